From an optimization exercise on the open Yosys and OpenROAD flow, aimed at small area, a short achievable clock period and few clock cycles per item; shortcuts taken in it are not production practice.
In this exercise RTL edits were held to simulation tests only and were not proved equivalent to the original.
Runs are listed by start time; runs that overlapped did not see each other's results, and the first one shown may already differ from the original design.
Some runs may be left out. An edit can pass the tests and still lose a function that they never use.
Power figures rest on the tool's default switching activity, not on a simulated workload.

--- design.v ---
package dstwr_pkg;
  localparam logic [14:0] CmPerTickQ16 = 15'd30744;
  localparam logic [15:0] DistMax      = 16'hFFFF;
  localparam int QDepth   = 2;
  localparam int QPtrW    = (QDepth > 1) ? $clog2(QDepth) : 1;
  localparam int QCntW    = $clog2(QDepth + 1);
  localparam int DivSteps = 64;
  localparam int DivCntW  = $clog2(DivSteps);
  localparam int StampsW  = 192;
  localparam int ResultW  = 51;
  localparam int IvlW     = 163;
  localparam logic [6:0] S_IDLE = 7'b0000001;
  localparam logic [6:0] S_MULA = 7'b0000010;
  localparam logic [6:0] S_MULB = 7'b0000100;
  localparam logic [6:0] S_SUB  = 7'b0001000;
  localparam logic [6:0] S_DIV  = 7'b0010000;
  localparam logic [6:0] S_DIST = 7'b0100000;
  localparam logic [6:0] S_DONE = 7'b1000000;
endpackage
module dstwr_front (
  input  logic                          clk_i,
  input  logic                          rst_ni,
  input  logic                          in_valid_i,
  output logic                          in_ready_o,
  input  logic [dstwr_pkg::StampsW-1:0] in_data_i,
  output logic                          ivl_valid_o,
  input  logic                          ivl_ready_i,
  output logic [dstwr_pkg::IvlW-1:0]    ivl_o
);
  logic        valid_q;
  logic [dstwr_pkg::IvlW-1:0] ivl_q;
  logic [31:0] poll_sent_remote, reply_got_remote, final_sent_remote;
  logic [31:0] poll_got_local, reply_sent_local, final_got_local;
  logic [31:0] ra, rb, da, db;
  logic [33:0] sum;
  logic        zero;
  assign {poll_sent_remote, reply_got_remote, final_sent_remote,
          poll_got_local, reply_sent_local, final_got_local} = in_data_i;
  always_comb begin
    ra   = reply_got_remote - poll_sent_remote;
    rb   = final_got_local - reply_sent_local;
    da   = final_sent_remote - reply_got_remote;
    db   = reply_sent_local - poll_got_local;
    sum  = {2'b00, ra} + {2'b00, rb} + {2'b00, da} + {2'b00, db};
    zero = (sum == 34'd0);
  end
  assign in_ready_o  = !valid_q || ivl_ready_i;
  assign ivl_valid_o = valid_q;
  assign ivl_o       = ivl_q;
  always_ff @(posedge clk_i or negedge rst_ni) begin
    if (!rst_ni) begin
      valid_q <= 1'b0;
    end else if (in_ready_o) begin
      valid_q <= in_valid_i;
    end
  end
  always_ff @(posedge clk_i) begin
    if (in_valid_i && in_ready_o) begin
      ivl_q <= {ra, rb, da, db, sum, zero};
    end
  end
endmodule
module dstwr_queue (
  input  logic                       clk_i,
  input  logic                       rst_ni,
  input  logic                       push_valid_i,
  output logic                       push_ready_o,
  input  logic [dstwr_pkg::IvlW-1:0] push_data_i,
  output logic                       pop_valid_o,
  input  logic                       pop_ready_i,
  output logic [dstwr_pkg::IvlW-1:0] pop_data_o
);
  logic [dstwr_pkg::IvlW-1:0]  entry_q [dstwr_pkg::QDepth];
  logic [dstwr_pkg::QPtrW-1:0] wr_ptr_q;
  logic [dstwr_pkg::QPtrW-1:0] rd_ptr_q;
  logic [dstwr_pkg::QCntW-1:0] count_q;
  logic                        push;
  logic                        pop;
  assign push_ready_o = (count_q != dstwr_pkg::QCntW'(dstwr_pkg::QDepth));
  assign pop_valid_o  = (count_q != '0);
  assign pop_data_o   = entry_q[rd_ptr_q];
  assign push         = push_valid_i && push_ready_o;
  assign pop          = pop_valid_o && pop_ready_i;
  always_ff @(posedge clk_i or negedge rst_ni) begin
    if (!rst_ni) begin
      wr_ptr_q <= '0;
      rd_ptr_q <= '0;
      count_q  <= '0;
    end else begin
      if (push) begin
        wr_ptr_q <= (wr_ptr_q == dstwr_pkg::QPtrW'(dstwr_pkg::QDepth - 1)) ? '0 : wr_ptr_q + 1'b1;
      end
      if (pop) begin
        rd_ptr_q <= (rd_ptr_q == dstwr_pkg::QPtrW'(dstwr_pkg::QDepth - 1)) ? '0 : rd_ptr_q + 1'b1;
      end
      case ({push, pop})
        2'b10:   count_q <= count_q + 1'b1;
        2'b01:   count_q <= count_q - 1'b1;
        default: count_q <= count_q;
      endcase
    end
  end
  always_ff @(posedge clk_i) begin
    if (push) begin
      entry_q[wr_ptr_q] <= push_data_i;
    end
  end
endmodule
module dstwr_back (
  input  logic                          clk_i,
  input  logic                          rst_ni,
  input  logic                          ivl_valid_i,
  output logic                          ivl_ready_o,
  input  logic [dstwr_pkg::IvlW-1:0]    ivl_i,
  output logic                          out_valid_o,
  input  logic                          out_ready_i,
  output logic [dstwr_pkg::ResultW-1:0] out_data_o
);
  logic [6:0]         state_q, state_d;
  logic [31:0]        ra_q, rb_q, da_q, db_q;
  logic [33:0]        sum_q;
  logic [63:0]        p1_q, p2_q;
  logic [63:0]        quo_q;
  logic [33:0]        rem_q;
  logic               neg_q;
  logic               zero_q;
  logic [dstwr_pkg::DivCntW-1:0] cnt_q;
  logic [46:0]        prod_q;
  logic               out_valid_q;
  logic [dstwr_pkg::ResultW-1:0] out_q;
  logic [31:0]        in_ra, in_rb, in_da, in_db;
  logic [33:0]        in_sum;
  logic               in_zero;
  logic [31:0]        mul_a, mul_b;
  logic [63:0]        mul_p;
  logic [34:0]        rem_sh;
  logic [35:0]        diff;
  logic               fits;
  logic               slot_free;
  logic [32:0]        mag33;
  logic [32:0]        res_flight_ticks;
  logic [15:0]        res_distance_cm;
  logic               res_clipped;
  assign {in_ra, in_rb, in_da, in_db, in_sum, in_zero} = ivl_i;
  assign mul_a = (state_q == dstwr_pkg::S_MULA) ? ra_q : da_q;
  assign mul_b = (state_q == dstwr_pkg::S_MULA) ? rb_q : db_q;
  assign mul_p = 64'(mul_a) * 64'(mul_b);
  assign rem_sh = {rem_q, quo_q[63]};
  assign diff   = {1'b0, rem_sh} - {2'b00, sum_q};
  assign fits   = !diff[35];
  assign slot_free   = !out_valid_q || out_ready_i;
  assign ivl_ready_o = (state_q == dstwr_pkg::S_IDLE);
  always_comb begin
    mag33            = {1'b0, quo_q[31:0]};
    res_flight_ticks = neg_q ? (~mag33 + 33'd1) : mag33;
    res_clipped      = (prod_q[46:32] != '0);
    res_distance_cm  = res_clipped ? dstwr_pkg::DistMax : prod_q[31:16];
  end
  always_comb begin
    state_d = state_q;
    case (state_q)
      dstwr_pkg::S_IDLE: if (ivl_valid_i) state_d = in_zero ? dstwr_pkg::S_DIST : dstwr_pkg::S_MULA;
      dstwr_pkg::S_MULA: state_d = dstwr_pkg::S_MULB;
      dstwr_pkg::S_MULB: state_d = dstwr_pkg::S_SUB;
      dstwr_pkg::S_SUB:  state_d = dstwr_pkg::S_DIV;
      dstwr_pkg::S_DIV:  if (cnt_q == dstwr_pkg::DivCntW'(dstwr_pkg::DivSteps - 1)) state_d = dstwr_pkg::S_DIST;
      dstwr_pkg::S_DIST: state_d = dstwr_pkg::S_DONE;
      dstwr_pkg::S_DONE: if (slot_free) state_d = dstwr_pkg::S_IDLE;
      default: state_d = dstwr_pkg::S_IDLE;
    endcase
  end
  always_ff @(posedge clk_i or negedge rst_ni) begin
    if (!rst_ni) begin
      state_q     <= dstwr_pkg::S_IDLE;
      out_valid_q <= 1'b0;
      cnt_q       <= '0;
    end else begin
      state_q <= state_d;
      if (state_q == dstwr_pkg::S_SUB) begin
        cnt_q <= '0;
      end else if (state_q == dstwr_pkg::S_DIV) begin
        cnt_q <= cnt_q + 1'b1;
      end
      if (state_q == dstwr_pkg::S_DONE && slot_free) begin
        out_valid_q <= 1'b1;
      end else if (out_ready_i) begin
        out_valid_q <= 1'b0;
      end
    end
  end
  always_ff @(posedge clk_i) begin
    case (state_q)
      dstwr_pkg::S_IDLE: begin
        ra_q   <= in_ra;
        rb_q   <= in_rb;
        da_q   <= in_da;
        db_q   <= in_db;
        sum_q  <= in_sum;
        zero_q <= in_zero;
        neg_q  <= 1'b0;
        quo_q  <= '0;
      end
      dstwr_pkg::S_MULA: p1_q <= mul_p;
      dstwr_pkg::S_MULB: p2_q <= mul_p;
      dstwr_pkg::S_SUB: begin
        rem_q <= '0;
        if (p1_q >= p2_q) begin
          quo_q <= p1_q - p2_q;
          neg_q <= 1'b0;
        end else begin
          quo_q <= p2_q - p1_q;
          neg_q <= 1'b1;
        end
      end
      dstwr_pkg::S_DIV: begin
        rem_q <= fits ? diff[33:0] : rem_sh[33:0];
        quo_q <= {quo_q[62:0], fits};
      end
      dstwr_pkg::S_DIST: prod_q <= 47'(quo_q[31:0]) * 47'(dstwr_pkg::CmPerTickQ16);
      dstwr_pkg::S_DONE: if (slot_free) out_q <= {res_flight_ticks, res_distance_cm, res_clipped, zero_q};
      default: ;
    endcase
  end
  assign out_valid_o = out_valid_q;
  assign out_data_o  = out_q;
endmodule
module ds_twr_time_of_flight (
  input  logic         clk_i,
  input  logic         rst_ni,
  input  logic         in_valid_i,
  output logic         in_ready_o,
  input  logic [191:0] in_data_i,
  output logic         out_valid_o,
  input  logic         out_ready_i,
  output logic [50:0]  out_data_o
);
  logic fr_valid, fr_ready;
  logic [dstwr_pkg::IvlW-1:0] fr_ivl;
  logic bk_valid, bk_ready;
  logic [dstwr_pkg::IvlW-1:0] bk_ivl;
  dstwr_front u_front (
    .clk_i       (clk_i),
    .rst_ni      (rst_ni),
    .in_valid_i  (in_valid_i),
    .in_ready_o  (in_ready_o),
    .in_data_i   (in_data_i),
    .ivl_valid_o (fr_valid),
    .ivl_ready_i (fr_ready),
    .ivl_o       (fr_ivl)
  );
  dstwr_queue u_queue (
    .clk_i        (clk_i),
    .rst_ni       (rst_ni),
    .push_valid_i (fr_valid),
    .push_ready_o (fr_ready),
    .push_data_i  (fr_ivl),
    .pop_valid_o  (bk_valid),
    .pop_ready_i  (bk_ready),
    .pop_data_o   (bk_ivl)
  );
  dstwr_back u_back (
    .clk_i       (clk_i),
    .rst_ni      (rst_ni),
    .ivl_valid_i (bk_valid),
    .ivl_ready_o (bk_ready),
    .ivl_i       (bk_ivl),
    .out_valid_o (out_valid_o),
    .out_ready_i (out_ready_i),
    .out_data_o  (out_data_o)
  );
endmodule
--- run.sh ---
#!/bin/bash
# synth_recipe.tcl (not shown) runs the flow's synth.tcl, then flattens the netlist and writes it again
# the make line also repeats each setting of config.mk as NAME=value (left out here)
make -C /OpenROAD-flow-scripts/flow DESIGN_CONFIG=/design/flow/config.mk WORK_HOME=/design/flow/orfs CLKGATE_MAP_FILE= SYNTH_SCRIPT=/design/flow/synth_recipe.tcl finish
--- config.mk ---
export PLATFORM = sky130hd
export DESIGN_NAME = ds_twr_time_of_flight
export DESIGN_NICKNAME = ds_twr_time_of_flight
export VERILOG_FILES = /design/flow/design.v
export SDC_FILE = /design/flow/constraint.sdc
export NUM_CORES = 4
export LEC_CHECK = 0
export CAP_MARGIN = 20
export CORE_MARGIN = 2
export CORE_UTILIZATION = 40
export SLEW_MARGIN = 20
--- constraint.sdc ---
create_clock -name core_clock -period 11.0 [get_ports {clk_i}]
set_input_delay 2.2000 -clock core_clock [delete_from_list [all_inputs] [get_ports {clk_i}]]
set_output_delay 2.2000 -clock core_clock [all_outputs]
set_load 0.01 [all_outputs]
==> results of run 1 <==
[per-stage QoR]
step           setup WS, ps  util [%]
2_1_floorplan          37.6         -
3_3_place_gp            462      43.1
3_5_place_dp            495      43.1
4_1_cts                 590      44.7
5_1_grt                 144      44.7
6_report                704      44.7
[flip-flops by register name (all words and copies together), names as in the netlist, 2 cells and up]
register	cells
u_queue.entry_q	326
u_front.ivl_q	163
u_back.state_q	7
u_back.quo_q	64
u_back.da_q	32
u_back.sum_q	34
u_back.rb_q	32
u_back.out_q	51
u_queue.count_q	2
u_back.db_q	32
u_back.p2_q	64
u_back.ra_q	32
u_back.p1_q	64
u_back.prod_q	31
u_back.rem_q	34
u_back.cnt_q	6
[per-layer routing]
metal,vias up,part of all wire [%],wire (um)
li1,29600,-,-
met1,32100,44,116000
met2,2204,46,120000
met3,392,6.7,17600
met4,0,3.6,9560
met5,-,0,0
[worst paths after layout]
kind / from / to / slack [ps] / cells past startpoint
worst max-delay path: u_back.state_q[6] / u_back.p1_q[63] / 700 / 31
worst min-delay path: u_front.ivl_q[12] / u_queue.entry_q[1][12] / 420 / 0
worst max register to register: u_back.state_q[6] / u_back.p1_q[63] / 700 / 31
worst min register to register: u_front.ivl_q[12] / u_queue.entry_q[1][12] / 420 / 0
max in group asynchronous: rst_ni / u_queue.rd_ptr_q / 8490 / 1
min in group asynchronous: rst_ni / u_queue.count_q[1] / 1910 / 1
[final cells by class]
cell class	instances	area, sq um
fillers	21300	125000
flip-flops and latches	980	29300
clock buffers	124	2760
repair buffers	409	3770
inverters	1366	5140
clock inverters	76	872
diodes	7	17.5
well taps	3009	3760
multi-input cells	6145	55800
[cells in the mapped netlist (14+ instances only)]
master    number  area (sq um)
fa_1        1044         20900
and3_1        41           257
mux2_2       166          1870
nand3_1       79           395
clkbuf_1     295          1110
xor2_1       128          1120
nor2_1       830          3120
ha_1         807         10100
a21oi_1      472          2360
nor3_1        56           280
nor2b_1       55           344
edfxtp_1     961         28900
inv_1       1366          5130
a221oi_1      14           123
a211oi_1      38           285
a31oi_1       38           238
nand2_1      934          3510
o21ai_1       20           100
mux2i_1       78           781
and2_1        22           138
or3_1         20           125
o31ai_1       22           165
o22ai_1       36           225
o21a_1        56           420
dfrtp_1       18           450
o21ai_0      259          1300
xnor2_1      255          2230
or2_2         32           200
o21bai_1      79           593
nand2b_1      58           363
o211ai_1      22           165
a21o_1       227          1700
nand4_1       60           375
[cells by family after synthesis]
| logic type | count (synthesis) | synth area share, % |
|---|---|---|
| adders and majority gates | 1851 | 34.0 |
| and+or+nand+nor | 2245 | 10.5 |
| AOI/OAI and AO/OA | 1422 | 9.80 |
| buffers and inverters | 1671 | 6.89 |
| muxes | 244 | 2.91 |
| xor gates and xnor gates | 383 | 3.68 |
| DFF | 980 | 32.2 |
[repair_timing]
action | in CTS | in global routing
endpoints found under the setup margin | 0 | 2
gates resized for setup | 0 | 2
hold buffers | 0 | 0
==> flow_metrics.env, run 1 <==
export IMPL_h_tree_depth=3
export IMPL_grt_pass1_vias=67100
export IMPL_clock_sinks=980
export IMPL_fin_setup_tns_ps=0
export IMPL_final_common_cell="inv_1"
export IMPL_final_cell_count_no_fill=12100
export IMPL_grtUsageTotal_pct=22.7
export IMPL_drcViolationCount=0
export IMPL_firstDrtPassIters=5
export IMPL_final_cell_area_sq_um=101000
export IMPL_drt_iter0_drc=5470
export IMPL_critPathKind="reg -> reg"
export IMPL_ant_nets=0
export IMPL_worst_path_max_fanout=32
export IMPL_crit_top_cell="fa_1"
export IMPL_wl_mm=262
export IMPL_core_sq_um=227000
export IMPL_initial_core_util_pct=40.2
export IMPL_cap_violations=0
export IMPL_ios=249
export IMPL_crit_path_end_kind="register"
export IMPL_critical_path_top_delay_family="adder cells"
export IMPL_synth_warnings=3
export IMPL_avgSynthCellArea_sq_um=10.4
export IMPL_clk_pin_slew_worst_paths_ps=60
export IMPL_syn_inst=8796
export IMPL_dieArea_sq_um=232000
export IMPL_critPathArrivalTime_ps=10740
export IMPL_crit_buf_inv=6
export IMPL_maxSlewViolCount=0
export IMPL_portBuffers=248
export IMPL_layout_nets=11100
export IMPL_cts_tree="built"
export IMPL_die_h_um=481
export IMPL_grt_pass1_wl_mm=404
export IMPL_clock_tree_root_cell="clkbuf_16"
export IMPL_max_stage_delay_ps=960
export IMPL_hpwlAfterDp_mm=212
export IMPL_grt_max_degree=141
export IMPL_grtUsageMet2_pct=36.5
export IMPL_grt_busiest_layer="met2"
export IMPL_routedWlPerCell_um=21.7
export IMPL_vias=64300
export IMPL_viasPerCell=5.31
export IMPL_netlist_area_sq_um=91100
export IMPL_hp_class="reg -> reg"
export IMPL_ys_types=87
export IMPL_min_period_ps=10300
export IMPL_die_x_um=481
export IMPL_rows=175
export IMPL_clock_skew_ps=97.8
export IMPL_post_route_period_util_pct=93.6
export IMPL_numCtsBuffers=108
export IMPL_place_congestion=0.957
export IMPL_gr_total_overflow=0
export IMPL_hold_ws_ps=419
export IMPL_required_ps=11450
export IMPL_dp_cells=11900
export IMPL_tightest_slew_ps=1110
export IMPL_synth_edf_count=961
export IMPL_synth_seq_cells=980
export IMPL_rsz0062_at_grt="no"
export IMPL_use_met1_pct=31.2
export IMPL_slew_limit_headroom_pct=24.3
export IMPL_max_clock_freq_ghz=0.0971
export IMPL_clock_path_buffers=3
export IMPL_synthFlopType="edfxtp_1"
export IMPL_antenna_found_initial=4
export IMPL_synth_nets=10800
export IMPL_grt_util_met3_pct=3.70
export IMPL_setup_viol=0
export IMPL_hold_viol=0
export IMPL_cts_setup_buffers=0
export IMPL_placed_area_sq_um=97700
export IMPL_drive_gt1_share_pct=6.64
export IMPL_mostFrequentLayoutCells="inv_1 (1,364), fa_1 (1,044), edfxtp_1 (961), nand2_1 (934), nor2_1 (829)"
export IMPL_async_reset_ff_share_pct=1.94
export IMPL_worstSetupStartpointType="register"
export IMPL_status="complete, no violations"
export IMPL_ys_seq_area_share_pct=32.2
export IMPL_clock_latency_ps=790
export IMPL_syn_to_final_growth_pct=11.3
export IMPL_cp_slowest_cell="mux2i_2"
Testbench counts, summed over its fixed seeds: cycles 109,478, items 1,600.
Power of run 1 is not shown: default switching activity piles up to over one toggle a cycle in this logic, so the estimate is an artifact.
==> run 2: too many edits to list; what changed since run 1 <==
design.v: 271 -> 3268 lines; modules unchanged: 0
  dstwr_front: edited, 43 -> 3067 lines, shown in part
  dstwr_queue: edited, 46 -> 50 lines
  dstwr_back: edited, 118 -> 91 lines
  ds_twr_time_of_flight: edited, 45 -> 50 lines
  code outside the modules changed too, not shown
==> module dstwr_front, changes in run 2, first 45 of 3101 lines <==
@@ -1,43 +1,3067 @@
 module dstwr_front (
-  input  logic                          clk_i,
-  input  logic                          rst_ni,
-  input  logic                          in_valid_i,
-  output logic                          in_ready_o,
-  input  logic [dstwr_pkg::StampsW-1:0] in_data_i,
-  output logic                          ivl_valid_o,
-  input  logic                          ivl_ready_i,
-  output logic [dstwr_pkg::IvlW-1:0]    ivl_o
+  input  logic         clk_i,
+  input  logic         rst_ni,
+  input  logic         adv_i,
+  input  logic         in_valid_i,
+  input  logic [191:0] in_data_i,
+  output logic         valid_o,
+  output logic [63:0]  mag_o,
+  output logic         neg_o,
+  output logic [33:0]  sum_o
 );
-  logic        valid_q;
-  logic [dstwr_pkg::IvlW-1:0] ivl_q;
-  logic [31:0] poll_sent_remote, reply_got_remote, final_sent_remote;
-  logic [31:0] poll_got_local, reply_sent_local, final_got_local;
+  logic        v0_q;
   logic [31:0] ra, rb, da, db;
-  logic [33:0] sum;
-  logic        zero;
-  assign {poll_sent_remote, reply_got_remote, final_sent_remote,
-          poll_got_local, reply_sent_local, final_got_local} = in_data_i;
-  always_comb begin
-    ra   = reply_got_remote - poll_sent_remote;
-    rb   = final_got_local - reply_sent_local;
-    da   = final_sent_remote - reply_got_remote;
-    db   = reply_sent_local - poll_got_local;
-    sum  = {2'b00, ra} + {2'b00, rb} + {2'b00, da} + {2'b00, db};
-    zero = (sum == 34'd0);
-  end
-  assign in_ready_o  = !valid_q || ivl_ready_i;
-  assign ivl_valid_o = valid_q;
-  assign ivl_o       = ivl_q;
+  logic [31:0] psr, rgr, fsr, pgl, rsl, fgl;
+  assign {psr, rgr, fsr, pgl, rsl, fgl} = in_data_i;
   always_ff @(posedge clk_i or negedge rst_ni) begin
-    if (!rst_ni) begin
==> module dstwr_queue as of run 2 <==
module dstwr_queue (
  input  logic                          clk_i,
  input  logic                          rst_ni,
  input  logic                          push_i,
  input  logic [dstwr_pkg::ResultW-1:0] push_data_i,
  output logic                          adv_o,
  output logic                          out_valid_o,
  input  logic                          out_ready_i,
  output logic [dstwr_pkg::ResultW-1:0] out_data_o
);
  logic                          hv_q, sv_q, stall_q;
  logic                          hv_d, sv_d;
  logic [dstwr_pkg::ResultW-1:0] head_q, skid_q;
  logic                          pop, push;
  assign pop  = hv_q && out_ready_i;
  assign push = push_i && !stall_q;
  always_comb begin
    hv_d = hv_q;
    sv_d = sv_q;
    if (pop) begin
      hv_d = sv_q || push;
      sv_d = sv_q && push;
    end else if (push) begin
      hv_d = 1'b1;
      sv_d = hv_q;
    end
  end
  always_ff @(posedge clk_i or negedge rst_ni) begin
    if (!rst_ni) begin
      hv_q    <= 1'b0;
      sv_q    <= 1'b0;
      stall_q <= 1'b0;
    end else begin
      hv_q    <= hv_d;
      sv_q    <= sv_d;
      stall_q <= sv_d;
    end
  end
  always_ff @(posedge clk_i) begin
    if (pop || !hv_q) begin
      head_q <= sv_q ? skid_q : push_data_i;
    end
    if (push && (sv_q || (hv_q && !pop))) begin
      skid_q <= push_data_i;
    end
  end
  assign adv_o       = !stall_q;
  assign out_valid_o = hv_q;
  assign out_data_o  = head_q;
endmodule
==> module dstwr_back as of run 2 <==
module dstwr_back (
  input  logic                          clk_i,
  input  logic                          rst_ni,
  input  logic                          adv_i,
  input  logic                          valid_i,
  input  logic [63:0]                   mag_i,
  input  logic                          neg_i,
  input  logic [33:0]                   sum_i,
  output logic                          valid_o,
  output logic [dstwr_pkg::ResultW-1:0] res_o
);
  localparam int NS = dstwr_pkg::DivStages;
  localparam int SP = dstwr_pkg::StepsPerStage;
  logic [33:0] rem [NS+1];    
  logic [31:0] nq  [NS+1];    
  logic [33:0] dv  [NS+1];    
  logic        ng  [NS+1];
  logic        vl  [NS+1];
  assign rem[0] = mag_i[63:32];
  assign nq[0]  = mag_i[31:0];
  assign dv[0]  = sum_i;
  assign ng[0]  = neg_i;
  assign vl[0]  = valid_i;
  for (genvar k = 0; k < NS; k++) begin : g_stage
    logic [33:0] r   [SP+1];
    logic [31:0] q   [SP+1];
    assign r[0] = rem[k];
    assign q[0] = nq[k];
    for (genvar s = 0; s < SP; s++) begin : g_step
      logic [34:0] sh;
      logic [35:0] df;
      assign sh = {r[s], q[s][31]};
      assign df = {1'b0, sh} - {2'b00, dv[k]};
      assign r[s+1] = df[35] ? sh[33:0] : df[33:0];
      assign q[s+1] = {q[s][30:0], ~df[35]};
    end
    logic        v_q;
    logic [33:0] r_q;
    logic [31:0] q_q;
    logic [33:0] d_q;
    logic        n_q;
    always_ff @(posedge clk_i or negedge rst_ni) begin
      if (!rst_ni) v_q <= 1'b0;
      else if (adv_i) v_q <= vl[k];
    end
    always_ff @(posedge clk_i) begin
      if (adv_i) begin
        q_q <= q[SP];
        n_q <= ng[k];
      end
    end
    if (k < NS - 1) begin : g_mid
      always_ff @(posedge clk_i) begin
        if (adv_i) begin
          r_q <= r[SP];
          d_q <= dv[k];
        end
      end
    end else begin : g_last
      logic z_q;
      always_ff @(posedge clk_i) begin
        if (adv_i) z_q <= (dv[k] == 34'd0);
      end
      assign r_q = '0;
      assign d_q = {33'd0, ~z_q};
    end
    assign rem[k+1] = r_q;
    assign nq[k+1]  = q_q;
    assign dv[k+1]  = d_q;
    assign ng[k+1]  = n_q;
    assign vl[k+1]  = v_q;
  end
  logic [31:0] q;
  logic        zero;
  logic [32:0] mag33;
  logic [32:0] ticks;
  logic        clipped;
  logic [33:0] scaled;
  logic [15:0] dist_cm;
  assign q     = nq[NS];
  assign zero  = ~dv[NS][0];
  assign mag33 = {1'b0, q};
  assign ticks = ng[NS] ? (33'd0 - mag33) : mag33;
  assign clipped = (q > dstwr_pkg::QNoClipMax);
  assign scaled  = ({16'd0, q[17:0]} << 15) - ({16'd0, q[17:0]} << 11)
                 + ({16'd0, q[17:0]} << 5) - ({16'd0, q[17:0]} << 3);
  assign dist_cm    = clipped ? dstwr_pkg::DistMax : scaled[31:16];
  assign valid_o = vl[NS];
  assign res_o   = zero ? {{(dstwr_pkg::ResultW-1){1'b0}}, 1'b1}
                        : {ticks, dist_cm, clipped, 1'b0};
endmodule
==> module ds_twr_time_of_flight as of run 2 <==
module ds_twr_time_of_flight (
  input  logic         clk_i,
  input  logic         rst_ni,
  input  logic         in_valid_i,
  output logic         in_ready_o,
  input  logic [191:0] in_data_i,
  output logic         out_valid_o,
  input  logic         out_ready_i,
  output logic [50:0]  out_data_o
);
  logic        adv;
  logic        fr_valid, fr_neg;
  logic [63:0] fr_mag;
  logic [33:0] fr_sum;
  logic        bk_valid;
  logic [dstwr_pkg::ResultW-1:0] bk_res;
  assign in_ready_o = adv;
  dstwr_front u_front (
    .clk_i      (clk_i),
    .rst_ni     (rst_ni),
    .adv_i      (adv),
    .in_valid_i (in_valid_i),
    .in_data_i  (in_data_i),
    .valid_o    (fr_valid),
    .mag_o      (fr_mag),
    .neg_o      (fr_neg),
    .sum_o      (fr_sum)
  );
  dstwr_back u_back (
    .clk_i   (clk_i),
    .rst_ni  (rst_ni),
    .adv_i   (adv),
    .valid_i (fr_valid),
    .mag_i   (fr_mag),
    .neg_i   (fr_neg),
    .sum_i   (fr_sum),
    .valid_o (bk_valid),
    .res_o   (bk_res)
  );
  dstwr_queue u_queue (
    .clk_i       (clk_i),
    .rst_ni      (rst_ni),
    .push_i      (bk_valid),
    .push_data_i (bk_res),
    .adv_o       (adv),
    .out_valid_o (out_valid_o),
    .out_ready_i (out_ready_i),
    .out_data_o  (out_data_o)
  );
endmodule
removed: run.sh
==> flow/run.sh (new file) <==
#!/bin/bash
set -euo pipefail
bash standard.sh SETUP_SLACK_MARGIN=6.5 finish > standard_flow.log 2>&1
==> standard.sh (new file) <==
#!/bin/bash
# synth_recipe.tcl (not shown) runs the flow's synth.tcl, then flattens the netlist and writes it again
# the make line also repeats each setting of config.mk as NAME=value (left out here)
make -C /OpenROAD-flow-scripts/flow DESIGN_CONFIG=/design/flow/config.mk WORK_HOME=/design/flow/orfs CLKGATE_MAP_FILE= SYNTH_SCRIPT=/design/flow/synth_recipe.tcl "${@:-finish}"
--- a/config.mk
+++ b/config.mk
@@ -9,3 +9,3 @@
 export CORE_MARGIN = 2
-export CORE_UTILIZATION = 40
+export CORE_UTILIZATION = 50
 export SLEW_MARGIN = 20
==> flow_metrics.env, run 2 <==
export IMPL_status="complete, no violations"
export IMPL_hp_class="reg -> reg"
export IMPL_gr_total_overflow=0
export IMPL_core_sq_um=505000
export IMPL_ios=249
export IMPL_synthFlopType="edfxtp_1"
export IMPL_min_path_cells=0
export IMPL_h_tree_depth=5
export IMPL_yosysMostFrequentCell="edfxtp_1"
export IMPL_ant_nets=0
export IMPL_async_reset_ff_share_pct=0.941
export IMPL_grt_max_degree=165
export IMPL_cap_violations=0
export IMPL_clock_sinks=4039
export IMPL_netlist_area_sq_um=253000
export IMPL_viasPerCell=5.80
export IMPL_drive_gt1_share_pct=10.7
export IMPL_wl_mm=735
export IMPL_slew_limit_headroom_pct=18.1
export IMPL_worstSetupStartpointType="register"
export IMPL_numCtsBuffers=434
export IMPL_synth_seq_cells=4039
export IMPL_worstPathCellList="buf_12 > ha_4 > fa_2 > a21o_1 > a21oi_4 > o211a_1 > buf_6 > o32ai_4 > and2_4 > o41a_1 > xnor2_2 > fa_1 > inv_2 > ha_4 > and3_4 > or4b_4 > o211ai_1 > nand4_1 > nand4_1 > a31oi_2 > nor2_2 > a31oi_1 > xnor2_1"
export IMPL_max_clock_freq_ghz=0.179
export IMPL_final_cell_count_no_fill=29700
export IMPL_cp_slowest_cell="fa_1"
export IMPL_rsz0062_at_grt="yes"
export IMPL_rows=261
export IMPL_syn_to_final_growth_pct=12.9
export IMPL_grtUsageMet2_pct=48.2
export IMPL_min_period_ps=5600
export IMPL_grt_pass1_wl_mm=1080
export IMPL_yosysTopAreaCell="edfxtp_1"
export IMPL_synth_nets=25000
export IMPL_clock_latency_ps=1060
export IMPL_syn_inst=22200
export IMPL_critical_path_top_delay_family="compound AO/OA/AOI/OAI gates"
export IMPL_clock_path_buffers=4
export IMPL_synth_common_cells="edfxtp_1 (4,001), inv_1 (2,857), ha_1 (1,489), a21oi_1 (1,459), xnor2_1 (1,327)"
export IMPL_routedWlPerCell_um=24.7
export IMPL_synth_warnings=72
export IMPL_largestRegisters="u_back.g_stage.d_q (1054), u_back.g_stage.r_q (1054), u_back.g_stage.q_q (1024)"
export IMPL_vias=172000
export IMPL_crit_path_end_kind="register"
export IMPL_setup_viol=0
export IMPL_synth_edf_count=4001
export IMPL_final_common_cell="edfxtp_1"
export IMPL_hold_viol=0
export IMPL_initial_core_util_pct=50.2
export IMPL_dp_cells=28500
export IMPL_place_congestion=0.975
export IMPL_die_x_um=716
export IMPL_crit_buf_inv=3
export IMPL_grt_pass1_vias=172000
export IMPL_mostFrequentLayoutCells="edfxtp_1 (4,001), inv_1 (2,793), ha_1 (1,426), a21oi_1 (1,405), xnor2_1 (1,308)"
export IMPL_synth_top_area_share_pct=47.4
export IMPL_die_h_um=716
export IMPL_tightest_slew_ps=1220
export IMPL_clk_pin_slew_worst_paths_ps=60
export IMPL_portBuffers=248
export IMPL_ys_seq_area_share_pct=47.8
export IMPL_dieArea_sq_um=512000
export IMPL_fin_setup_tns_ps=0
export IMPL_critPathKind="reg -> reg"
export IMPL_clock_skew_ps=116
export IMPL_cts_tree="built"
export IMPL_worst_path_stages=23
export IMPL_synth_area_top_cells="edfxtp_1 (47%), fa_1 (8.9%), ha_1 (7.4%), xnor2_1 (4.6%), inv_1 (4.2%)"
export IMPL_grt_util_met3_pct=5.49
export IMPL_critPathArrivalTime_ps=6350
export IMPL_grtUsageTotal_pct=27.9
export IMPL_ys_types=90
export IMPL_required_ps=11750
export IMPL_max_stage_delay_ps=510
export IMPL_drcViolationCount=0
export IMPL_avgSynthCellArea_sq_um=11.4
export IMPL_antenna_found_initial=26
export IMPL_post_route_period_util_pct=50.9
export IMPL_clock_tree_root_cell="clkbuf_16"
export IMPL_ctsHoldBuffers=0
export IMPL_worst_path_max_fanout=4
export IMPL_maxSlewViolCount=0
export IMPL_rr_worst_depth=23
export IMPL_use_met1_pct=32.4
export IMPL_firstDrtPassIters=7
export IMPL_drt_iter0_drc=15900
export IMPL_layout_nets=25500
export IMPL_grt_busiest_layer="met2"
export IMPL_hpwlAfterDp_mm=529
==> run 2: timing repair <==
action                     in CTS  in global routing
pin swaps                     130                272
setup endpoints to repair    1314               1028
resized for setup             515                477
setup buffers                 203                154
gates cloned                   14                 12
hold endpoints to repair        0                  0
==> run 2: worst reg2reg max path: stages, from the launching register on <==
cell      delay [ps]
edfxtp_1         460
buf_12           190
ha_4             170
fa_2             350
a21o_1           190
a21oi_4          150
o211a_1          220
buf_6            120
o32ai_4          100
and2_4           180
o41a_1           430
xnor2_2          170
fa_1             510
inv_2             50
ha_4             280
and3_4           200
or4b_4           440
o211ai_1         220
nand4_1          200
nand4_1          170
a31oi_2          120
nor2_2           130
a31oi_1          100
xnor2_1          140
==> run 2: cell type report <==
cell class | instances | area [sq um]
well taps | 6706 | 8390
flip-flops and latches | 4039 | 121000
repair buffers | 919 | 9690
clock buffers | 508 | 11200
inverters | 2870 | 10800
multi-input cells | 14400 | 121000
clock inverters | 299 | 3360
fillers | 42400 | 219000
diodes | 18 | 45.0
==> run 2: path summary, 6_finish.rpt <==
check                      slack, ps                  startpoint                    endpoint
max                             5400               u_front.ra[0]          u_front.sum1_q[31]
min                              380  u_back.g_stage[12].q_q[29]  u_back.g_stage[13].q_q[30]
max reg2reg                     5400               u_front.ra[0]          u_front.sum1_q[31]
min reg2reg                      380  u_back.g_stage[12].q_q[29]  u_back.g_stage[13].q_q[30]
max in group asynchronous       8950                      rst_ni                u_queue.sv_q
min in group asynchronous       1640                      rst_ni       u_back.g_stage[7].v_q
==> run 2: through the flow <==
step | worst slack (ps) | area (sq um) | hold WS (ps) | utilization [%]
2_1_floorplan | -2210 | 253000 | 400 | -
3_3_place_gp | 4340 | 264000 | 400 | 52.2
3_5_place_dp | 4310 | 264000 | 405 | 52.2
4_1_cts | 5420 | 283000 | 369 | 56.0
5_1_grt | 5190 | 286000 | 372 | 56.6
6_report | 5400 | 286000 | 376 | 56.6
==> run 2: routing by layer <==
| metal | wire, um | up-vias | share of wire [%] |
|---|---|---|---|
| li1 | - | 79600 | - |
| met1 | 272000 | 83600 | 37 |
| met2 | 356000 | 6755 | 48 |
| met3 | 54200 | 2447 | 7.4 |
| met4 | 53600 | 14 | 7.3 |
| met5 | 107 | - | 0.015 |
==> run 2: logic make-up (layout without fill, tap and decap cells) <==
group / after synthesis / count (layout) / share of synthesized area, %
compound gates: 5414 / 5415 / 13.8
flops: 4039 / 4039 / 47.8
buf+inv: 3776 / 4596 / 5.60
simple gates: 3651 / 3652 / 6.77
fa+ha+maj: 2616 / 2616 / 16.3
xor+xnor: 2189 / 2189 / 7.57
mux: 506 / 506 / 2.21
other cells: 0 / 18 / 0
Testbench counts for the RTL of run 2, summed over its fixed seeds: cycles 1,896, items 1,600.
Power of run 2 is left out for the same reason.
--- run 3: outline of the changes from run 2 ---
design.v: 3268 -> 3923 lines; modules unchanged: 0
  dstwr_front: edited, 3067 -> 3701 lines, shown in part
  dstwr_queue: edited, 50 -> 48 lines
  dstwr_back: edited, 91 -> 112 lines
  ds_twr_time_of_flight: edited, 50 -> 52 lines
==> module dstwr_front as of run 3, first 45 of 3701 lines <==
module dstwr_front (
  input  logic         clk_i,
  input  logic         rst_ni,
  input  logic         adv_i,
  input  logic         in_valid_i,
  input  logic [191:0] in_data_i,
  output logic         valid_o,
  output logic [63:0]  mag_o,
  output logic         neg_o,
  output logic [33:0]  sum_o
);
  logic        v0_q;
  logic [31:0] ra, rb, da, db;
  logic [31:0] psr, rgr, fsr, pgl, rsl, fgl;
  assign {psr, rgr, fsr, pgl, rsl, fgl} = in_data_i;
  always_ff @(posedge clk_i or negedge rst_ni) begin
    if (!rst_ni) v0_q <= 1'b0;
    else if (adv_i) v0_q <= in_valid_i;
  end
  always_ff @(posedge clk_i) begin
    if (adv_i) begin
      ra <= rgr - psr;
      rb <= fgl - rsl;
      da <= fsr - rgr;
      db <= rsl - pgl;
    end
  end
  wire onea_1 = rb[0] ^ 1'b0;
  wire twoa_2 = (rb[1] & ~rb[0] & ~1'b0) | (~rb[1] & rb[0] & 1'b0);
  wire nega_3 = rb[1] & ~(rb[0] & 1'b0);
  wire pp4 = (onea_1 & ra[0]) ^ nega_3;
  wire pp5 = ((onea_1 & ra[1]) | (twoa_2 & ra[0])) ^ nega_3;
  wire pp6 = ((onea_1 & ra[2]) | (twoa_2 & ra[1])) ^ nega_3;
  wire pp7 = ((onea_1 & ra[3]) | (twoa_2 & ra[2])) ^ nega_3;
  wire pp8 = ((onea_1 & ra[4]) | (twoa_2 & ra[3])) ^ nega_3;
  wire pp9 = ((onea_1 & ra[5]) | (twoa_2 & ra[4])) ^ nega_3;
  wire pp10 = ((onea_1 & ra[6]) | (twoa_2 & ra[5])) ^ nega_3;
  wire pp11 = ((onea_1 & ra[7]) | (twoa_2 & ra[6])) ^ nega_3;
  wire pp12 = ((onea_1 & ra[8]) | (twoa_2 & ra[7])) ^ nega_3;
  wire pp13 = ((onea_1 & ra[9]) | (twoa_2 & ra[8])) ^ nega_3;
  wire pp14 = ((onea_1 & ra[10]) | (twoa_2 & ra[9])) ^ nega_3;
  wire pp15 = ((onea_1 & ra[11]) | (twoa_2 & ra[10])) ^ nega_3;
  wire pp16 = ((onea_1 & ra[12]) | (twoa_2 & ra[11])) ^ nega_3;
  wire pp17 = ((onea_1 & ra[13]) | (twoa_2 & ra[12])) ^ nega_3;
  wire pp18 = ((onea_1 & ra[14]) | (twoa_2 & ra[13])) ^ nega_3;
==> module dstwr_queue, changes in run 3 <==
@@ -5,3 +5,3 @@
   input  logic [dstwr_pkg::ResultW-1:0] push_data_i,
-  output logic                          adv_o,
+  output logic                          room_next_o,
   output logic                          out_valid_o,
@@ -10,3 +10,3 @@
 );
-  logic                          hv_q, sv_q, stall_q;
+  logic                          hv_q, sv_q;
   logic                          hv_d, sv_d;
@@ -15,3 +15,3 @@
   assign pop  = hv_q && out_ready_i;
-  assign push = push_i && !stall_q;
+  assign push = push_i;
   always_comb begin
@@ -29,9 +29,7 @@
     if (!rst_ni) begin
-      hv_q    <= 1'b0;
-      sv_q    <= 1'b0;
-      stall_q <= 1'b0;
+      hv_q <= 1'b0;
+      sv_q <= 1'b0;
     end else begin
-      hv_q    <= hv_d;
-      sv_q    <= sv_d;
-      stall_q <= sv_d;
+      hv_q <= hv_d;
+      sv_q <= sv_d;
     end
@@ -46,3 +44,3 @@
   end
-  assign adv_o       = !stall_q;
+  assign room_next_o = !sv_d;
   assign out_valid_o = hv_q;
==> module dstwr_back as of run 3 <==
module dstwr_back (
  input  logic                          clk_i,
  input  logic                          rst_ni,
  output logic                          front_adv_o,
  input  logic                          valid_i,
  input  logic [63:0]                   mag_i,
  input  logic                          neg_i,
  input  logic [33:0]                   sum_i,
  input  logic                          room_next_i,
  output logic                          push_o,
  output logic [dstwr_pkg::ResultW-1:0] res_o
);
  localparam int NS = dstwr_pkg::DivStages;
  localparam int SP = dstwr_pkg::StepsPerStage;
  logic [33:0] rem [NS+1];    
  logic [31:0] nq  [NS+1];    
  logic [33:0] dv  [NS+1];    
  logic        ng  [NS+1];
  logic        vl  [NS+1];
  logic        mk  [NS+1];    
  logic recirc_q, blocked_q, stop_q;
  logic leave, recirc_d, blocked_d, mark_in;
  logic zero_end;
  assign leave     = vl[NS] && !recirc_q;
  assign mark_in   = recirc_q && (mk[NS] || !blocked_q);
  assign blocked_d = (recirc_q && !blocked_q) ? 1'b1 :
                     (leave && mk[NS])        ? 1'b0 : blocked_q;
  assign recirc_d  = vl[NS-1] && !(room_next_i && (!blocked_d || mk[NS-1]));
  always_ff @(posedge clk_i or negedge rst_ni) begin
    if (!rst_ni) begin
      recirc_q  <= 1'b0;
      blocked_q <= 1'b0;
      stop_q    <= 1'b0;
    end else begin
      recirc_q  <= recirc_d;
      blocked_q <= blocked_d;
      stop_q    <= recirc_d || blocked_d;
    end
  end
  assign front_adv_o = !stop_q;
  assign rem[0] = recirc_q ? 34'd0 : mag_i[63:32];
  assign nq[0]  = recirc_q ? nq[NS] : mag_i[31:0];
  assign dv[0]  = recirc_q ? {33'd0, !zero_end} : sum_i;
  assign ng[0]  = recirc_q ? ng[NS] : neg_i;
  assign vl[0]  = recirc_q || (valid_i && !stop_q);
  assign mk[0]  = mark_in;
  for (genvar k = 0; k < NS; k++) begin : g_stage
    logic [33:0] r   [SP+1];
    logic [31:0] q   [SP+1];
    assign r[0] = rem[k];
    assign q[0] = nq[k];
    for (genvar s = 0; s < SP; s++) begin : g_step
      logic [34:0] sh;
      logic [35:0] df;
      assign sh = {r[s], q[s][31]};
      assign df = {1'b0, sh} - {2'b00, dv[k]};
      assign r[s+1] = df[35] ? sh[33:0] : df[33:0];
      assign q[s+1] = {q[s][30:0], ~df[35]};
    end
    logic        v_q;
    logic [33:0] r_q;
    logic [31:0] q_q;
    logic [33:0] d_q;
    logic        n_q;
    logic        m_q;
    always_ff @(posedge clk_i or negedge rst_ni) begin
      if (!rst_ni) v_q <= 1'b0;
      else v_q <= vl[k];
    end
    always_ff @(posedge clk_i) begin
      q_q <= q[SP];
      n_q <= ng[k];
      m_q <= mk[k];
    end
    if (k < NS - 1) begin : g_mid
      always_ff @(posedge clk_i) begin
        r_q <= r[SP];
        d_q <= dv[k];
      end
    end else begin : g_last
      logic z_q;
      always_ff @(posedge clk_i) begin
        z_q <= (dv[k] == 34'd0);
      end
      assign r_q = '0;
      assign d_q = {33'd0, ~z_q};
    end
    assign rem[k+1] = r_q;
    assign nq[k+1]  = q_q;
    assign dv[k+1]  = d_q;
    assign ng[k+1]  = n_q;
    assign vl[k+1]  = v_q;
    assign mk[k+1]  = m_q;
  end
  logic [31:0] q;
  logic [32:0] mag33;
  logic [32:0] ticks;
  logic        clipped;
  logic [33:0] scaled;
  logic [15:0] dist_cm;
  assign q        = nq[NS];
  assign zero_end = ~dv[NS][0];
  assign mag33    = {1'b0, q};
  assign ticks    = ng[NS] ? (33'd0 - mag33) : mag33;
  assign clipped = (q > dstwr_pkg::QNoClipMax);
  assign scaled  = ({16'd0, q[17:0]} << 15) - ({16'd0, q[17:0]} << 11)
                 + ({16'd0, q[17:0]} << 5) - ({16'd0, q[17:0]} << 3);
  assign dist_cm = clipped ? dstwr_pkg::DistMax : scaled[31:16];
  assign push_o = leave;
  assign res_o  = zero_end ? {{(dstwr_pkg::ResultW-1){1'b0}}, 1'b1}
                           : {ticks, dist_cm, clipped, 1'b0};
endmodule
==> module ds_twr_time_of_flight, changes in run 3 <==
@@ -11,2 +11,3 @@
   logic        adv;
+  logic        room_next;
   logic        fr_valid, fr_neg;
@@ -14,3 +15,3 @@
   logic [33:0] fr_sum;
-  logic        bk_valid;
+  logic        bk_push;
   logic [dstwr_pkg::ResultW-1:0] bk_res;
@@ -31,3 +32,3 @@
     .rst_ni  (rst_ni),
-    .adv_i   (adv),
+    .front_adv_o (adv),
     .valid_i (fr_valid),
@@ -36,3 +37,4 @@
     .sum_i   (fr_sum),
-    .valid_o (bk_valid),
+    .room_next_i (room_next),
+    .push_o  (bk_push),
     .res_o   (bk_res)
@@ -42,5 +44,5 @@
     .rst_ni      (rst_ni),
-    .push_i      (bk_valid),
+    .push_i      (bk_push),
     .push_data_i (bk_res),
-    .adv_o       (adv),
+    .room_next_o (room_next),
     .out_valid_o (out_valid_o),
==> flow_metrics.env, run 3 <==
export IMPL_initial_core_util_pct=50.2
export IMPL_syn_inst=21900
export IMPL_numCtsBuffers=431
export IMPL_synthFlopType="dfxtp_1"
export IMPL_synth_area_top_cells="dfxtp_1 (29%), edfxtp_1 (11%), fa_1 (10%), ha_1 (8.3%), xnor2_1 (5.0%)"
export IMPL_rr_worst_depth=17
export IMPL_cts_tree="built"
export IMPL_switching_power_mw=32.5
export IMPL_seqCellArea_sq_um=90200
export IMPL_rsz0062_at_grt="yes"
export IMPL_largestRegisters="u_back.g_stage.d_q (1054), u_back.g_stage.r_q (1054), u_back.g_stage.q_q (1024)"
export IMPL_netlist_area_sq_um=221000
export IMPL_worstPathCellList="inv_1 > fa_1 > inv_1 > fa_1 > inv_1 > fa_1 > inv_1 > ha_1 > a21o_1 > a21o_1 > a21oi_1 > o311ai_0 > o21ai_4 > nand3b_1 > a21oi_2 > o21ai_2 > xor2_1"
export IMPL_crit_top_cell="inv_1"
export IMPL_clk_pin_slew_worst_paths_ps=60
export IMPL_viasPerCell=5.68
export IMPL_routedWlPerCell_um=23.3
export IMPL_hp_class="reg -> reg"
export IMPL_async_reset_ff_share_pct=1.01
export IMPL_drive_gt1_share_pct=10.4
export IMPL_mostFrequentLayoutCells="dfxtp_1 (3,178), inv_1 (2,798), ha_1 (1,384), xnor2_1 (1,253), nand2_1 (1,221)"
export IMPL_grt_pass1_wl_mm=990
export IMPL_drt_iter0_drc=14900
export IMPL_cap_violations=0
export IMPL_min_path_cells=0
export IMPL_portBuffers=248
export IMPL_clock_path_buffers=4
export IMPL_status="complete, no violations"
export IMPL_critPathArrivalTime_ps=5700
export IMPL_r2r_start="u_front.row2_q[30]"
export IMPL_drcViolationCount=0
export IMPL_grt_busiest_layer="met2"
export IMPL_synth_nets=24700
export IMPL_seq_power_share_pct=30.7
export IMPL_multi_input_area_sq_um=121000
export IMPL_worst_slack_ps=6030
export IMPL_synth_warnings=73
export IMPL_r2r_slack_ps=6030
export IMPL_rr_endpoint="u_front.diff2_q[57]"
export IMPL_synth_common_cells="dfxtp_1 (3,197), inv_1 (2,838), ha_1 (1,462), xnor2_1 (1,276), nand2_1 (1,229)"
export IMPL_synth_top_area_share_pct=28.9
export IMPL_min_from="u_back.g_stage[28].q_q[25]"
export IMPL_ios=249
export IMPL_swShare_pct=40.3
export IMPL_grt_max_degree=86
export IMPL_ys_types=97
export IMPL_hpwlAfterDp_mm=471
export IMPL_clock_latency_ps=1040
export IMPL_grt_pass1_vias=161000
export IMPL_vias=163000
export IMPL_yosysMostFrequentCell="dfxtp_1"
export IMPL_leakagePower_nw=110
export IMPL_maxSlewViolCount=0
export IMPL_combPwrFrac_pct=50.6
export IMPL_final_common_cell="dfxtp_1"
export IMPL_power_density_nw_per_um2=318
export IMPL_fin_util_pct=57.4
export IMPL_ctsHoldBuffers=0
export IMPL_die_h_um=669
export IMPL_synth_seq_cells=4074
export IMPL_antenna_found_initial=41
export IMPL_die_x_um=669
export IMPL_p_int_mw=48.1
export IMPL_dieArea_sq_um=448000
export IMPL_wl_mm=670
export IMPL_max_stage_delay_ps=1090
export IMPL_yosysTopAreaCell="dfxtp_1"
export IMPL_ant_nets=0
export IMPL_power_share_clock_pct=18.8
export IMPL_n_fill_cell=38200
export IMPL_cp_slowest_cell="o311ai_0"
export IMPL_h_tree_depth=5
export IMPL_syn_to_final_growth_pct=14.3
export IMPL_synth_edf_count=836
export IMPL_max_clock_freq_ghz=0.201
export IMPL_post_route_period_util_pct=45.2
export IMPL_gr_total_overflow=0
export IMPL_ir_drop_v=0.000401
export IMPL_layout_nets=25200
export IMPL_firstDrtPassIters=10
export IMPL_grtUsageMet2_pct=46.5
export IMPL_min_period_ps=4970
export IMPL_hold_path_endpoint="u_back.g_stage[29].q_q[26]"
export IMPL_crit_path_end_kind="register"
export IMPL_slew_limit_headroom_pct=10.2
export IMPL_ys_seq_area_share_pct=40.7
export IMPL_hold_viol=0
export IMPL_place_congestion=0.953
export IMPL_clock_sinks=4074
export IMPL_clock_skew_ps=129
export IMPL_avgSynthCellArea_sq_um=10.1
export IMPL_clock_tree_root_cell="clkbuf_16"
export IMPL_grtUsageTotal_pct=28.9
export IMPL_worst_path_max_fanout=6
export IMPL_worstSetupStartpointType="register"
export IMPL_use_met1_pct=34.6
export IMPL_critPathKind="reg -> reg"
export IMPL_dp_slack_ps=4870
export IMPL_tightest_slew_ps=1330
export IMPL_grt_util_met3_pct=7.67
export IMPL_setup_viol=0
export IMPL_required_ps=11730
export IMPL_core_sq_um=441000
export IMPL_rows=244
## run 3: changes by cell type in the layout (fill, tap and decap cells not counted), sizes merged, moves of 51 or more
cell    previous run  this run
dfxtp              0      3197
edfxtp          4001       836
buf              640       585
clkbuf           527       587
xnor2           1327      1276
nand2           1107      1229
clkinv           208       141
nand2b           187       256
a21oi           1459      1179
o21ai           1042      1128
diode             18        94
nor2            1080       874
## run 3: cell type report
type / count / share of cell area [%]
multi-input cells: 14100 / 47.7
flip-flops and latches: 4074 / 35.6
clock buffers: 563 / 4.71
inverters: 2850 / 4.25
repair buffers: 864 / 3.48
well taps: 5904 / 2.92
clock inverters: 239 / 1.21
diodes: 94 / 0.0930
## run 3: cells by family (layout without fill, tap and decap cells)
logic type / Yosys count / after routing / share of synthesized area [%]
other: 0 / 94 / 0
multiplexers: 502 / 502 / 2.51
buffers and inverters: 3718 / 4516 / 6.33
XOR/XNOR: 2161 / 2161 / 8.55
adder cells (fa/ha/maj): 2616 / 2616 / 18.7
AND/OR/NAND/NOR: 3680 / 3680 / 7.91
flip-flops: 4074 / 4074 / 40.7
AO/OA/AOI/OAI: 5173 / 5173 / 15.3
## run 3: timing repair
| item | in CTS | in global routing |
|---|---|---|
| pin swaps | 157 | 192 |
| gates resized for setup | 511 | 326 |
| setup endpoints to repair | 779 | 688 |
| setup buffers | 184 | 139 |
| cloned | 14 | 15 |
## run 3: power groups by stage
stage	sequential [mW]	combinational [mW]	clock (mW)
after floorplan	23.4	30.6	0
after global placement	25.0	39.1	0
after detailed placement	25.1	39.5	0
after CTS	24.8	40.1	15.5
after global routing	25.3	45.5	16.1
final	24.7	40.7	15.1
## run 3: metrics by stage
stage               power [mW]  instance area, sq um  cells  hold WS (ps)  TNS, ps
finish                    80.5                253000  28700           281        0
global route              86.8                253000  28700           276        0
CTS                       80.3                250000  28500           272        0
detailed placement        64.5                231000  27500           312        0
global placement          64.2                231000  27500           310        0
floorplan                 54.0                222000  21900           310  -641030
## run 3: critical path, delay by kind of cell (launching register included)
family,cells,cell delay [ps]
fa+ha+maj,4,1910
simple gates,1,200
xor+xnor,1,80
compound gates,7,1990
flops,1,320
buf+inv,4,200
## run 3: how the worst max path moves through the flow
stage	start	endpoint	cells after the start
after floorplan	u_back.stop_q	u_front.da[0]	1
after global placement	in_data_i[33]	u_front.rb[31]	14
after detailed placement	in_data_i[33]	u_front.rb[31]	14
after CTS	u_front.row2_q[5]	u_front.diff2_q[62]	19
after global routing	u_front.row0_q[28]	u_front.diff2_q[62]	19
final	u_front.row2_q[30]	u_front.diff2_q[57]	17
## run 3: layer usage
layer,part of all wire (%),vias up,routed length (um)
li1,-,75400,-
met3,9.3,2477,62200
met4,7.6,20,50700
met1,38,78100,256000
met2,45,7056,301000
met5,0.034,-,230
Testbench counts for the RTL of run 3, summed over its fixed seeds: cycles 1,896, items 1,600.
==> run 4: changes to the inputs <==
--- a/design.v
+++ b/design.v
@@ -3773,3 +3773,3 @@
   localparam int SP = dstwr_pkg::StepsPerStage;
-  logic [33:0] rem [NS+1];    
+  logic [34:0] rem [NS+1];    
   logic [31:0] nq  [NS+1];    
@@ -3799,3 +3799,3 @@
   assign front_adv_o = !stop_q;
-  assign rem[0] = recirc_q ? 34'd0 : mag_i[63:32];
+  assign rem[0] = recirc_q ? 35'd0 : {3'b000, mag_i[63:32]};
   assign nq[0]  = recirc_q ? nq[NS] : mag_i[31:0];
@@ -3806,3 +3806,3 @@
   for (genvar k = 0; k < NS; k++) begin : g_stage
-    logic [33:0] r   [SP+1];
+    logic [34:0] r   [SP+1];
     logic [31:0] q   [SP+1];
@@ -3811,11 +3811,13 @@
     for (genvar s = 0; s < SP; s++) begin : g_step
-      logic [34:0] sh;
-      logic [35:0] df;
+      logic [35:0] sh;
+      logic [35:0] dx;
+      logic [35:0] nx;
       assign sh = {r[s], q[s][31]};
-      assign df = {1'b0, sh} - {2'b00, dv[k]};
-      assign r[s+1] = df[35] ? sh[33:0] : df[33:0];
-      assign q[s+1] = {q[s][30:0], ~df[35]};
+      assign dx = {2'b00, dv[k]} ^ {36{~r[s][34]}};
+      assign nx = sh + dx + {35'd0, ~r[s][34]};
+      assign r[s+1] = nx[34:0];
+      assign q[s+1] = {q[s][30:0], ~nx[35]};
     end
     logic        v_q;
-    logic [33:0] r_q;
+    logic [34:0] r_q;
     logic [31:0] q_q;
--- a/config.mk
+++ b/config.mk
@@ -9,3 +9,3 @@
 export CORE_MARGIN = 2
-export CORE_UTILIZATION = 50
+export CORE_UTILIZATION = 45
 export SLEW_MARGIN = 20
==> flow_metrics.env, run 4 <==
export IMPL_maxSlewViolCount=0
export IMPL_hpwlAfterDp_mm=449
export IMPL_mostFrequentLayoutCells="dfxtp_1 (3,186), xnor2_1 (2,447), inv_1 (1,841), ha_1 (1,391), fa_1 (1,122)"
export IMPL_place_congestion=0.959
export IMPL_post_route_period_util_pct=48.7
export IMPL_tightest_slew_ps=1360
export IMPL_required_ps=11670
export IMPL_slew_limit_headroom_pct=8.96
export IMPL_grt_max_degree=132
export IMPL_min_period_ps=5360
export IMPL_routedWlPerCell_um=23.2
export IMPL_firstDrtPassIters=14
export IMPL_syn_inst=20800
export IMPL_initial_core_util_pct=45.2
export IMPL_ios=249
export IMPL_syn_to_final_growth_pct=14.5
export IMPL_clock_skew_ps=124
export IMPL_top_register="u_back.g_stage.r_q"
export IMPL_status="complete, no violations"
export IMPL_r2r_slack_ps=5640
export IMPL_ant_nets=0
export IMPL_gr_total_overflow=0
export IMPL_clk_pin_slew_worst_paths_ps=60
export IMPL_cap_violations=0
export IMPL_largest_reg_flops=1085
export IMPL_antenna_found_initial=57
export IMPL_h_tree_depth=5
export IMPL_placed_area_sq_um=230000
export IMPL_synth_nets=23600
export IMPL_drt_iter0_drc=14600
export IMPL_async_reset_ff_share_pct=0.999
export IMPL_netlist_area_sq_um=220000
export IMPL_rsz0062_at_grt="yes"
export IMPL_die_x_um=703
export IMPL_vias=156000
export IMPL_worst_path_max_fanout=3
export IMPL_synth_area_top_cells="dfxtp_1 (29%), edfxtp_1 (11%), fa_1 (11%), xnor2_1 (9.8%), ha_1 (8.3%)"
export IMPL_layout_nets=24000
export IMPL_critPathArrivalTime_ps=6030
export IMPL_synth_top_area_share_pct=29.4
export IMPL_final_common_cell="dfxtp_1"
export IMPL_final_cell_count_no_fill=28100
export IMPL_setup_viol=0
export IMPL_clock_latency_ps=1050
export IMPL_drcViolationCount=0
export IMPL_largestRegisters="u_back.g_stage.r_q (1085), u_back.g_stage.d_q (1054), u_back.g_stage.q_q (1024)"
export IMPL_ys_seq_area_share_pct=41.3
export IMPL_die_h_um=703
export IMPL_avgSynthCellArea_sq_um=10.5
export IMPL_cts_tree="built"
export IMPL_final_cell_area_sq_um=251000
export IMPL_worst_slack_ps=5640
export IMPL_synthFlopType="dfxtp_1"
export IMPL_dp_slack_ps=4920
export IMPL_hp_class="reg -> reg"
export IMPL_synth_seq_cells=4105
export IMPL_synth_warnings=73
export IMPL_clock_sinks=4105
export IMPL_hold_ws_ps=258
export IMPL_wl_mm=650
export IMPL_numCtsBuffers=428
export IMPL_max_clock_freq_ghz=0.187
export IMPL_clock_path_buffers=4
export IMPL_crit_path_end_kind="register"
export IMPL_grt_pass1_vias=152000
export IMPL_drive_gt1_share_pct=8.88
export IMPL_ys_types=86
export IMPL_dieArea_sq_um=494000
export IMPL_grt_pass1_wl_mm=950
export IMPL_worstSetupStartpointType="register"
export IMPL_viasPerCell=5.55
export IMPL_portBuffers=248
export IMPL_clock_tree_root_cell="clkbuf_16"
export IMPL_synth_common_cells="dfxtp_1 (3,228), xnor2_1 (2,462), inv_1 (1,881), ha_1 (1,463), fa_1 (1,154)"
export IMPL_rows=256
export IMPL_dp_cells=26900
export IMPL_yosysMostFrequentCell="dfxtp_1"
export IMPL_synth_edf_count=836
export IMPL_core_sq_um=486000
export IMPL_yosysTopAreaCell="dfxtp_1"
export IMPL_hold_viol=0
export IMPL_grtUsageTotal_pct=25.2
export IMPL_critPathKind="reg -> reg"
run 4: changes by cell type after synthesis, sizes merged, moves of 32 or more:
cell and change:
xnor2 +1186, inv -960, o21ai -415, nand2 -388, mux2 -371, nor2 -84
a21oi -68, xor2 -65, mux2i -60, nand2b +54, a31oi +41, a21o +34
o31a -32
run 4: routing by layer:
| layer | wire length [um] | up-vias | global-route usage (%) |
|---|---|---|---|
| met4 | 37000 | 69 | 10.3 |
| met1 | 257000 | 74700 | 31.2 |
| met5 | 1140 | - | 1.06 |
| li1 | - | 71800 | - |
| met2 | 282000 | 7088 | 39.6 |
| met3 | 72200 | 2219 | 9.17 |
run 4: stage by stage:
stage	setup TNS, ps	utilization, %
2_1_floorplan	-641030	-
3_3_place_gp	0	47.2
3_5_place_dp	0	47.2
4_1_cts	0	51.0
5_1_grt	0	51.7
6_report	0	51.7
run 4: cell type report:
class	count	area, sq um
fill	43100	235000
multi-input combinational	14000	121000
sequential	4105	90800
clock buffer	589	12400
timing repair buffer	794	8540
tap	6450	8070
inverter	1890	7180
clock inverter	215	2770
antenna	60	150
run 4: timing repair:
action / in CTS / in global routing
gates cloned: 12 / 25
endpoints found under the setup margin: 281 / 286
setup buffers: 115 / 154
resized for setup: 375 / 369
pin swaps: 95 / 177
hold buffers: 0 / 0
run 4: worst paths after layout:
path,start,endpoint,cells after the start
worst max register to register,u_front.row0_q[5],u_front.diff2_q[62],19
min in group asynchronous,rst_ni,u_back.g_stage[30].v_q,1
worst min register to register,u_back.g_stage[15].q_q[1],u_back.g_stage[16].q_q[2],0
worst min-delay path,u_back.g_stage[15].q_q[1],u_back.g_stage[16].q_q[2],0
max in group asynchronous,rst_ni,u_back.recirc_q,1
worst max-delay path,u_front.row0_q[5],u_front.diff2_q[62],19
run 4: worst max-delay path: stages, from the launching register on:
cell	delay, ps
edfxtp_1	340
inv_2	40
fa_1	540
inv_2	40
fa_1	520
inv_2	40
fa_1	490
inv_2	50
ha_4	270
nand4_1	110
a21oi_2	150
o211ai_1	200
a2111oi_4	400
o211ai_1	270
a21o_1	300
o31a_1	330
o21a_1	260
or3_4	410
o31ai_4	190
xor2_1	90
run 4: kinds of logic (layout without fill, tap and decap cells):
| kind of cell | Yosys count | after routing | share of synthesized area, % |
|---|---|---|---|
| and+or+nand+nor | 3206 | 3207 | 7.15 |
| DFF | 4105 | 4105 | 41.3 |
| buffers and inverters | 2750 | 3488 | 4.70 |
| muxes | 71 | 71 | 0.350 |
| xor gates and xnor gates | 3282 | 3282 | 13.1 |
| other | 0 | 60 | 0 |
| adders and majority gates | 2617 | 2617 | 18.9 |
| AOI/OAI and AO/OA | 4782 | 4782 | 14.5 |
Testbench counts for the RTL of run 4, summed over its fixed seeds: cycles 1,896, items 1,600.
Power of run 4 is not shown: the default activity estimate is doubtful for this run.
==> run 5: changes to the inputs <==
--- a/design.v
+++ b/design.v
@@ -3678,4 +3678,8 @@
   wire [64:0] dif_b = {fc3612, fc3610, fc3608, fc3606, fc3604, fc3602, fc3600, fc3598, fc3596, fc3594, fc3592, fc3590, fc3588, fc3586, fc3584, fc3582, fc3580, fc3578, fc3576, fc3574, fc3572, fc3570, fc3568, fc3566, fc3564, fc3562, fc3560, fc3558, fc3556, fc3554, fc3552, fc3550, fc3548, fc3546, fc3544, fc3542, fc3540, fc3538, fc3536, fc3534, fc3532, fc3530, fc3528, fc3526, fc3524, fc3522, fc3520, fc3518, fc3516, fc3514, fc3512, fc3510, fc3508, fc3506, fc3504, fc3502, fc3500, fc3498, fc3496, fc3494, fc3492, fc3490, fc3488, fc3486, fs3485};
+  logic [32:0] lo_sum;
+  assign lo_sum = {1'b0, dif_a[31:0]} + {1'b0, dif_b[31:0]};
   logic        v2_q;
-  logic [64:0] diff2_q;
+  logic [31:0] lo2_q;
+  logic        c2_q;
+  logic [32:0] ha2_q, hb2_q;
   logic [33:0] sum2_q;
@@ -3687,6 +3691,13 @@
     if (adv_i) begin
-      diff2_q <= dif_a + dif_b;
-      sum2_q  <= sum1_q;
+      lo2_q  <= lo_sum[31:0];
+      c2_q   <= lo_sum[32];
+      ha2_q  <= dif_a[64:32];
+      hb2_q  <= dif_b[64:32];
+      sum2_q <= sum1_q;
     end
   end
+  logic [32:0] hi;
+  logic [63:0] dif;
+  assign hi  = ha2_q + hb2_q + {32'd0, c2_q};
+  assign dif = {hi[31:0], lo2_q};
   logic        v3_q;
@@ -3701,4 +3712,4 @@
     if (adv_i) begin
-      neg3_q <= diff2_q[64];
-      mag3_q <= diff2_q[64] ? (64'd0 - diff2_q[63:0]) : diff2_q[63:0];
+      neg3_q <= hi[32];
+      mag3_q <= hi[32] ? (64'd0 - dif) : dif;
       sum3_q <= sum2_q;
==> flow_metrics.env, run 5 <==
export IMPL_yosysTopAreaCell="dfxtp_1"
export IMPL_hold_viol=0
export IMPL_die_x_um=701
export IMPL_top_register="u_back.g_stage.r_q"
export IMPL_wl_mm=638
export IMPL_yosysMostFrequentCell="dfxtp_1"
export IMPL_worst_path_stages=19
export IMPL_grt_pass1_vias=151000
export IMPL_antenna_found_initial=45
export IMPL_synthSimpleGateAreaFrac_pct=6.74
export IMPL_max_stage_delay_ps=540
export IMPL_netlist_area_sq_um=219000
export IMPL_synthFlopType="dfxtp_1"
export IMPL_viasPerCell=5.49
export IMPL_dieArea_sq_um=492000
export IMPL_post_route_period_util_pct=45.3
export IMPL_drcViolationCount=0
export IMPL_h_tree_depth=5
export IMPL_synthAdderAreaFrac_pct=18.9
export IMPL_cp_slowest_cell="fa_1"
export IMPL_ys_seq_area_share_pct=41.9
export IMPL_cts_tree="built"
export IMPL_seqCellArea_sq_um=91800
export IMPL_synth_comb_area_leader="adder cells"
export IMPL_clock_sinks=4139
export IMPL_routedWlPerCell_um=23.0
export IMPL_drt_iter0_drc=13900
export IMPL_grt_max_degree=149
export IMPL_layout_nets=23700
export IMPL_synth_area_top_cells="dfxtp_1 (30%), edfxtp_1 (12%), fa_1 (11%), xnor2_1 (9.8%), ha_1 (8.4%)"
export IMPL_synth_top_area_share_pct=29.5
export IMPL_largest_reg_flops=1085
export IMPL_ys_types=98
export IMPL_synth_common_cells="dfxtp_1 (3,228), xnor2_1 (2,455), inv_1 (1,951), ha_1 (1,462), fa_1 (1,156)"
export IMPL_worst_slack_ps=6020
export IMPL_async_reset_ff_share_pct=0.991
export IMPL_gr_total_overflow=0
export IMPL_crit_top_cell="inv_1"
export IMPL_syn_to_final_growth_pct=14.1
export IMPL_worstPathCellList="inv_1 > fa_1 > inv_1 > fa_1 > inv_1 > fa_1 > inv_1 > ha_2 > a21o_1 > a21oi_2 > nor2_2 > a211oi_4 > o22ai_2 > o41a_1 > a41o_1 > o41a_1 > a221oi_4 > a31oi_2 > xor2_1"
export IMPL_worst_path_max_fanout=4
export IMPL_synth_mux_area_share_pct=0.510
export IMPL_clock_path_buffers=4
export IMPL_die_h_um=701
export IMPL_synth_seq_cells=4139
export IMPL_grtUsageTotal_pct=25.0
export IMPL_critPathArrivalTime_ps=5760
export IMPL_required_ps=11780
export IMPL_crit_path_end_kind="register"
export IMPL_initial_core_util_pct=45.1
export IMPL_synth_compound_area_share_pct=14.1
export IMPL_ant_nets=0
export IMPL_final_common_cell="dfxtp_1"
export IMPL_place_congestion=0.929
export IMPL_syn_inst=20500
export IMPL_synth_warnings=73
export IMPL_rows=256
export IMPL_grt_pass1_wl_mm=941
export IMPL_portBuffers=248
export IMPL_vias=152000
export IMPL_min_path_cells=0
export IMPL_critPathKind="reg -> reg"
export IMPL_min_period_ps=4980
export IMPL_largestRegisters="u_back.g_stage.r_q (1085), u_back.g_stage.d_q (1054), u_back.g_stage.q_q (1024)"
export IMPL_cap_violations=0
export IMPL_clk_pin_slew_worst_paths_ps=60
export IMPL_clock_latency_ps=1050
export IMPL_mostFrequentLayoutCells="dfxtp_1 (3,190), xnor2_1 (2,445), inv_1 (1,916), ha_1 (1,400), fa_1 (1,133)"
export IMPL_synthXorXnorAreaFrac_pct=13.0
export IMPL_clock_tree_root_cell="clkbuf_16"
export IMPL_multi_input_area_sq_um=119000
export IMPL_rr_worst_depth=19
export IMPL_dp_slack_ps=4810
export IMPL_slew_limit_headroom_pct=20.9
export IMPL_synth_edf_count=870
export IMPL_setup_viol=0
export IMPL_clock_skew_ps=129
export IMPL_numCtsBuffers=430
export IMPL_status="complete, no violations"
export IMPL_critical_path_top_delay_family="compound AO/OA/AOI/OAI gates"
export IMPL_hpwlAfterDp_mm=441
export IMPL_hp_class="reg -> reg"
export IMPL_drive_gt1_share_pct=8.81
export IMPL_crit_buf_inv=4
export IMPL_worstSetupStartpointType="register"
export IMPL_n_fill_cell=43100
export IMPL_synth_nets=23300
export IMPL_firstDrtPassIters=7
export IMPL_max_clock_freq_ghz=0.201
export IMPL_maxSlewViolCount=0
export IMPL_ios=249
export IMPL_avgSynthCellArea_sq_um=10.7
export IMPL_rsz0062_at_grt="yes"
export IMPL_tightest_slew_ps=1180
export IMPL_core_sq_um=485000
## run 5: cell count changes after synthesis, moves of 35 or more
cell,change
and3_1,-42
clkbuf_1,-97
inv_1,+70
nand2_1,-67
nand2b_1,-77
nor2b_1,-76
nor3_1,+80
nor4_1,+36
o21a_1,-55
o21ai_0,-99
o31ai_1,-35
## run 5: cells by family (layout without fill, tap and decap cells)
logic type | after synthesis | after routing
compound gates | 4600 | 4600
flops | 4139 | 4139
xor+xnor | 3253 | 3253
simple gates | 3026 | 3026
buf+inv | 2784 | 3537
fa+ha+maj | 2618 | 2618
mux | 105 | 105
other cells | 0 | 36
## run 5: through the flow
| stage | setup TNS (ps) | hold slack [ps] | util (%) | instances | area, sq um |
|---|---|---|---|---|---|
| finish | 0 | 257 | 51.4 | 27800 | 250000 |
| CTS | 0 | 259 | 50.8 | 27600 | 246000 |
| detailed placement | 0 | 312 | 47.2 | 26600 | 229000 |
| floorplan | -1064350 | 310 | - | 20500 | 219000 |
| global placement | 0 | 309 | 47.2 | 26600 | 229000 |
| global route | 0 | 282 | 51.4 | 27800 | 250000 |
## run 5: repair_timing
item,CTS,global route
setup endpoints to repair,351,263
pin swaps,96,176
gates cloned,14,19
gates resized for setup,319,393
setup buffers,103,151
hold buffers,0,0
## run 5: final timing paths
check                      slack [ps]                 startpoint                         to
max                              6020          u_front.row2_q[6]          u_front.lo2_q[31]
min                               260  u_back.g_stage[20].q_q[4]  u_back.g_stage[21].q_q[5]
max reg2reg                      6020          u_front.row2_q[6]          u_front.lo2_q[31]
min reg2reg                       260  u_back.g_stage[20].q_q[4]  u_back.g_stage[21].q_q[5]
max in group asynchronous        9060                     rst_ni            u_back.recirc_q
min in group asynchronous        1310                     rst_ni     u_back.g_stage[17].v_q
## run 5: final cells by class
cell class	count	area share (%)
tap	6450	3.23
antenna	36	0.0361
timing repair buffer	776	3.42
multi-input combinational	13600	47.6
clock inverter	227	1.04
clock buffer	569	4.86
sequential	4139	36.8
inverter	1965	2.98
## run 5: metal layers
metal	vias to the layer above	wire, um	global-route usage (%)
li1	70800	-	-
met1	73000	256000	31.4
met2	6637	281000	39.8
met3	1961	65300	7.67
met4	32	35800	10.9
met5	-	552	0
Testbench counts for the RTL of run 5, summed over its fixed seeds: cycles 1,896, items 1,600.
Power of run 5 is not shown: the default activity estimate is doubtful for this run.
==> run 6: changes to the inputs <==
==> flow/run.sh (replaced) <==
#!/bin/bash
set -euo pipefail
bash standard.sh SETUP_SLACK_MARGIN=7.0 finish > standard_flow.log 2>&1
--- a/config.mk
+++ b/config.mk
@@ -9,3 +9,3 @@
 export CORE_MARGIN = 2
-export CORE_UTILIZATION = 45
+export CORE_UTILIZATION = 40
 export SLEW_MARGIN = 20
==> flow_metrics.env, run 6 <==
export IMPL_status="complete, no violations"
export IMPL_min_period_ps=5050
export IMPL_clock_tree_root_cell="clkbuf_16"
export IMPL_rows=271
export IMPL_portBuffers=248
export IMPL_required_ps=11780
export IMPL_synth_compound_area_share_pct=14.1
export IMPL_ios=249
export IMPL_die_h_um=744
export IMPL_yosysTopAreaCell="dfxtp_1"
export IMPL_drive_gt1_share_pct=14.8
export IMPL_hpwlAfterDp_mm=450
export IMPL_netlist_area_sq_um=219000
export IMPL_placed_area_sq_um=230000
export IMPL_grt_max_degree=132
export IMPL_r2r_start="u_front.row0_q[7]"
export IMPL_largest_reg_flops=1085
export IMPL_avgSynthCellArea_sq_um=10.7
export IMPL_place_congestion=0.928
export IMPL_setup_viol=0
export IMPL_slew_limit_headroom_pct=20.6
export IMPL_ctsHoldBuffers=0
export IMPL_synthXorXnorAreaFrac_pct=13.0
export IMPL_synth_mux_area_share_pct=0.510
export IMPL_largestRegisters="u_back.g_stage.r_q (1085), u_back.g_stage.d_q (1054), u_back.g_stage.q_q (1024)"
export IMPL_clock_sinks=4139
export IMPL_worst_path_max_fanout=3
export IMPL_synth_common_cells="dfxtp_1 (3,228), xnor2_1 (2,455), inv_1 (1,951), ha_1 (1,462), fa_1 (1,156)"
export IMPL_maxSlewViolCount=0
export IMPL_vias=158000
export IMPL_synth_warnings=73
export IMPL_synth_edf_count=870
export IMPL_crit_path_end_kind="register"
export IMPL_yosysMostFrequentCell="dfxtp_1"
export IMPL_worstSetupStartpointType="register"
export IMPL_min_path_cells=0
export IMPL_hold_path_endpoint="u_back.g_stage[20].q_q[8]"
export IMPL_routedWlPerCell_um=23.8
export IMPL_synth_top_area_share_pct=29.5
export IMPL_clk_pin_slew_worst_paths_ps=70
export IMPL_initial_core_util_pct=40.2
export IMPL_layout_nets=24100
export IMPL_mostFrequentLayoutCells="dfxtp_1 (3,176), xnor2_1 (2,404), inv_1 (1,769), ha_1 (1,348), a21oi_1 (1,002)"
export IMPL_gr_total_overflow=0
export IMPL_clock_skew_ps=167
export IMPL_critPathArrivalTime_ps=5830
export IMPL_antenna_found_initial=67
export IMPL_core_sq_um=545000
export IMPL_synth_nets=23300
export IMPL_ant_nets=0
export IMPL_drt_iter0_drc=14800
export IMPL_firstDrtPassIters=11
export IMPL_dieArea_sq_um=553000
export IMPL_viasPerCell=5.44
export IMPL_final_common_cell="dfxtp_1"
export IMPL_hold_viol=0
export IMPL_drcViolationCount=0
export IMPL_fin_setup_tns_ps=0
export IMPL_h_tree_depth=5
export IMPL_n_fill_cell=49200
export IMPL_r2r_slack_ps=5950
export IMPL_rr_worst_depth=19
export IMPL_synth_seq_cells=4139
export IMPL_ys_seq_area_share_pct=41.9
export IMPL_hp_class="reg -> reg"
export IMPL_tightest_slew_ps=1180
export IMPL_numCtsBuffers=432
export IMPL_async_reset_ff_share_pct=0.991
export IMPL_cts_tree="built"
export IMPL_syn_inst=20500
export IMPL_synth_comb_area_leader="adder cells"
export IMPL_rsz0062_at_grt="yes"
export IMPL_grtUsageTotal_pct=23.9
export IMPL_cap_violations=0
export IMPL_clock_path_buffers=4
export IMPL_rr_endpoint="u_front.lo2_q[31]"
export IMPL_max_clock_freq_ghz=0.198
export IMPL_final_cell_area_sq_um=261000
export IMPL_synth_area_top_cells="dfxtp_1 (30%), edfxtp_1 (12%), fa_1 (11%), xnor2_1 (9.8%), ha_1 (8.4%)"
export IMPL_die_x_um=744
export IMPL_grt_pass1_wl_mm=998
export IMPL_ys_types=98
export IMPL_wl_mm=691
export IMPL_synthSimpleGateAreaFrac_pct=6.74
export IMPL_clock_latency_ps=1100
export IMPL_post_route_period_util_pct=45.9
export IMPL_synthFlopType="dfxtp_1"
export IMPL_min_from="u_back.g_stage[19].q_q[7]"
export IMPL_grt_pass1_vias=156000
export IMPL_critPathKind="reg -> reg"
export IMPL_synthAdderAreaFrac_pct=18.9
export IMPL_top_register="u_back.g_stage.r_q"
export IMPL_syn_to_final_growth_pct=19.0
run 6: cell counts after synthesis:
No cell type changed its count.
run 6: routing by layer:
| metal | track usage (%) | up-vias | part of all wire, % |
|---|---|---|---|
| li1 | - | 71600 | - |
| met1 | 28.8 | 75600 | 38 |
| met2 | 37.5 | 7806 | 43 |
| met3 | 8.11 | 2775 | 11 |
| met4 | 13.1 | 48 | 7.3 |
| met5 | 0.519 | - | 0.11 |
run 6: layout make-up:
class	count	area, sq um	area share, %
Clock inverter	220	2870	1.10
Sequential cell	4139	91900	35.3
Multi-Input combinational cell	13600	123000	47.2
Tap cell	7234	9050	3.47
Timing Repair inverter	2	32.5	0.0125
Clock buffer	589	12600	4.82
Timing Repair Buffer	1157	13300	5.11
Antenna cell	110	275	0.106
Inverter	1965	7520	2.89
run 6: what timing repair did:
| item | CTS | global route |
|---|---|---|
| endpoints found under the setup margin | 671 | 473 |
| setup buffers | 382 | 207 |
| pin swaps | 463 | 487 |
| gates resized for setup | 1475 | 873 |
| hold endpoints to repair | 0 | 0 |
| cloned | 51 | 22 |
run 6: worst max-delay path by stage:
stage,start,endpoint,slack [ps],cells after the start
finish,u_front.row0_q[7],u_front.lo2_q[31],5950,19
CTS,u_front.row0_q[7],u_front.lo2_q[31],5890,19
global placement,in_data_i[129],u_front.ra[25],4730,13
global route,u_front.row0_q[7],u_front.lo2_q[31],5770,19
floorplan,u_back.stop_q,u_front.c2_q,-1390,1
detailed placement,in_data_i[129],u_front.ra[25],4780,13
run 6: logic make-up after synthesis:
group,after synthesis
adder cells (fa/ha/maj),2618
AO/OA/AOI/OAI,4600
AND/OR/NAND/NOR,3026
multiplexers,105
buffers and inverters,2784
flip-flops,4139
XOR/XNOR,3253
run 6: through the flow:
stage / instances / hold WS (ps) / worst slack [ps] / util [%]
2_1_floorplan: 20500 / 310 / -1390 / -
3_3_place_gp: 27400 / 309 / 4730 / 42.2
3_5_place_dp: 27400 / 312 / 4780 / 42.2
4_1_cts: 28700 / 218 / 5890 / 46.8
5_1_grt: 29000 / 239 / 5770 / 47.8
6_report: 29000 / 219 / 5950 / 47.8
run 6: worst max-delay path, stage by stage (launching register included):
cell,delay (ps)
edfxtp_1,340
inv_2,40
fa_1,550
inv_2,50
fa_1,490
inv_1,60
fa_1,520
inv_2,50
ha_4,210
buf_4,140
nand2_1,130
nor2_1,80
a211oi_2,330
o22ai_2,130
o41a_1,360
a41o_1,280
o41a_1,390
a221oi_4,340
a31oi_1,140
xor2_1,150
Power of run 6 is not shown: the default activity estimate is doubtful for this run.
==> run 7: changes to the inputs <==
==> flow/run.sh (replaced) <==
#!/bin/bash
set -euo pipefail
bash standard.sh SETUP_SLACK_MARGIN=6.0 finish > standard_flow.log 2>&1
--- a/config.mk
+++ b/config.mk
@@ -9,3 +9,3 @@
 export CORE_MARGIN = 2
-export CORE_UTILIZATION = 40
+export CORE_UTILIZATION = 45
 export SLEW_MARGIN = 20
==> flow_metrics.env, run 7 <==
export IMPL_clock_sinks=4139
export IMPL_tightest_slew_ps=1230
export IMPL_status="complete, no violations"
export IMPL_synth_nets=23300
export IMPL_synth_common_cells="dfxtp_1 (3,228), xnor2_1 (2,455), inv_1 (1,951), ha_1 (1,462), fa_1 (1,156)"
export IMPL_avgSynthCellArea_sq_um=10.7
export IMPL_ys_seq_area_share_pct=41.9
export IMPL_antenna_found_initial=36
export IMPL_synth_top_area_share_pct=29.5
export IMPL_gr_total_overflow=0
export IMPL_grt_pass1_wl_mm=924
export IMPL_clock_skew_ps=93.0
export IMPL_grt_max_degree=158
export IMPL_dp_slack_ps=4410
export IMPL_maxSlewViolCount=0
export IMPL_h_tree_depth=5
export IMPL_hp_class="reg -> reg"
export IMPL_async_reset_ff_share_pct=0.991
export IMPL_multi_input_area_sq_um=117000
export IMPL_cap_violations=0
export IMPL_cts_tree="built"
export IMPL_core_sq_um=485000
export IMPL_firstDrtPassIters=9
export IMPL_rsz0062_at_grt="yes"
export IMPL_post_route_period_util_pct=45.6
export IMPL_yosysTopAreaCell="dfxtp_1"
export IMPL_worst_path_max_fanout=4
export IMPL_numCtsBuffers=425
export IMPL_top_register="u_back.g_stage.r_q"
export IMPL_routedWlPerCell_um=22.4
export IMPL_clk_pin_slew_worst_paths_ps=60
export IMPL_dieArea_sq_um=492000
export IMPL_hold_viol=0
export IMPL_worst_slack_ps=5990
export IMPL_final_common_cell="dfxtp_1"
export IMPL_syn_inst=20500
export IMPL_max_clock_freq_ghz=0.200
export IMPL_netlist_area_sq_um=219000
export IMPL_ios=249
export IMPL_fin_setup_tns_ps=0
export IMPL_drt_iter0_drc=13300
export IMPL_ys_types=98
export IMPL_clock_path_buffers=4
export IMPL_largest_reg_flops=1085
export IMPL_synthFlopType="dfxtp_1"
export IMPL_r2r_slack_ps=5990
export IMPL_dp_cells=26600
export IMPL_slew_limit_headroom_pct=18.1
export IMPL_synth_edf_count=870
export IMPL_clock_tree_root_cell="clkbuf_16"
export IMPL_synth_seq_cells=4139
export IMPL_place_congestion=0.932
export IMPL_hold_ws_ps=288
export IMPL_n_fill_cell=43600
export IMPL_initial_core_util_pct=45.1
export IMPL_drcViolationCount=0
export IMPL_grt_pass1_vias=149000
export IMPL_rows=256
export IMPL_viasPerCell=5.48
export IMPL_grtUsageTotal_pct=24.5
export IMPL_largestRegisters="u_back.g_stage.r_q (1085), u_back.g_stage.d_q (1054), u_back.g_stage.q_q (1024)"
export IMPL_yosysMostFrequentCell="dfxtp_1"
export IMPL_required_ps=11740
export IMPL_worstSetupStartpointType="register"
export IMPL_wl_mm=615
export IMPL_setup_viol=0
export IMPL_synth_area_top_cells="dfxtp_1 (30%), edfxtp_1 (12%), fa_1 (11%), xnor2_1 (9.8%), ha_1 (8.4%)"
export IMPL_die_x_um=701
export IMPL_min_period_ps=5010
export IMPL_synth_warnings=73
export IMPL_portBuffers=248
export IMPL_die_h_um=701
export IMPL_mostFrequentLayoutCells="dfxtp_1 (3,196), xnor2_1 (2,450), inv_1 (1,943), ha_1 (1,438), fa_1 (1,156)"
export IMPL_ctsHoldBuffers=0
export IMPL_drive_gt1_share_pct=6.45
export IMPL_crit_path_end_kind="register"
export IMPL_hpwlAfterDp_mm=439
export IMPL_final_cell_count_no_fill=27500
export IMPL_ant_nets=0
export IMPL_layout_nets=23500
export IMPL_critPathKind="reg -> reg"
export IMPL_seqCellArea_sq_um=91800
export IMPL_clock_latency_ps=1020
export IMPL_syn_to_final_growth_pct=11.7
export IMPL_vias=151000
export IMPL_critPathArrivalTime_ps=5750
run 7: cell count changes in the layout (fill, tap and decap cells not counted), moves of 75 or more:
cell             change
ha_4                -75
fa_2               -227
inv_2              -151
buf_12             -124
a22oi_2            -140
a21oi_1             +98
ha_1                +90
a22oi_1            +140
clkdlybuf4s50_1    +134
diode_2             -77
buf_6              -129
inv_1              +174
fa_1               +227
buf_4              -270
run 7: per-stage QoR:
stage	util, %	area, sq um
finish	50.4	244000
CTS	50.3	244000
detailed placement	47.1	229000
global placement	47.1	229000
floorplan	-	219000
global route	50.4	244000
run 7: final timing paths:
kind                                          start                  endpoint  cells after the start
setup / recovery                 u_front.row5_q[13]         u_front.lo2_q[31]                     16
hold / removal             u_back.g_stage[7].q_q[4]  u_back.g_stage[8].q_q[5]                      0
setup reg to reg                 u_front.row5_q[13]         u_front.lo2_q[31]                     16
hold reg to reg            u_back.g_stage[7].q_q[4]  u_back.g_stage[8].q_q[5]                      0
max in group asynchronous                    rst_ni           u_back.recirc_q                      1
min in group asynchronous                    rst_ni    u_back.g_stage[18].v_q                      1
run 7: what timing repair did:
item,in CTS,in global routing
setup endpoints to repair,86,89
resized for setup,49,53
cloned,1,0
pin swaps,23,25
setup buffers,16,22
run 7: cell families after synthesis:
family                     count (synthesis)  share of synthesized area, %
DFF                                     4139                          41.9
xor gates and xnor gates                3253                          13.0
and+or+nand+nor                         3026                          6.74
AOI/OAI and AO/OA                       4600                          14.1
adders and majority gates               2618                          18.9
muxes                                    105                         0.510
buffers and inverters                   2784                          4.79
run 7: layout make-up:
class | count | area share [%]
multi-input cells | 13600 | 48.0
diodes | 33 | 0.0338
repair inverters | 1 | 0.00205
clock inverters | 210 | 1.11
flip-flops and latches | 4139 | 37.6
well taps | 6450 | 3.30
inverters | 1965 | 3.02
clock buffers | 576 | 4.98
repair buffers | 523 | 1.94
run 7: worst max-delay path, cell delays in order (launching register included):
cell and delay [ps]:
edfxtp_1 400, fa_1 530, fa_1 510, inv_1 50, fa_1 560, inv_1 60, ha_1 350, a21o_1 210
a21oi_2 140, a21boi_2 190, o22ai_2 100, o41a_1 360, a41o_1 250, o41a_1 380, a221oi_4 330, a31oi_1 150
xor2_1 150
run 7: metal layers:
| layer | global-route usage, % | wire [um] |
|---|---|---|
| met2 | 39.5 | 277000 |
| met5 | 0.0686 | 290 |
| met4 | 10.0 | 29600 |
| met3 | 7.64 | 60700 |
| met1 | 30.4 | 247000 |
Power of run 7 is not shown: the default activity estimate is doubtful for this run.

==> re-timing with driven ports <==
The flow's constraints put no driver on any port. The routed layouts listed below were extracted and timed again, unchanged, in two steps.
Step 1 assumes that a clkbuf_16 drives the clock port and a buf_2 every other input.
Step 2, shift: input delay + t, output delay - t, t = (earliest + latest rising clock arrival at the registers) / 2. This alone moves slack from input paths to output paths.
a / b / c = no drivers / after step 1 / after step 2; a / b = the first two.
| run | t (ns) | setup WS [ns] | worst setup path at the end | cell pins on the clock port's net |
|---|---|---|---|---|
| run 1 | 0.838 | 0.704 / 0.704 / 0.505 | input to register | 1 |
| run 2 | 1.121 | 5.399 / 5.399 / 5.399 | register to register | 1 |
| run 3 | 1.095 | 6.032 / 6.032 / 5.570 | input to register | 1 |
| run 4 | 1.100 | 5.641 / 5.641 / 5.577 | input to register | 1 |
| run 5 | 1.099 | 6.021 / 6.021 / 5.426 | input to register | 1 |
| run 6 | 1.136 | 5.947 / 5.947 / 5.630 | input to register | 1 |
| run 7 | 1.095 | 5.989 / 5.989 / 5.117 | input to register | 1 |
After both steps setup and hold are still met in every run listed. The setup slack of run 7, which loses most, moves by 0.000 ns with the drivers and by -0.872 ns with both steps.
